What follows belongs to an exercise in optimizing a design on an open flow for small area and a short achievable clock period; a production flow would make more cautious choices.
RTL that was checked went through simulation tests only; none was proved equivalent to the original.
Runs are listed by start time; runs that overlapped did not see each other's results, and the first one shown may already differ from the original design.
The series may have gaps, and a smaller design here may also do less where the tests do not look.
Function not checked in runs 4 to 8: the RTL went through the layout flow alone.

===== flow/config.mk =====
export PLATFORM = sky130hd
export DESIGN_NAME = spi_eeprom_responder
export DESIGN_NICKNAME = spi_eeprom_responder
export VERILOG_FILES = /design/flow/design.v
export SDC_FILE = /design/flow/constraint.sdc
export NUM_CORES = 4
export LEC_CHECK = 0
export CAP_MARGIN = 20
export CORE_MARGIN = 2
export CORE_UTILIZATION = 40
export SETUP_SLACK_MARGIN = 1.0
export SLEW_MARGIN = 20

===== flow/constraint.sdc =====
create_clock -name core_clock -period 3.8 [get_ports {FCLK_CLK0}]
set_input_delay 0.7600 -clock core_clock [delete_from_list [all_inputs] [get_ports {FCLK_CLK0}]]
set_output_delay 0.7600 -clock core_clock [all_outputs]
set_load 0.01 [all_outputs]

===== flow/design.v =====
package spi_eeprom_pkg;
   localparam logic [7:0] OP_WREN  = 8'h06;
   localparam logic [7:0] OP_WRDI  = 8'h04;
   localparam logic [7:0] OP_RDSR  = 8'h05;
   localparam logic [7:0] OP_READ  = 8'h03;
   localparam logic [7:0] OP_WRITE = 8'h02;
   typedef enum logic [2:0] {
      IDLE, CMD, ADDR, READ, WRITE, RDSR, IGNORE
   } state_t;
endpackage
module spi_sync_edge #(
   parameter logic RST_VAL = 1'b0
) (
   input  logic i_clk,
   input  logic i_rst,
   input  logic i_d,
   output logic o_q,
   output logic o_rise,
   output logic o_fall
);
   logic r_s1, r_s2, r_s3;
   always_ff @(posedge i_clk) begin
      if (i_rst) begin
         r_s1 <= RST_VAL;
         r_s2 <= RST_VAL;
         r_s3 <= RST_VAL;
      end else begin
         r_s1 <= i_d;
         r_s2 <= r_s1;
         r_s3 <= r_s2;
      end
   end
   assign o_q    = r_s2;
   assign o_rise = r_s2 & ~r_s3;
   assign o_fall = ~r_s2 & r_s3;
endmodule
module spi_eeprom_responder #(
   parameter int DEPTH  = 256,
   parameter int ADDR_W = 8,
   parameter int PAGE   = 16
) (
   input  logic FCLK_CLK0,
   input  logic RST,
   input  logic i_sclk,
   input  logic i_mosi,
   input  logic i_ss_n,
   output logic o_miso,
   output logic o_miso_oe,
   output logic o_wel,
   output logic o_cmd_err
);
   localparam logic [ADDR_W-1:0] PMASK = ADDR_W'(PAGE - 1);
   spi_eeprom_pkg::state_t              r_state, w_state_nx;
   logic [2:0]          r_bit_cnt;
   logic [7:0]          r_shift_in, r_miso_sr, r_rdata;
   logic [ADDR_W-1:0]   r_addr;
   logic                r_wel, r_is_write, r_wr_armed, r_cmd_err;
   logic                r_mosi_s1, r_mosi_s2;
   logic [1:0]          r_ld_pipe;
   logic [7:0]          r_mem [DEPTH];
   logic w_sclk_rise, w_sclk_fall, w_unused_sclk_lvl;
   logic w_ss_n, w_ss_rise, w_ss_fall;
   logic w_byte_done;
   logic [7:0] w_byte;
   logic w_set_wel, w_clr_wel, w_cmd_err, w_ld_sts, w_ld_addr;
   logic w_rd_start, w_rd_next, w_wr_next, w_set_wr, w_set_rd, w_mem_we;
   spi_sync_edge #(.RST_VAL(1'b0)) u_sclk (
      .i_clk (FCLK_CLK0), .i_rst (RST), .i_d (i_sclk),
      .o_q (w_unused_sclk_lvl), .o_rise (w_sclk_rise), .o_fall (w_sclk_fall)
   );
   spi_sync_edge #(.RST_VAL(1'b1)) u_ss (
      .i_clk (FCLK_CLK0), .i_rst (RST), .i_d (i_ss_n),
      .o_q (w_ss_n), .o_rise (w_ss_rise), .o_fall (w_ss_fall)
   );
   assign w_byte      = {r_shift_in[6:0], r_mosi_s2};
   assign w_byte_done = w_sclk_rise & (r_bit_cnt == 3'd7) & ~w_ss_n;
   assign w_mem_we    = w_wr_next & r_wel & ~RST;
   always_ff @(posedge FCLK_CLK0) begin
      if (RST) r_state <= spi_eeprom_pkg::IDLE;
      else     r_state <= w_state_nx;
   end
   always_comb begin
      w_state_nx = r_state;
      w_set_wel  = 1'b0;
      w_clr_wel  = 1'b0;
      w_cmd_err  = 1'b0;
      w_ld_sts   = 1'b0;
      w_ld_addr  = 1'b0;
      w_rd_start = 1'b0;
      w_rd_next  = 1'b0;
      w_wr_next  = 1'b0;
      w_set_wr   = 1'b0;
      w_set_rd   = 1'b0;
      if (w_ss_rise) begin
         w_state_nx = spi_eeprom_pkg::IDLE;
         w_clr_wel  = r_wr_armed;
      end else begin
         case (r_state)
            spi_eeprom_pkg::IDLE: if (w_ss_fall) w_state_nx = spi_eeprom_pkg::CMD;
            spi_eeprom_pkg::CMD: if (w_byte_done) begin
               case (w_byte)
                  spi_eeprom_pkg::OP_WREN:  begin w_set_wel = 1'b1; w_state_nx = spi_eeprom_pkg::IGNORE; end
                  spi_eeprom_pkg::OP_WRDI:  begin w_clr_wel = 1'b1; w_state_nx = spi_eeprom_pkg::IGNORE; end
                  spi_eeprom_pkg::OP_RDSR:  begin w_ld_sts  = 1'b1; w_state_nx = spi_eeprom_pkg::RDSR;   end
                  spi_eeprom_pkg::OP_READ:  begin w_set_rd  = 1'b1; w_state_nx = spi_eeprom_pkg::ADDR;   end
                  spi_eeprom_pkg::OP_WRITE: begin w_set_wr  = 1'b1; w_state_nx = spi_eeprom_pkg::ADDR;   end
                  default:  begin w_cmd_err = 1'b1; w_state_nx = spi_eeprom_pkg::IGNORE; end
               endcase
            end
            spi_eeprom_pkg::ADDR: if (w_byte_done) begin
               w_ld_addr  = 1'b1;
               w_rd_start = ~r_is_write;
               w_state_nx = r_is_write ? spi_eeprom_pkg::WRITE : spi_eeprom_pkg::READ;
            end
            spi_eeprom_pkg::READ:  if (w_byte_done) w_rd_next = 1'b1;
            spi_eeprom_pkg::WRITE: if (w_byte_done) w_wr_next = 1'b1;
            spi_eeprom_pkg::RDSR:  if (w_byte_done) w_ld_sts  = 1'b1;
            default: ;
         endcase
      end
   end
   always_ff @(posedge FCLK_CLK0) begin
      if (RST) begin
         r_bit_cnt  <= '0;
         r_shift_in <= '0;
         r_miso_sr  <= '0;
         r_addr     <= '0;
         r_wel      <= 1'b0;
         r_is_write <= 1'b0;
         r_wr_armed <= 1'b0;
         r_cmd_err  <= 1'b0;
         r_mosi_s1  <= 1'b0;
         r_mosi_s2  <= 1'b0;
         r_ld_pipe  <= '0;
      end else begin
         r_mosi_s1 <= i_mosi;
         r_mosi_s2 <= r_mosi_s1;
         r_cmd_err <= w_cmd_err;
         r_ld_pipe <= {r_ld_pipe[0], w_rd_start | w_rd_next};
         if (w_ss_fall || w_ss_rise) begin
            r_bit_cnt  <= '0;
            r_shift_in <= '0;
         end else if (w_sclk_rise && !w_ss_n) begin
            r_bit_cnt  <= r_bit_cnt + 3'd1;
            r_shift_in <= w_byte;
         end
         if (w_set_wel)      r_wel <= 1'b1;
         else if (w_clr_wel) r_wel <= 1'b0;
         if (w_set_wr)      r_is_write <= 1'b1;
         else if (w_set_rd) r_is_write <= 1'b0;
         if (w_ss_rise)                     r_wr_armed <= 1'b0;
         else if (w_ld_addr && r_is_write) r_wr_armed <= 1'b1;
         if (w_ld_addr)      r_addr <= w_byte[ADDR_W-1:0];
         else if (w_rd_next) r_addr <= r_addr + ADDR_W'(1);
         else if (w_wr_next) r_addr <= (r_addr & ~PMASK) | ((r_addr + ADDR_W'(1)) & PMASK);
         if (w_ss_fall)                                 r_miso_sr <= '0;
         else if (w_ld_sts)                             r_miso_sr <= {6'b0, r_wel, 1'b0};
         else if (r_ld_pipe[1] && r_state == spi_eeprom_pkg::READ)      r_miso_sr <= r_rdata;
         else if (w_sclk_fall && r_bit_cnt != 3'd0)     r_miso_sr <= {r_miso_sr[6:0], 1'b0};
      end
   end
   always_ff @(posedge FCLK_CLK0) begin
      if (w_mem_we) r_mem[r_addr] <= w_byte;
      r_rdata <= r_mem[r_addr];
   end
   assign o_miso    = ((r_state == spi_eeprom_pkg::READ) || (r_state == spi_eeprom_pkg::RDSR)) & r_miso_sr[7];
   assign o_miso_oe = ~w_ss_n;
   assign o_wel     = r_wel;
   assign o_cmd_err = r_cmd_err;
endmodule

===== flow/run.sh =====
#!/bin/bash
# synth_recipe.tcl (not shown) runs the flow's synth.tcl, then flattens the netlist and writes it again
# the make line also repeats each setting of config.mk as NAME=value (left out here)
make -C /OpenROAD-flow-scripts/flow DESIGN_CONFIG=/design/flow/config.mk WORK_HOME=/design/flow/orfs CLKGATE_MAP_FILE= SYNTH_SCRIPT=/design/flow/synth_recipe.tcl finish

==> results of run 1 <==
-- logic make-up (layout without fill, tap and decap cells) --
family          after synthesis  in the layout  synth area share [%]
simple gates                415            415                  2.20
flops                      2099           2099                  77.8
fa+ha+maj                     9              9                 0.140
other cells                   0              1                     0
buf+inv                     251            861                  1.38
compound gates              469            469                  3.95
mux                         521            521                  14.5
xor+xnor                      3              3                0.0327
-- layer usage --
| metal | up-vias | share of wire (%) | track usage [%] |
|---|---|---|---|
| met5 | - | 0 | 0 |
| li1 | 16700 | - | - |
| met1 | 21300 | 43 | 28.4 |
| met3 | 290 | 7.3 | 3.30 |
| met2 | 1699 | 48 | 30.8 |
| met4 | 0 | 2.4 | 5.18 |
-- path summary, 6_finish.rpt --
kind / slack, ns / endpoint / startpoint / cells past startpoint
setup / recovery: 0.92 / r_rdata[6] / r_addr[0] / 9
hold / removal: 0.44 / r_mosi_s2 / r_mosi_s1 / 1
hold reg to reg: 0.44 / r_mosi_s2 / r_mosi_s1 / 1
setup reg to reg: 0.92 / r_rdata[6] / r_addr[0] / 9
-- synthesized netlist by cell type, drive strengths merged (10+ instances only) --
cell type,number
edfxtp,2048
mux4,512
nor2,279
a22oi,258
clkbuf,163
a21oi,149
buf,80
nand2,57
dfxtp,51
o41ai,32
nor2b,14
nand4,13
nor3,10
-- layout by cell type (no fill, tap or decap), types with 11 or more instances in the layout --
master     Yosys  layout
edfxtp_1    2048    2048
mux4_2       512     512
buf_4          1     399
nor2_1       279     264
clkbuf_16      0     213
a22oi_1      258     187
a21oi_1      149     126
a22oi_2        0      71
buf_12         0      48
clkinv_1       0      43
clkinv_2       0      37
dfxtp_1       51      36
nand2_1       57      33
clkbuf_1     163      33
o41ai_2        0      27
bufinv_16      0      26
nand2_2        0      23
a21oi_2        0      23
buf_16         0      15
nand4_1       13      13
dfxtp_4        0      12
nor2b_1       14      11
nor2_2         0      11
-- layout make-up --
cell class	count	area share, %
Sequential cell	2099	65.9
Multi-Input combinational cell	1417	18.5
Clock buffer	241	5.61
Timing Repair Buffer	491	5.13
Tap cell	2656	3.50
Clock inverter	121	1.35
Inverter	8	0.0316
Antenna cell	1	0.00264
-- metrics by stage --
stage | util, % | hold WS (ns) | instance area [sq um] | setup WS, ns
CTS | 47.2 | 0.433 | 94200 | 0.862
detailed placement | 43.3 | 0.428 | 86500 | 0.0957
finish | 47.5 | 0.437 | 94900 | 0.925
global route | 47.5 | 0.448 | 94900 | 0.892
global placement | 43.3 | 0.421 | 86500 | 0.0511
floorplan | - | 0.389 | 80400 | 1.03
-- registers in the layout, indices dropped and copies added, names as in the netlist, 2 cells and up --
register    flops
r_bit_cnt       3
r_addr          8
r_miso_sr       8
r_mem        2048
r_rdata         8
r_state         3
r_ld_pipe       2
r_shift_in      7
-- timing repair --
action / 4_1_cts / 5_1_grt
pin swaps: 10 / 21
resized for setup: 125 / 84
setup endpoints to repair: 906 / 1177
setup buffers: 15 / 20
gates cloned: 9 / 5
==> flow_summary.toml, run 1 <==
[status]
outcome = "no timing/DRC/antenna violations"

[synthesis]
synth_area_leader_cell = "edfxtp_1"
synth_top_flop_cell = "edfxtp_1"
synthesis.area_sq_mm = 0.0803
synthTopCellsByArea = "edfxtp_1 (77%), mux4_2 (14%), a22oi_1 (2.4%), nor2_1 (1.3%), dfxtp_1 (1.3%)"
synthDominantCellAreaShare_pct = 76.6
ys_types = 49
syn_avg_cell_area_sq_um = 21.3
synth_edf_count = 2048
ys_seq_area_share_pct = 77.8
ys_ff_latch = 2099
synthCells = 3767
synthArstFlopShare_pct = 0
synth_nets = 3781
yosysWarnings = 3

[finish]
drive_above_1_share_pct = 33.7
fin_nets = 4231
stdcell_count = 7034
syn_to_final_growth_pct = 18.2
fill_cells = 16100
multi_input_area_sq_mm = 0.0175
ff_latch_area_sq_mm = 0.0626

[floorplan]
initial_utilization_pct = 40.2
io_pins = 9
die_area_sq_mm = 0.204
die_h_um = 452
rows = 164
design.core.area_sq_mm = 0.200
die_w_um = 452

[detailed_routing]
wl_per_cell_um = 28.8
wl_um = 202000
first_pass_iters = 5
viasPerCell = 5.70
drt-initial-drc-count = 4440
antenna_left = 0
vias = 40100
drc = 0

[timing]
min_period_over_period_pct = 75.7
fin_worst_skew_ns = 0.0329
setup_tns_ns = 0
setup_viol = 0
worstMarginPinSlew_ns = 1.12
relSlewSlack_pct = 25.5
fmax_ghz = 0.348
drv_slew = 0
hold_violations = 0
fin_crit_ns = 2.88
rsz0062_at_grt = "true"

[setup_path]
crit_chain = "buf_4 > clkbuf_16 > bufbuf_16 > mux4_2 > a22oi_1 > a21oi_1 > o41ai_2 > buf_4 > nand4_1"
crit_path_end_kind = "register"
path_max_fanout = 11
timing.critical_path.buf_inv = 4
cp_top_family = "buffers and inverters"
crit_slowest_cell = "mux4_2"
arrival_ns = 3.59
worstSetupPathType = "register to register"
crit_path_start_kind = "register"
slowest_delay_ns = 0.52
cp.required_ns = 4.51
worst_path_most_repeated_cell = "buf_4"

[global_routing]
grt_pass1_wl_um = 291000
grt_remaining_overflow = 0
grt_util_all_layers_pct = 19.6
grt_max_degree = 178
antenna_found_initial = 3
first_global_vias = 40400

[clock_tree]
path_clk_slew_ns = 0.06
root_buffer = "clkbuf_16"
hold_buffers = 0
cts.path.max_buffers = 3
cts_tree = "built"
htreeDepth = 4
cts_buffers = 200
clkLatencyLatePin_ns = 0.83
cts_sinks = 2099

[run]
maxCapViolCount = 0

[place]
dpl.cell_count = 6620
finalWeightedCongestion = 0.827
hpwl_um = 117000
io_buffers = 8

[min_path]
min_path_type = "register to register"
Power of run 1 is not shown: the default activity estimate is doubtful for this run.
==> run 2: changes to the inputs <==
--- a/flow/design.v
+++ b/flow/design.v
@@ -35,4 +35,33 @@
    assign o_fall = ~r_s2 & r_s3;
 endmodule
+module spi_eeprom_cell (
+   input  logic i_clk,
+   input  logic i_wr,
+   input  logic i_keep,
+   input  logic i_col,
+   output logic o_q
+);
+   always_ff @(posedge i_clk) o_q <= ~((o_q | i_wr) & (i_keep | i_col));
+endmodule
+module spi_eeprom_rd2 (
+   input  logic i_sel_a_n,
+   input  logic i_q_a,
+   input  logic i_sel_b_n,
+   input  logic i_q_b,
+   output logic o_y
+);
+   assign o_y = ~((i_sel_a_n | i_q_a) & (i_sel_b_n | i_q_b));
+endmodule
+module spi_eeprom_rowdec (
+   input  logic i_hi,
+   input  logic i_lo,
+   input  logic i_hi_wr_n,
+   input  logic i_lo_n,
+   output logic o_wr,
+   output logic o_rsel_n
+);
+   assign o_wr     = ~(i_hi_wr_n | i_lo_n);
+   assign o_rsel_n = ~(i_hi & i_lo);
+endmodule
 module spi_eeprom_responder #(
    parameter int DEPTH  = 256,
@@ -50,30 +79,44 @@
    output logic o_cmd_err
 );
-   localparam logic [ADDR_W-1:0] PMASK = ADDR_W'(PAGE - 1);
    spi_eeprom_pkg::state_t              r_state, w_state_nx;
    logic [2:0]          r_bit_cnt;
-   logic [7:0]          r_shift_in, r_miso_sr, r_rdata;
-   logic [ADDR_W-1:0]   r_addr;
+   logic [7:0]          r_shift_in, r_miso_sr;
+   logic [15:0]         r_lo, r_hi;    
    logic                r_wel, r_is_write, r_wr_armed, r_cmd_err;
    logic                r_mosi_s1, r_mosi_s2;
    logic [1:0]          r_ld_pipe;
-   logic [7:0]          r_mem [DEPTH];
-   logic w_sclk_rise, w_sclk_fall, w_unused_sclk_lvl;
-   logic w_ss_n, w_ss_rise, w_ss_fall;
+   logic                r_wpend, r_winc;
+   logic r_sclk_s1, r_sclk_s2, r_sclk_s3;
+   logic r_sel_s1, r_sel_s2, r_sel_s3;
+   logic w_sclk_rise, w_sclk_fall;
+   logic w_sel, w_ss_rise, w_ss_fall;
    logic w_byte_done;
    logic [7:0] w_byte;
    logic w_set_wel, w_clr_wel, w_cmd_err, w_ld_sts, w_ld_addr;
-   logic w_rd_start, w_rd_next, w_wr_next, w_set_wr, w_set_rd, w_mem_we;
-   spi_sync_edge #(.RST_VAL(1'b0)) u_sclk (
-      .i_clk (FCLK_CLK0), .i_rst (RST), .i_d (i_sclk),
-      .o_q (w_unused_sclk_lvl), .o_rise (w_sclk_rise), .o_fall (w_sclk_fall)
-   );
-   spi_sync_edge #(.RST_VAL(1'b1)) u_ss (
-      .i_clk (FCLK_CLK0), .i_rst (RST), .i_d (i_ss_n),
-      .o_q (w_ss_n), .o_rise (w_ss_rise), .o_fall (w_ss_fall)
-   );
+   logic w_rd_start, w_rd_next, w_wr_next, w_set_wr, w_set_rd;
+   always_ff @(posedge FCLK_CLK0) begin
+      if (RST) begin
+         r_sclk_s1 <= 1'b0;
+         r_sclk_s2 <= 1'b0;
+         r_sclk_s3 <= 1'b0;
+         r_sel_s1  <= 1'b0;
+         r_sel_s2  <= 1'b0;
+         r_sel_s3  <= 1'b0;
+      end else begin
+         r_sclk_s1 <= i_sclk;
+         r_sclk_s2 <= r_sclk_s1;
+         r_sclk_s3 <= r_sclk_s2;
+         r_sel_s1  <= ~i_ss_n;
+         r_sel_s2  <= r_sel_s1;
+         r_sel_s3  <= r_sel_s2;
+      end
+   end
+   assign w_sclk_rise = r_sclk_s2 & ~r_sclk_s3;
+   assign w_sclk_fall = ~r_sclk_s2 & r_sclk_s3;
+   assign w_sel       = r_sel_s2;
+   assign w_ss_rise   = ~r_sel_s2 & r_sel_s3;
+   assign w_ss_fall   = r_sel_s2 & ~r_sel_s3;
    assign w_byte      = {r_shift_in[6:0], r_mosi_s2};
-   assign w_byte_done = w_sclk_rise & (r_bit_cnt == 3'd7) & ~w_ss_n;
-   assign w_mem_we    = w_wr_next & r_wel & ~RST;
+   assign w_byte_done = w_sclk_rise & (r_bit_cnt == 3'd7) & w_sel;
    always_ff @(posedge FCLK_CLK0) begin
       if (RST) r_state <= spi_eeprom_pkg::IDLE;
@@ -125,5 +168,6 @@
          r_shift_in <= '0;
          r_miso_sr  <= '0;
-         r_addr     <= '0;
+         r_lo       <= 16'd1;
+         r_hi       <= 16'd1;
          r_wel      <= 1'b0;
          r_is_write <= 1'b0;
@@ -133,4 +177,6 @@
          r_mosi_s2  <= 1'b0;
          r_ld_pipe  <= '0;
+         r_wpend    <= 1'b0;
+         r_winc     <= 1'b0;
       end else begin
          r_mosi_s1 <= i_mosi;
@@ -138,8 +184,10 @@
          r_cmd_err <= w_cmd_err;
          r_ld_pipe <= {r_ld_pipe[0], w_rd_start | w_rd_next};
+         r_wpend   <= w_wr_next & r_wel;
+         r_winc    <= w_wr_next;
          if (w_ss_fall || w_ss_rise) begin
             r_bit_cnt  <= '0;
             r_shift_in <= '0;
-         end else if (w_sclk_rise && !w_ss_n) begin
+         end else if (w_sclk_rise && w_sel) begin
             r_bit_cnt  <= r_bit_cnt + 3'd1;
             r_shift_in <= w_byte;
@@ -151,19 +199,68 @@
          if (w_ss_rise)                     r_wr_armed <= 1'b0;
          else if (w_ld_addr && r_is_write) r_wr_armed <= 1'b1;
-         if (w_ld_addr)      r_addr <= w_byte[ADDR_W-1:0];
-         else if (w_rd_next) r_addr <= r_addr + ADDR_W'(1);
-         else if (w_wr_next) r_addr <= (r_addr & ~PMASK) | ((r_addr + ADDR_W'(1)) & PMASK);
-         if (w_ss_fall)                                 r_miso_sr <= '0;
+         if (w_ld_addr) begin
+            r_lo <= 16'd1 << w_byte[3:0];
+            r_hi <= 16'd1 << w_byte[7:4];
+         end else if (w_rd_next) begin
+            r_lo <= {r_lo[14:0], r_lo[15]};
+            if (r_lo[15]) r_hi <= {r_hi[14:0], r_hi[15]};
+         end else if (r_winc) begin
+            r_lo <= {r_lo[14:0], r_lo[15]};
+         end
+         if (w_ss_fall || w_ss_rise)                    r_miso_sr <= '0;
          else if (w_ld_sts)                             r_miso_sr <= {6'b0, r_wel, 1'b0};
-         else if (r_ld_pipe[1] && r_state == spi_eeprom_pkg::READ)      r_miso_sr <= r_rdata;
+         else if (r_ld_pipe[1] && r_state == spi_eeprom_pkg::READ)      r_miso_sr <= w_rd;
          else if (w_sclk_fall && r_bit_cnt != 3'd0)     r_miso_sr <= {r_miso_sr[6:0], 1'b0};
       end
    end
-   always_ff @(posedge FCLK_CLK0) begin
-      if (w_mem_we) r_mem[r_addr] <= w_byte;
-      r_rdata <= r_mem[r_addr];
-   end
-   assign o_miso    = ((r_state == spi_eeprom_pkg::READ) || (r_state == spi_eeprom_pkg::RDSR)) & r_miso_sr[7];
-   assign o_miso_oe = ~w_ss_n;
+   logic        r_ph;
+   logic [7:0]  w_col;
+   logic [7:0]  w_pair [DEPTH/2];    
+   logic [7:0][7:0] w_part;          
+   logic [7:0][7:0] r_part;
+   logic [7:0]  w_rd;
+   always_ff @(posedge FCLK_CLK0) r_ph <= ~r_ph;
+   assign w_col = {8{~r_wpend}} | (r_shift_in ^ {8{r_ph}});
+   logic [15:0] w_hi_wr_n, w_lo_n;
+   assign w_hi_wr_n = ~({16{r_wpend}} & r_hi);
+   assign w_lo_n    = ~r_lo;
+   for (genvar r = 0; r < DEPTH; r++) begin : g_row
+      logic w_wr, w_rsel_n;
+      logic [7:0] w_q;
+      spi_eeprom_rowdec u_dec (
+         .i_hi (r_hi[r / 16]), .i_lo (r_lo[r % 16]),
+         .i_hi_wr_n (w_hi_wr_n[r / 16]), .i_lo_n (w_lo_n[r % 16]),
+         .o_wr (w_wr), .o_rsel_n (w_rsel_n)
+      );
+      for (genvar c = 0; c < 8; c++) begin : g_bit
+         spi_eeprom_cell u_cell (
+            .i_clk (FCLK_CLK0), .i_wr (w_wr), .i_keep (w_rsel_n), .i_col (w_col[c]),
+            .o_q (w_q[c])
+         );
+      end
+   end
+   for (genvar p = 0; p < DEPTH / 2; p++) begin : g_pair
+      for (genvar c = 0; c < 8; c++) begin : g_bit
+         spi_eeprom_rd2 u_rd (
+            .i_sel_a_n (g_row[2*p].w_rsel_n),   .i_q_a (g_row[2*p].w_q[c]),
+            .i_sel_b_n (g_row[2*p+1].w_rsel_n), .i_q_b (g_row[2*p+1].w_q[c]),
+            .o_y (w_pair[p][c])
+         );
+      end
+   end
+   always_comb begin
+      for (int k = 0; k < 8; k++) begin
+         w_part[k] = '0;
+         for (int p = 0; p < 16; p++) w_part[k] = w_part[k] | w_pair[16*k + p];
+      end
+   end
+   always_ff @(posedge FCLK_CLK0) r_part <= w_part;
+   always_comb begin
+      w_rd = '0;
+      for (int k = 0; k < 8; k++) w_rd = w_rd | r_part[k];
+      w_rd = w_rd ^ {8{r_ph}};
+   end
+   assign o_miso    = r_miso_sr[7];
+   assign o_miso_oe = w_sel;
    assign o_wel     = r_wel;
    assign o_cmd_err = r_cmd_err;
--- a/flow/config.mk
+++ b/flow/config.mk
@@ -8,5 +8,9 @@
 export CAP_MARGIN = 20
 export CORE_MARGIN = 2
-export CORE_UTILIZATION = 40
-export SETUP_SLACK_MARGIN = 1.0
+export CORE_UTILIZATION = 55
+export CTS_CLUSTER_DIAMETER = 80
+export CTS_CLUSTER_SIZE = 30
+export PLACE_DENSITY = 0.65
+export SETUP_SLACK_MARGIN = 1.8
 export SLEW_MARGIN = 20
+export SYNTH_HIERARCHICAL = 1
==> run 2 against run 1 <==
Sequential share of layout area fell by 11 points. Global-route usage is 17 points higher. Flip-flop and latch count increased by 84. Cell area is 16% lower. Utilization is 16 points higher.
==> flow_summary.toml, run 2 <==
[status]
outcome = "no timing/DRC/antenna violations"

[detailed_routing]
first_pass_iters = 6
antenna_left = 0
vias = 61200
wl_per_cell_um = 28.8
drc = 0
viasPerCell = 7.21
drt-initial-drc-count = 6509
wl_um = 244000

[synthesis]
synth_fa_ha_area_share_pct = 0.0906
synthTopCellsByArea = "dfxtp_1 (63%), o22ai_1 (28%), nor4_1 (2.5%), nand2_1 (1.6%), nor2_1 (1.5%)"
synth_top_flop_cell = "dfxtp_1"
yosysWarnings = 9
syn_avg_cell_area_sq_um = 10.7
synth-compound-area-share_pct = 28.6
synth_area_leader_cell = "dfxtp_1"
ys_ff_latch = 2183
synthesis.area_sq_mm = 0.0691
synth_edf_count = 0
synth_comb_area_leader = "compound AO/OA/AOI/OAI gates"
synth-simple-area-share_pct = 6.93
synthDominantCellAreaShare_pct = 63.3
synthArstFlopShare_pct = 0
synth_nets = 6454
synth_mux_area_share_pct = 0.536
synth_xor_area_share_pct = 0.190
ys_types = 46
yosysMostFrequentCell = "o22ai_1"
ys_seq_area_share_pct = 63.3
synthCells = 6444
synthTopCellsByCount = "o22ai_1 (3094), dfxtp_1 (2183), nand2_1 (299)"

[global_routing]
grt_max_degree = 85
grt_util_all_layers_pct = 36.4
grt_use_met1_pct = 49.8
first_global_vias = 54700
grt_remaining_overflow = 0
busiest_layer = "met2"
use_met2_pct = 53.6
grt_pass1_wl_um = 356000
globalRouteMet3Util_pct = 8.25
antenna_found_initial = 8

[run]
maxCapViolCount = 0

[finish]
fin_nets = 6802
mostFrequentLayoutCell = "o22ai_1"
ff_latch_area_sq_mm = 0.0438
fill_cells = 10100
drive_above_1_share_pct = 15.3
largest_registers = "g_row.g_bit.u_cell.o_q x2048, r_part x64"
syn_to_final_growth_pct = 15.2
stdcell_count = 8488
multi_input_area_sq_mm = 0.0280
regMostFlops = "g_row.g_bit.u_cell.o_q"
final_cell_mix = "o22ai_1 (3090), dfxtp_1 (2138), buf_4 (202)"
largest_reg_flops = 2048

[floorplan]
die_w_um = 358
design.core.area_sq_mm = 0.125
io_pins = 9
rows = 130
initial_utilization_pct = 55.2
die_area_sq_mm = 0.128
die_h_um = 358

[clock_tree]
cts.path.max_buffers = 3
cts_sinks = 2183
htreeDepth = 3
cts_buffers = 93
path_clk_slew_ns = 0.11
cts_tree = "built"
clkLatencyLatePin_ns = 0.76
root_buffer = "clkbuf_16"

[timing]
min_period_over_period_pct = 55.3
setup_tns_ns = 0
relSlewSlack_pct = 35.2
fmax_ghz = 0.476
setup_viol = 0
rsz0062_at_grt = "true"
worstMarginPinSlew_ns = 0.963
hold_violations = 0
setup_ws_ns = 1.70
drv_slew = 0
fin_worst_skew_ns = 0.0311
fin_crit_ns = 2.10

[place]
finalWeightedCongestion = 0.904
pre_cts_ws_ns = 1.03
dpl.cell_count = 8241
io_buffers = 8
hpwl_um = 148000

[min_path]
worstHoldPathCells = 1
min_path_type = "register to register"

[setup_path]
path_max_fanout = 5
r2r_cells = 7
worstSetupPathType = "register to register"
rrSetupSlack_ns = 1.70
crit_path_start_kind = "register"
crit_path_end_kind = "register"
arrival_ns = 2.77
cp.required_ns = 4.47
-- run 2: changes by cell type after synthesis, sizes merged, moves of 52 or more --
| cell | delta |
|---|---|
| o22ai | +3094 |
| nor4 | +272 |
| clkbuf | -146 |
| a21oi | -132 |
| edfxtp | -2048 |
| a22oi | -256 |
| mux4 | -512 |
| buf | -68 |
| nand4 | +52 |
| nand2 | +242 |
| dfxtp | +2132 |
-- run 2: modules after synthesis (local to each module, per instance) --
| module | flip-flops and latches | cells inside |
|---|---|---|
| spi_eeprom_cell | 1 | 2 |
| spi_eeprom_responder | 135 | 812 |
| spi_eeprom_rowdec | 0 | 2 |
| spi_eeprom_rd2 | 0 | 1 |
-- run 2: final timing paths --
check | endpoint | from
worst max-delay path | r_hi[9] | r_sel_s2
worst min-delay path | g_row[229].g_bit[5].u_cell.o_q | g_row[229].g_bit[5].u_cell.o_q
worst max register to register | r_hi[9] | r_sel_s2
worst min register to register | g_row[229].g_bit[5].u_cell.o_q | g_row[229].g_bit[5].u_cell.o_q
-- run 2: per-stage QoR --
stage / instance area [sq um] / hold WS, ns / util, %
6_report: 79600 / 0.448 / 63.6
5_1_grt: 79600 / 0.458 / 63.6
4_1_cts: 78300 / 0.450 / 62.6
3_5_place_dp: 72600 / 0.431 / 58.1
3_3_place_gp: 72600 / 0.417 / 58.1
2_1_floorplan: 69200 / 0.414 / -
-- run 2: what timing repair did --
item                       4_1_cts  5_1_grt
cloned                          16        1
hold buffers                     0        0
setup buffers                   49       40
setup endpoints to repair     2154     1040
resized for setup              572      197
pin swaps                       27       29
-- run 2: per-layer routing --
layer,up-vias,wire length (um)
met3,629,23300
met1,30100,101000
met2,2797,106000
met4,8,14000
li1,27700,-
met5,-,47
-- run 2: worst max-delay path: stages, from the launching register on --
cell,delay (ns)
dfxtp_4,0.38
buf_12,0.11
inv_6,0.03
ha_4,0.15
or3b_4,0.40
or3_4,0.39
or3_4,0.43
o22ai_2,0.15
-- run 2: kinds of logic (layout without fill, tap and decap cells) --
| group | Yosys count | count (layout) |
|---|---|---|
| fa+ha+maj | 5 | 5 |
| compound gates | 3157 | 3157 |
| xor+xnor | 15 | 15 |
| mux | 37 | 37 |
| other cells | 0 | 6 |
| simple gates | 992 | 1007 |
| buf+inv | 55 | 428 |
| flops | 2183 | 2183 |
-- run 2: cell type report --
| type | instances | share of cell area (%) |
|---|---|---|
| Antenna cell | 6 | 0.0189 |
| Clock buffer | 97 | 3.02 |
| Clock inverter | 38 | 0.574 |
| Inverter | 26 | 0.129 |
| Multi-Input combinational cell | 4221 | 35.2 |
| Sequential cell | 2183 | 55.1 |
| Tap cell | 1650 | 2.59 |
| Timing Repair Buffer | 267 | 3.34 |
Power of run 2 is not shown: the default activity estimate is doubtful for this run.
==> run 3: changes to the inputs <==
--- a/flow/config.mk
+++ b/flow/config.mk
@@ -8,8 +8,8 @@
 export CAP_MARGIN = 20
 export CORE_MARGIN = 2
-export CORE_UTILIZATION = 55
+export CORE_UTILIZATION = 45
 export CTS_CLUSTER_DIAMETER = 80
 export CTS_CLUSTER_SIZE = 30
-export PLACE_DENSITY = 0.65
+export PLACE_DENSITY = 0.6
 export SETUP_SLACK_MARGIN = 1.8
 export SLEW_MARGIN = 20
==> run 3 against run 2 <==
Synthesized area did not move. Maximum frequency fell by 1.6%. Still clean on timing, DRC and antenna. Critical path depth fell by 4. Synthesized cell count did not move. Wire length rose by 1.0%. Critical endpoint is now g_row[149].g_bit[5].u_cell.o_q. Flip-flop and latch count did not move.
==> flow_summary.toml, run 3 <==
[clock_tree]
hold_buffers = 0
clkLatencyLatePin_ns = 0.79
root_buffer = "clkbuf_16"
path_clk_slew_ns = 0.10
cts_tree = "built"
cts_sinks = 2183
cts.path.max_buffers = 3
cts_buffers = 100
htreeDepth = 3

[setup_path]
worstSetupPathType = "register to register"
cp.required_ns = 4.43
path_max_fanout = 19
crit_slowest_cell = "dfxtp_2"
crit_chain = "nand2_2 > nor2_1 > o22ai_1"
crit_path_end_kind = "register"
slowest_delay_ns = 0.72
crit_path_start_kind = "register"
cp_top_family = "simple AND/OR/NAND/NOR gates"
timing.critical_path.buf_inv = 0
arrival_ns = 2.76

[place]
io_buffers = 8
finalWeightedCongestion = 0.901
hpwl_um = 151000

[detailed_routing]
wl_um = 247000
viasPerCell = 6.89
vias = 61000
drt-initial-drc-count = 6004
drc = 0
first_pass_iters = 5
wl_per_cell_um = 27.8
antenna_left = 0

[floorplan]
die_h_um = 396
io_pins = 9
design.core.area_sq_mm = 0.152
rows = 143
die_w_um = 396
die_area_sq_mm = 0.157
initial_utilization_pct = 45.4

[finish]
final_core_util_pct = 52.9
regMostFlops = "g_row.g_bit.u_cell.o_q"
largest_reg_flops = 2048
diodes = 0
largest_registers = "g_row.g_bit.u_cell.o_q x2048, r_part x64"
ff_latch_area_sq_mm = 0.0438
drive_above_1_share_pct = 16.1
multi_input_area_sq_mm = 0.0284
final_cell_mix = "o22ai_1 (3089), dfxtp_1 (2139), nor2_2 (203)"
fill_cells = 13600
fin_nets = 6764
mostFrequentLayoutCell = "o22ai_1"
syn_to_final_growth_pct = 16.6

[synthesis]
ys_ff_latch = 2183
synth_edf_count = 0
synth_nets = 6454
synth_area_leader_cell = "dfxtp_1"
yosysMostFrequentCell = "o22ai_1"
synth_top_flop_cell = "dfxtp_1"
syn_avg_cell_area_sq_um = 10.7
ys_seq_area_share_pct = 63.3
yosysWarnings = 9
synthTopCellsByCount = "o22ai_1 (3094), dfxtp_1 (2183), nand2_1 (299)"
synthArstFlopShare_pct = 0
synthesis.area_sq_mm = 0.0691
synthTopCellsByArea = "dfxtp_1 (63%), o22ai_1 (28%), nor4_1 (2.5%), nand2_1 (1.6%), nor2_1 (1.5%)"
synthDominantCellAreaShare_pct = 63.3
synthCells = 6444
ys_types = 46

[status]
outcome = "no timing/DRC/antenna violations"

[timing]
fin_worst_skew_ns = 0.0570
fin_crit_ns = 2.14
drv_slew = 0
fmax_ghz = 0.468
min_period_over_period_pct = 56.2
holdWs_ns = 0.447
relSlewSlack_pct = 31.0
hold_violations = 0
setup_viol = 0
rsz0062_at_grt = "true"
worstMarginPinSlew_ns = 1.03
setup_tns_ns = 0

[global_routing]
grt_pass1_wl_um = 361000
first_global_vias = 54900
grt_max_degree = 73
antenna_found_initial = 1
grt_remaining_overflow = 0
grt_util_all_layers_pct = 29.9

[run]
maxCapViolCount = 0

[min_path]
min_path_type = "register to register"
[run 3: cell counts after synthesis]
Identical to the previous run, type by type.
[run 3: kinds of logic (layout without fill, tap and decap cells)]
| family | after synthesis | count (layout) | share of synthesized area, % |
|---|---|---|---|
| buffers and inverters | 55 | 422 | 0.346 |
| muxes | 37 | 37 | 0.536 |
| DFF | 2183 | 2183 | 63.3 |
| xor gates and xnor gates | 15 | 15 | 0.190 |
| and+or+nand+nor | 992 | 1004 | 6.93 |
| adders and majority gates | 5 | 5 | 0.0906 |
| AOI/OAI and AO/OA | 3157 | 3157 | 28.6 |
[run 3: path summary, 6_finish.rpt]
kind	from	end	slack, ns	depth (start not counted)
max	r_hi[9]	g_row[149].g_bit[5].u_cell.o_q	1.66	3
max reg2reg	r_hi[9]	g_row[149].g_bit[5].u_cell.o_q	1.66	3
min reg2reg	g_row[255].g_bit[3].u_cell.o_q	g_row[255].g_bit[3].u_cell.o_q	0.45	1
min	g_row[255].g_bit[3].u_cell.o_q	g_row[255].g_bit[3].u_cell.o_q	0.45	1
[run 3: cell type report]
type	count	area share, %
clock buffer	109	3.23
clock inverter	62	0.950
inverter	26	0.124
multi-input combinational	4218	35.3
sequential	2183	54.5
tap	2030	3.16
timing repair buffer	225	2.82
[run 3: what timing repair did]
| action | CTS | global route |
|---|---|---|
| setup endpoints to repair | 2154 | 999 |
| hold endpoints to repair | 0 | 0 |
| setup buffers | 39 | 27 |
| cloned | 11 | 3 |
| pin swaps | 20 | 23 |
| resized for setup | 605 | 246 |
[run 3: through the flow]
| stage | setup slack [ns] | instances | cell area, sq um |
|---|---|---|---|
| 3_3_place_gp | 1.05 | 8602 | 73100 |
| 5_1_grt | 1.61 | 8853 | 80500 |
| 3_5_place_dp | 1.01 | 8602 | 73100 |
| 2_1_floorplan | 1.73 | 6444 | 69200 |
| 4_1_cts | 1.68 | 8823 | 79200 |
| 6_report | 1.66 | 8853 | 80500 |
[run 3: metal layers]
metal / wire, um / vias to the layer above / GRT usage, %
met1: 107000 / 30100 / 42.5
met4: 11800 / 0 / 12.4
met3: 19900 / 533 / 4.47
met5: 0 / - / 0
li1: - / 27700 / -
met2: 108000 / 2642 / 45.4
[run 3: modules after synthesis (local to each module, per instance)]
module | flip-flops and latches | copies in the design
spi_eeprom_cell | 1 | 2048
spi_eeprom_rd2 | 0 | 1024
spi_eeprom_rowdec | 0 | 256
spi_eeprom_responder | 135 | 1
Power of run 3 is not shown: the default activity estimate is doubtful for this run.
==> run 4: changes to the inputs <==
--- a/flow/design.v
+++ b/flow/design.v
@@ -178,4 +178,5 @@
          r_ld_pipe  <= '0;
          r_wpend    <= 1'b0;
+         r_hi_wr_n  <= '1;
          r_winc     <= 1'b0;
       end else begin
@@ -185,4 +186,5 @@
          r_ld_pipe <= {r_ld_pipe[0], w_rd_start | w_rd_next};
          r_wpend   <= w_wr_next & r_wel;
+         r_hi_wr_n <= ~({16{w_wr_next & r_wel}} & r_hi);
          r_winc    <= w_wr_next;
          if (w_ss_fall || w_ss_rise) begin
@@ -222,6 +224,5 @@
    always_ff @(posedge FCLK_CLK0) r_ph <= ~r_ph;
    assign w_col = {8{~r_wpend}} | (r_shift_in ^ {8{r_ph}});
-   logic [15:0] w_hi_wr_n, w_lo_n;
-   assign w_hi_wr_n = ~({16{r_wpend}} & r_hi);
+   logic [15:0] r_hi_wr_n, w_lo_n;
    assign w_lo_n    = ~r_lo;
    for (genvar r = 0; r < DEPTH; r++) begin : g_row
@@ -230,5 +231,5 @@
       spi_eeprom_rowdec u_dec (
          .i_hi (r_hi[r / 16]), .i_lo (r_lo[r % 16]),
-         .i_hi_wr_n (w_hi_wr_n[r / 16]), .i_lo_n (w_lo_n[r % 16]),
+         .i_hi_wr_n (r_hi_wr_n[r / 16]), .i_lo_n (w_lo_n[r % 16]),
          .o_wr (w_wr), .o_rsel_n (w_rsel_n)
       );
--- a/flow/config.mk
+++ b/flow/config.mk
@@ -12,5 +12,5 @@
 export CTS_CLUSTER_SIZE = 30
 export PLACE_DENSITY = 0.6
-export SETUP_SLACK_MARGIN = 1.8
+export SETUP_SLACK_MARGIN = 1.7
 export SLEW_MARGIN = 20
 export SYNTH_HIERARCHICAL = 1
==> run 4 against run 3 <==
Critical path depth up 3. Worst setup slack worse by 0.028 ns. Maximum frequency is 1.3% lower. Die area grew 0.48%. Register-to-register slack got worse by 0.03 ns. Utilization decreased by 1.5 points. Sequential share of layout area up 1.3 points. Flip-flop and latch count is 16 higher. Critical path type unchanged.
==> flow_summary.toml, run 4 <==
[clock_tree]
clkLatencyLatePin_ns = 0.75
root_buffer = "clkbuf_16"
hold_buffers = 0
cts.path.max_buffers = 3
cts_tree = "built"
path_clk_slew_ns = 0.11
cts_sinks = 2199
htreeDepth = 3
cts_buffers = 97

[synthesis]
yosysMostFrequentCell = "o22ai_1"
ys_ff_latch = 2199
synth_nets = 6485
syn_avg_cell_area_sq_um = 10.7
synthCells = 6475
synthesis.area_sq_mm = 0.0694
synthTopCellsByCount = "o22ai_1 (3072), dfxtp_1 (2199), nor2_1 (312)"
yosysWarnings = 9
synth_edf_count = 0
ys_types = 57
synthTopCellsByArea = "dfxtp_1 (63%), o22ai_1 (28%), nor4_1 (2.5%), nor2_1 (1.7%), nand2_1 (1.7%)"
synthArstFlopShare_pct = 0
synth_area_leader_cell = "dfxtp_1"
ys_seq_area_share_pct = 63.4
synth_top_flop_cell = "dfxtp_1"
synthDominantCellAreaShare_pct = 63.4

[place]
finalWeightedCongestion = 0.871
io_buffers = 8
hpwl_um = 149000

[finish]
fin_nets = 6792
syn_to_final_growth_pct = 14.0
drive_above_1_share_pct = 12.4
fill_cells = 13800
mostFrequentLayoutCell = "o22ai_1"
final_cell_mix = "o22ai_1 (3072), dfxtp_1 (2157), nor2_1 (207)"
regMostFlops = "g_row.g_bit.u_cell.o_q"
largest_reg_flops = 2048
final_core_util_pct = 51.5
largest_registers = "g_row.g_bit.u_cell.o_q x2048, r_part x64"

[timing]
rsz0062_at_grt = "true"
drv_slew = 0
fmax_ghz = 0.462
fin_worst_skew_ns = 0.0372
setup_viol = 0
fin_crit_ns = 2.16
min_period_over_period_pct = 56.9
relSlewSlack_pct = 20.3
hold_violations = 0
worstMarginPinSlew_ns = 1.18
setup_tns_ns = 0

[detailed_routing]
drc = 0
antenna_left = 0
vias = 60500
wl_per_cell_um = 27.2
first_pass_iters = 6
drt-initial-drc-count = 6247
wl_um = 241000
viasPerCell = 6.81

[status]
outcome = "no timing/DRC/antenna violations"

[setup_path]
rrSetupSlack_ns = 1.64
arrival_ns = 2.74
worstSetupPathType = "register to register"
cp.required_ns = 4.38
path_max_fanout = 16
crit_path_start_kind = "register"
crit_path_end_kind = "register"

[floorplan]
io_pins = 9
rows = 144
initial_utilization_pct = 45.2
die_h_um = 397
die_w_um = 397
design.core.area_sq_mm = 0.154
die_area_sq_mm = 0.157

[global_routing]
grt_pass1_wl_um = 358000
grt_remaining_overflow = 0
grt_max_degree = 97
first_global_vias = 54700
grt_util_all_layers_pct = 29.4
antenna_found_initial = 5

[run]
maxCapViolCount = 0

[min_path]
min_path_type = "primary input to register"
run 4: critical path, cell delays in order (launching register included):
cell and delay [ns]:
dfxtp_4 0.54, buf_4 0.30, nand2_1 0.08, buf_4 0.22
o22ai_1 0.13, nor4_1 0.46, nand4_1 0.24
run 4: layout make-up:
type                    instances  area [sq um]  share of cell area, %
diodes                          1          2.50                0.00316
inverters                      25           108                  0.136
flip-flops and latches       2199         44100                   55.8
repair buffers                235          2140                   2.70
clock inverters                53           693                  0.876
multi-input cells            4224         26900                   34.0
clock buffers                 105          2560                   3.24
well taps                    2044          2560                   3.23
run 4: final timing paths:
path	from	endpoint	depth (start not counted)
setup / recovery	r_lo[7]	r_part[4]	6
hold / removal	RST	r_state[1]	3
setup reg to reg	r_lo[7]	r_part[4]	6
hold reg to reg	g_row[213].g_bit[4].u_cell.o_q	g_row[213].g_bit[4].u_cell.o_q	1
run 4: modules after synthesis (local to each module, per instance):
module                copies in the design  area (sq um)  cells
spi_eeprom_responder                     1          7250    843
spi_eeprom_cell                       2048          26.3      2
spi_eeprom_rowdec                      256          7.51      2
spi_eeprom_rd2                        1024          6.26      1
run 4: layer usage:
layer	up-vias	global-route usage [%]	wire, um
met3	440	4.41	19900
met2	2515	44.3	106000
met5	-	0	0
met1	29800	42.4	106000
met4	0	11.6	9950
li1	27700	-	-
run 4: kinds of logic (layout without fill, tap and decap cells):
logic type | after synthesis | count (layout) | synth area share (%)
compound gates | 3149 | 3149 | 28.5
xor+xnor | 15 | 15 | 0.189
fa+ha+maj | 5 | 5 | 0.0902
buf+inv | 60 | 418 | 0.382
flops | 2199 | 2199 | 63.4
mux | 17 | 17 | 0.247
other cells | 0 | 1 | 0
simple gates | 1030 | 1038 | 7.11
run 4: repair_timing:
action / 4_1_cts / 5_1_grt
gates resized for setup: 347 / 141
pin swaps: 10 / 20
cloned: 8 / 1
endpoints found under the hold margin: 0 / 0
setup endpoints to repair: 2048 / 376
setup buffers: 12 / 21
run 4: stage by stage:
stage	cell area (sq um)	instances	setup slack [ns]	hold slack, ns
after global placement	73700	8685	1.13	0.423
final	79100	8886	1.64	0.405
after detailed placement	73700	8685	1.15	0.427
after global routing	79100	8885	1.62	0.395
after floorplan	69500	6475	1.82	0.414
after CTS	78400	8863	1.51	0.345
Power of run 4 is not shown: the default activity estimate is doubtful for this run.
==> run 5: changes to the inputs <==
--- a/flow/config.mk
+++ b/flow/config.mk
@@ -8,9 +8,9 @@
 export CAP_MARGIN = 20
 export CORE_MARGIN = 2
-export CORE_UTILIZATION = 45
+export CORE_UTILIZATION = 55
 export CTS_CLUSTER_DIAMETER = 80
 export CTS_CLUSTER_SIZE = 30
-export PLACE_DENSITY = 0.6
-export SETUP_SLACK_MARGIN = 1.7
+export PLACE_DENSITY = 0.65
+export SETUP_SLACK_MARGIN = 1.4
 export SLEW_MARGIN = 20
 export SYNTH_HIERARCHICAL = 1
==> run 5 against run 4 <==
Highest routed layer is now met5. Critical endpoint is now g_row[192].g_bit[5].u_cell.o_q. Flip-flop and latch count unchanged. Synthesized cell count unchanged. Wire length down 3.1%. First-iteration DRC count up 8.7%. Via count down 0.31%. Largest cell class unchanged. Still clean. Utilization up 9.1 points.
==> flow_summary.toml, run 5 <==
[status]
outcome = "no timing/DRC/antenna violations"

[global_routing]
first_global_vias = 53300
grt_remaining_overflow = 0
grt_pass1_wl_um = 340000
grt_max_degree = 104
grt_util_all_layers_pct = 33.9
antenna_found_initial = 11

[synthesis]
synthDominantCellAreaShare_pct = 63.4
synthCells = 6475
yosysWarnings = 9
synthTopCellsByArea = "dfxtp_1 (63%), o22ai_1 (28%), nor4_1 (2.5%), nor2_1 (1.7%), nand2_1 (1.7%)"
synthesis.area_sq_mm = 0.0694
synthArstFlopShare_pct = 0
ys_seq_area_share_pct = 63.4
synth_top_flop_cell = "dfxtp_1"
synthTopCellsByCount = "o22ai_1 (3072), dfxtp_1 (2199), nor2_1 (312)"
yosysMostFrequentCell = "o22ai_1"
ys_ff_latch = 2199
synth_nets = 6485
synth_edf_count = 0
synth_area_leader_cell = "dfxtp_1"
syn_avg_cell_area_sq_um = 10.7
ys_types = 57

[place]
io_buffers = 8
finalWeightedCongestion = 0.898
hpwl_um = 143000
dpl-instance-area_sq_mm = 0.0724
pre_cts_ws_ns = 0.539

[setup_path]
path_max_fanout = 74
worstSetupEndpoint = "g_row[192].g_bit[5].u_cell.o_q"
r2r_cells = 4
arrival_ns = 3.08
r2r-start = "r_ph"
crit_path_start_kind = "register"
cp.required_ns = 4.38
reg2reg_to = "g_row[192].g_bit[5].u_cell.o_q"
worstSetupPathType = "register to register"
rrSetupSlack_ns = 1.31
crit_path_end_kind = "register"
startpoint = "r_ph"

[floorplan]
rows = 130
design.core.area_sq_mm = 0.125
die_w_um = 359
die_h_um = 359
initial_utilization_pct = 55.3
io_pins = 9
die_area_sq_mm = 0.129

[clock_tree]
htreeDepth = 3
cts_tree = "built"
cts_buffers = 91
root_buffer = "clkbuf_16"
cts.path.max_buffers = 3
clkLatencyLatePin_ns = 0.75
cts_sinks = 2199
path_clk_slew_ns = 0.11
hold_buffers = 0

[finish]
regMostFlops = "g_row.g_bit.u_cell.o_q"
final_cell_mix = "o22ai_1 (3072), dfxtp_1 (2169), nor2_1 (308)"
drive_above_1_share_pct = 6.07
fill_cells = 10500
syn_to_final_growth_pct = 9.42
multi_input_area_sq_mm = 0.0257
fin_nets = 6657
largest_registers = "g_row.g_bit.u_cell.o_q x2048, r_part x64"
final_core_util_pct = 60.5
largest_reg_flops = 2048
mostFrequentLayoutCell = "o22ai_1"
stdcell_area_sq_mm = 0.0759
ff_latch_area_sq_mm = 0.0441

[timing]
setup_viol = 0
fin_crit_ns = 2.49
fin_worst_skew_ns = 0.0358
rsz0062_at_grt = "true"
fmax_ghz = 0.401
relSlewSlack_pct = 27.4
setup_tns_ns = 0
hold_violations = 0
worstMarginPinSlew_ns = 1.08
setup_ws_ns = 1.31
drv_slew = 0
min_period_over_period_pct = 65.6

[detailed_routing]
antenna_left = 0
viasPerCell = 7.23
first_pass_iters = 6
vias = 60300
wl_per_cell_um = 28.1
drc = 0
drt-initial-drc-count = 6790
wl_um = 234000

[run]
maxCapViolCount = 0

[min_path]
min_path_type = "primary input to register"
## run 5: per-module statistics from Yosys (local to each module, per instance)
module | flip-flops and latches | times used
spi_eeprom_rd2 | 0 | 1024
spi_eeprom_cell | 1 | 2048
spi_eeprom_responder | 151 | 1
spi_eeprom_rowdec | 0 | 256
## run 5: how the worst min path moves through the flow
stage | from | end | slack, ns | cells past startpoint
floorplan | r_ld_pipe[0] | r_ld_pipe[1] | 0.41 | 1
global placement | r_ld_pipe[0] | r_ld_pipe[1] | 0.42 | 1
detailed placement | r_ld_pipe[0] | r_ld_pipe[1] | 0.44 | 1
CTS | RST | r_state[1] | 0.35 | 3
global route | RST | r_state[1] | 0.37 | 3
finish | RST | r_state[1] | 0.41 | 3
## run 5: per-stage QoR
step	hold WS, ns	std cells
6_report	0.414	8338
5_1_grt	0.374	8334
4_1_cts	0.354	8318
3_5_place_dp	0.436	8188
3_3_place_gp	0.419	8188
2_1_floorplan	0.414	6475
## run 5: what timing repair did
| item | in CTS | in global routing |
|---|---|---|
| endpoints found under the setup margin | 1149 | 302 |
| setup buffers | 0 | 10 |
| gates resized for setup | 70 | 76 |
| gates cloned | 0 | 6 |
| pin swaps | 1 | 5 |
| endpoints found under the hold margin | 0 | 0 |
## run 5: logic make-up after synthesis
logic type / count (synthesis) / synth area share [%]
compound gates: 3149 / 28.5
xor+xnor: 15 / 0.189
fa+ha+maj: 5 / 0.0902
buf+inv: 60 / 0.382
flops: 2199 / 63.4
mux: 17 / 0.247
simple gates: 1030 / 7.11
## run 5: final cells by class
class | instances | area share (%)
clock inverter | 29 | 0.493
inverter | 25 | 0.130
sequential | 2199 | 58.1
clock buffer | 101 | 3.23
timing repair buffer | 108 | 1.43
multi-input combinational | 4222 | 33.9
tap | 1650 | 2.72
antenna | 4 | 0.0132
## run 5: critical path, cell delays in order (launching register included)
cell and delay (ns):
dfxtp_1 0.75, xnor2_1 0.28, nand2_8 0.61, buf_4 0.48
o22ai_1 0.16
## run 5: metal layers
metal  up-vias  global-route usage (%)  wire length, um
met3       544                    5.70            20800
met1     29400                    48.3            99400
met4         2                    14.5            11400
met2      2903                    51.0           102000
met5         -                       0               12
li1      27400                       -                -
Power of run 5 is not shown: the default activity estimate is doubtful for this run.
==> run 6: changes to the inputs <==
--- a/flow/design.v
+++ b/flow/design.v
@@ -83,4 +83,5 @@
    logic [7:0]          r_shift_in, r_miso_sr;
    logic [15:0]         r_lo, r_hi;    
+   logic [15:0]         r_lo_n;        
    logic                r_wel, r_is_write, r_wr_armed, r_cmd_err;
    logic                r_mosi_s1, r_mosi_s2;
@@ -179,4 +180,5 @@
          r_wpend    <= 1'b0;
          r_hi_wr_n  <= '1;
+         r_lo_n     <= ~16'd1;
          r_winc     <= 1'b0;
       end else begin
@@ -202,11 +204,14 @@
          else if (w_ld_addr && r_is_write) r_wr_armed <= 1'b1;
          if (w_ld_addr) begin
-            r_lo <= 16'd1 << w_byte[3:0];
+            r_lo   <= 16'd1 << w_byte[3:0];
+            r_lo_n <= ~(16'd1 << w_byte[3:0]);
             r_hi <= 16'd1 << w_byte[7:4];
          end else if (w_rd_next) begin
-            r_lo <= {r_lo[14:0], r_lo[15]};
+            r_lo   <= {r_lo[14:0], r_lo[15]};
+            r_lo_n <= {r_lo_n[14:0], r_lo_n[15]};
             if (r_lo[15]) r_hi <= {r_hi[14:0], r_hi[15]};
          end else if (r_winc) begin
-            r_lo <= {r_lo[14:0], r_lo[15]};
+            r_lo   <= {r_lo[14:0], r_lo[15]};
+            r_lo_n <= {r_lo_n[14:0], r_lo_n[15]};
          end
          if (w_ss_fall || w_ss_rise)                    r_miso_sr <= '0;
@@ -224,6 +229,5 @@
    always_ff @(posedge FCLK_CLK0) r_ph <= ~r_ph;
    assign w_col = {8{~r_wpend}} | (r_shift_in ^ {8{r_ph}});
-   logic [15:0] r_hi_wr_n, w_lo_n;
-   assign w_lo_n    = ~r_lo;
+   logic [15:0] r_hi_wr_n;
    for (genvar r = 0; r < DEPTH; r++) begin : g_row
       logic w_wr, w_rsel_n;
@@ -231,5 +235,5 @@
       spi_eeprom_rowdec u_dec (
          .i_hi (r_hi[r / 16]), .i_lo (r_lo[r % 16]),
-         .i_hi_wr_n (r_hi_wr_n[r / 16]), .i_lo_n (w_lo_n[r % 16]),
+         .i_hi_wr_n (r_hi_wr_n[r / 16]), .i_lo_n (r_lo_n[r % 16]),
          .o_wr (w_wr), .o_rsel_n (w_rsel_n)
       );
--- a/flow/config.mk
+++ b/flow/config.mk
@@ -12,5 +12,5 @@
 export CTS_CLUSTER_SIZE = 30
 export PLACE_DENSITY = 0.65
-export SETUP_SLACK_MARGIN = 1.4
+export SETUP_SLACK_MARGIN = 1.7
 export SLEW_MARGIN = 20
 export SYNTH_HIERARCHICAL = 1
==> run 6 against run 5 <==
Still clean on timing, DRC and antenna. Via count grew 2.1%. Global-route usage grew 2.2 points. Cell area grew 2.4%. Critical path depth grew 1. Worst setup slack gained 0.26 ns. Register-to-register slack gained 0.26 ns. Sequential share of layout area shrank 0.89 points. Final cell count grew 0.82%.
==> flow_summary.toml, run 6 <==
[synthesis]
synthTopCellsByArea = "dfxtp_1 (63%), o22ai_1 (27%), nor4_1 (2.5%), nand2_1 (1.7%), nor2_1 (1.6%)"
synthDominantCellAreaShare_pct = 63.3
synth_top_flop_cell = "dfxtp_1"
synth_area_leader_cell = "dfxtp_1"
ys_seq_area_share_pct = 63.3
synth_edf_count = 0
ys_ff_latch = 2215
yosysWarnings = 9
synthCells = 6533
syn_avg_cell_area_sq_um = 10.7
synthTopCellsByCount = "o22ai_1 (3072), dfxtp_1 (2215), nand2_1 (315)"
ys_types = 54
synthesis.area_sq_mm = 0.0700
yosysMostFrequentCell = "o22ai_1"
synthArstFlopShare_pct = 0
synth_nets = 6543

[setup_path]
crit_path_start_kind = "register"
arrival_ns = 2.83
worstSetupPathType = "register to register"
reg2reg_to = "r_part[8]"
cp.required_ns = 4.40
rrSetupSlack_ns = 1.57
r2r_cells = 5
crit_path_end_kind = "register"
r2r-start = "r_lo[9]"
path_max_fanout = 16

[timing]
fmax_ghz = 0.447
rsz0062_at_grt = "true"
worstMarginPinSlew_ns = 1.28
setup_viol = 0
setup_tns_ns = 0
drv_slew = 0
fin_crit_ns = 2.23
min_period_over_period_pct = 58.8
relSlewSlack_pct = 14.7
fin_worst_skew_ns = 0.0328
hold_violations = 0

[run]
maxCapViolCount = 0

[detailed_routing]
first_pass_iters = 8
viasPerCell = 7.32
wl_per_cell_um = 29.3
wl_um = 246000
vias = 61500
drc = 0
drt-initial-drc-count = 7194
antenna_left = 0

[global_routing]
grt_util_all_layers_pct = 36.1
antenna_found_initial = 8
grt_pass1_wl_um = 361000
grt_remaining_overflow = 0
grt_max_degree = 99
first_global_vias = 55400

[floorplan]
initial_utilization_pct = 55.6
rows = 130
die_h_um = 361
io_pins = 9
die_w_um = 361
design.core.area_sq_mm = 0.126
die_area_sq_mm = 0.130

[clock_tree]
cts.path.max_buffers = 3
cts_tree = "built"
cts_buffers = 89
htreeDepth = 3
clkLatencyLatePin_ns = 0.75
hold_buffers = 0
cts_sinks = 2215
path_clk_slew_ns = 0.12
root_buffer = "clkbuf_16"

[finish]
ff_latch_area_sq_mm = 0.0445
largest_registers = "g_row.g_bit.u_cell.o_q x2048, r_part x64"
multi_input_area_sq_mm = 0.0272
regMostFlops = "g_row.g_bit.u_cell.o_q"
fin_nets = 6730
final_cell_mix = "o22ai_1 (3072), dfxtp_1 (2154), nor2_1 (293)"
fill_cells = 10600
drive_above_1_share_pct = 9.37
largest_reg_flops = 2048
syn_to_final_growth_pct = 11.1
mostFrequentLayoutCell = "o22ai_1"

[min_path]
worstHoldStart = "g_row[69].g_bit[6].u_cell.o_q"
min_path_type = "register to register"
worstHoldPathCells = 1
hold_path_end = "g_row[69].g_bit[6].u_cell.o_q"

[place]
finalWeightedCongestion = 0.900
io_buffers = 8
hpwl_um = 147000

[status]
outcome = "no timing/DRC/antenna violations"
==> run 6: cell count changes after synthesis, moves of 7 or more <==
cell	change
nand2b_1	+17
nor2_1	-17
a21oi_1	+16
dfxtp_1	+16
clkbuf_1	+15
o21ai_0	+15
a221o_1	+14
inv_1	-14
a31oi_1	+13
and3_1	+8
a221oi_1	-7
a311oi_1	-7
nand3_1	-7
==> run 6: per-module statistics from Yosys (local to each module, per instance) <==
| module | cells inside | flip-flops and latches |
|---|---|---|
| spi_eeprom_cell | 2 | 1 |
| spi_eeprom_responder | 901 | 167 |
| spi_eeprom_rowdec | 2 | 0 |
| spi_eeprom_rd2 | 1 | 0 |
==> run 6: worst max path at each step <==
stage	from	endpoint
after floorplan	r_ph	g_row[0].g_bit[4].u_cell.o_q
after global placement	r_hi[13]	r_part[54]
after detailed placement	r_lo[1]	r_part[48]
after CTS	r_shift_in[0]	g_row[15].g_bit[0].u_cell.o_q
after global routing	r_lo[1]	r_part[48]
final	r_lo[9]	r_part[8]
==> run 6: routing by layer <==
layer	routed length, um	track usage, %	vias to the layer above	share of wire, %
met1	103000	50.5	30200	42
met2	106000	53.4	2947	43
li1	-	-	27700	-
met4	13100	16.7	14	5.3
met3	23800	7.71	625	9.7
met5	95	0	-	0.039
==> run 6: repair_timing <==
item / in CTS / in global routing
pin swaps: 11 / 10
setup buffers: 10 / 9
gates cloned: 17 / 2
setup endpoints to repair: 1707 / 616
resized for setup: 308 / 117
==> run 6: stage by stage <==
stage	worst slack, ns	area (sq um)	std cells	util (%)	hold WS [ns]
floorplan	1.69	70200	6533	-	0.414
CTS	1.65	77200	8393	61.3	0.451
detailed placement	0.991	73000	8241	58.0	0.435
finish	1.57	77800	8406	61.8	0.448
global route	1.58	77800	8404	61.8	0.458
global placement	0.958	73000	8239	58.0	0.417
==> run 6: kinds of logic (layout without fill, tap and decap cells) <==
family	Yosys count	after routing	synth area share [%]
flip-flops	2215	2215	63.3
AO/OA/AOI/OAI	3203	3203	28.8
XOR/XNOR	15	15	0.188
AND/OR/NAND/NOR	1034	1049	7.14
buffers and inverters	51	257	0.288
other	0	2	0
adder cells (fa/ha/maj)	5	5	0.0894
multiplexers	10	10	0.143
==> run 6: critical path: stages (launching register included) <==
cell	delay [ns]
dfxtp_4	0.49
buf_4	0.31
nand2_2	0.29
o22ai_1	0.16
nor4_1	0.62
nand4_1	0.21
==> run 6: layout make-up <==
| class | instances | area share (%) |
|---|---|---|
| tap | 1650 | 2.65 |
| antenna | 2 | 0.00643 |
| timing repair buffer | 121 | 1.60 |
| clock inverter | 25 | 0.457 |
| inverter | 11 | 0.0579 |
| multi-input combinational | 4282 | 34.9 |
| clock buffer | 100 | 3.11 |
| sequential | 2215 | 57.2 |
Power of run 6 is not shown: the default activity estimate is doubtful for this run.
==> run 7: changes to the inputs <==
--- a/flow/config.mk
+++ b/flow/config.mk
@@ -12,5 +12,5 @@
 export CTS_CLUSTER_SIZE = 30
 export PLACE_DENSITY = 0.65
-export SETUP_SLACK_MARGIN = 1.7
+export SETUP_SLACK_MARGIN = 1.9
 export SLEW_MARGIN = 20
 export SYNTH_HIERARCHICAL = 1
==> run 7 against run 6 <==
First-iteration DRC count up 12%. Maximum frequency up 5.3%. Worst setup slack better by 0.11 ns. Still clean. Final cell count up 1.5%. Utilization up 2.4 points. Cell area up 3.8%. Via count up 2.1%. Critical path depth up 3. Wire length up 4.0%. Hold slack worse by 0.047 ns.
==> flow_summary.toml, run 7 <==
[floorplan]
design.core.area_sq_mm = 0.126
die_h_um = 361
rows = 130
die_area_sq_mm = 0.130
initial_utilization_pct = 55.6
die_w_um = 361
io_pins = 9

[synthesis]
synth-simple-area-share_pct = 7.14
synth_nets = 6543
yosysMostFrequentCell = "o22ai_1"
syn_avg_cell_area_sq_um = 10.7
synthCells = 6533
synth_area_leader_cell = "dfxtp_1"
synthArstFlopShare_pct = 0
synth_fa_ha_area_share_pct = 0.0894
synth-compound-area-share_pct = 28.8
ys_seq_area_share_pct = 63.3
synthDominantCellAreaShare_pct = 63.3
synthTopCellsByCount = "o22ai_1 (3072), dfxtp_1 (2215), nand2_1 (315)"
ys_ff_latch = 2215
synthTopCellsByArea = "dfxtp_1 (63%), o22ai_1 (27%), nor4_1 (2.5%), nand2_1 (1.7%), nor2_1 (1.6%)"
synth_mux_area_share_pct = 0.143
ys_types = 54
synth_edf_count = 0
synth_top_flop_cell = "dfxtp_1"
synth_comb_area_leader = "compound AO/OA/AOI/OAI gates"
synthesis.area_sq_mm = 0.0700
yosysWarnings = 9
synth_xor_area_share_pct = 0.188

[detailed_routing]
drc = 0
vias = 62800
viasPerCell = 7.36
wl_um = 256000
first_pass_iters = 10
wl_per_cell_um = 30.0
antenna_left = 0
drt-initial-drc-count = 8053

[global_routing]
grt_max_degree = 91
grt_pass1_wl_um = 367000
grt_remaining_overflow = 0
antenna_found_initial = 13
first_global_vias = 55800
grt_util_all_layers_pct = 36.8

[finish]
ff_latch_area_sq_mm = 0.0445
syn_to_final_growth_pct = 15.4
largest_registers = "g_row.g_bit.u_cell.o_q x2048, r_part x64"
largest_reg_flops = 2048
diodes = 0
fill_cells = 10100
final_cell_mix = "o22ai_1 (3065), dfxtp_1 (2149), nor2_1 (281)"
drive_above_1_share_pct = 13.7
fin_nets = 6852
mostFrequentLayoutCell = "o22ai_1"
multi_input_area_sq_mm = 0.0287
regMostFlops = "g_row.g_bit.u_cell.o_q"

[setup_path]
crit_path_start_kind = "register"
r2r_cells = 8
path_depth = 8
crit_path_end_kind = "register"
worst_path_most_repeated_cell = "ha_4"
r2r-start = "r_bit_cnt[1]"
startpoint = "r_bit_cnt[1]"
timing.critical_path.buf_inv = 2
cp_top_family = "compound AO/OA/AOI/OAI gates"
arrival_ns = 2.77
crit_chain = "ha_4 > ha_4 > nand4b_4 > buf_4 > buf_6 > nor4_4 > a21oi_1 > a221o_1"
crit_slowest_cell = "dfxtp_2"
cp.required_ns = 4.45
worstSetupPathType = "register to register"
slowest_delay_ns = 0.37
path_max_fanout = 6

[timing]
drv_slew = 0
relSlewSlack_pct = 13.9
holdWs_ns = 0.402
hold_violations = 0
rsz0062_at_grt = "true"
setup_viol = 0
setup_ws_ns = 1.68
min_period_over_period_pct = 55.8
fmax_ghz = 0.471
fin_worst_skew_ns = 0.0381
worstMarginPinSlew_ns = 1.29
setup_tns_ns = 0
fin_crit_ns = 2.12

[place]
pre_cts_ws_ns = 1.01
io_buffers = 8
hpwl_um = 145000
finalWeightedCongestion = 0.904

[clock_tree]
path_clk_slew_ns = 0.11
cts_buffers = 92
cts.path.max_buffers = 3
cts_tree = "built"
root_buffer = "clkbuf_16"
htreeDepth = 3
cts_sinks = 2215
clkLatencyLatePin_ns = 0.76

[min_path]
worstHoldStart = "RST"
min_path_type = "primary input to register"
worstHoldPathCells = 2

[status]
outcome = "no timing/DRC/antenna violations"

[run]
maxCapViolCount = 0
==> run 7: modules after synthesis (local to each module, per instance) <==
module                cells inside  flip-flops and latches  area [sq um]  times used
spi_eeprom_cell                  2                       1          26.3        2048
spi_eeprom_rd2                   1                       0          6.26        1024
spi_eeprom_responder           901                     167          7860           1
spi_eeprom_rowdec                2                       0          7.51         256
==> run 7: path summary, 6_finish.rpt <==
path,to,slack (ns)
min,r_sel_s3,0.40
min reg2reg,g_row[79].g_bit[3].u_cell.o_q,0.45
max reg2reg,r_lo_n[6],1.68
max,r_lo_n[6],1.68
==> run 7: final cells by class <==
cell class                 count  share of cell area [%]
multi-input combinational   4290                    35.5
inverter                      11                  0.0527
sequential                  2215                    55.1
clock buffer                 104                    3.05
clock inverter                31                   0.474
tap                         1650                    2.56
timing repair buffer         232                    3.26
==> run 7: metrics by stage <==
stage,std cells,cell area [sq um],utilization (%)
after floorplan,6533,70200,-
after global placement,8224,73000,58.0
after detailed placement,8224,73000,58.0
after CTS,8487,79300,63.0
after global routing,8533,80800,64.2
final,8533,80800,64.2
==> run 7: repair_timing <==
item | CTS | global route
hold buffers | 0 | 0
setup buffers | 106 | 37
pin swaps | 34 | 46
gates cloned | 22 | 9
resized for setup | 548 | 208
setup endpoints to repair | 2193 | 966
endpoints found under the hold margin | 0 | 0
==> run 7: kinds of logic (layout without fill, tap and decap cells) <==
logic type                 count (synthesis)  in the layout
AOI/OAI and AO/OA                       3203           3203
DFF                                     2215           2215
and+or+nand+nor                         1034           1057
buffers and inverters                     51            378
xor gates and xnor gates                  15             15
muxes                                     10             10
adders and majority gates                  5              5
==> run 7: metal layers <==
layer  share of wire (%)  global-route usage [%]
met3                  10                    7.28
met2                  43                    55.1
met1                  41                    50.8
met4                 6.1                    18.3
met5                0.11                       0
Power of run 7 is not shown: the default activity estimate is doubtful for this run.
==> run 8: changes to the inputs <==
--- a/flow/design.v
+++ b/flow/design.v
@@ -63,4 +63,17 @@
    assign o_wr     = ~(i_hi_wr_n | i_lo_n);
    assign o_rsel_n = ~(i_hi & i_lo);
+endmodule
+module spi_eeprom_nor2 (
+   input  logic i_a,
+   input  logic i_b,
+   output logic o_y
+);
+   assign o_y = ~(i_a | i_b);
+endmodule
+module spi_eeprom_nand4 (
+   input  logic [3:0] i_a,
+   output logic       o_y
+);
+   assign o_y = ~&i_a;
 endmodule
 module spi_eeprom_responder #(
@@ -224,6 +237,6 @@
    logic [7:0]  w_col;
    logic [7:0]  w_pair [DEPTH/2];    
-   logic [7:0][7:0] w_part;          
-   logic [7:0][7:0] r_part;
+   logic [7:0][7:0] w_part_n;        
+   logic [7:0][7:0] r_part_n;
    logic [7:0]  w_rd;
    always_ff @(posedge FCLK_CLK0) r_ph <= ~r_ph;
@@ -254,15 +267,24 @@
       end
    end
+   for (genvar k = 0; k < 8; k++) begin : g_grp
+      for (genvar c = 0; c < 8; c++) begin : g_bit
+         logic [7:0] w_n2;
+         logic [1:0] w_n4;
+         for (genvar j = 0; j < 8; j++) begin : g_n2
+            spi_eeprom_nor2 u_n2 (
+               .i_a (w_pair[16*k + 2*j][c]), .i_b (w_pair[16*k + 2*j + 1][c]), .o_y (w_n2[j])
+            );
+         end
+         for (genvar j = 0; j < 2; j++) begin : g_n4
+            spi_eeprom_nand4 u_n4 (.i_a (w_n2[4*j +: 4]), .o_y (w_n4[j]));
+         end
+         spi_eeprom_nor2 u_o (.i_a (w_n4[0]), .i_b (w_n4[1]), .o_y (w_part_n[k][c]));
+      end
+   end
+   always_ff @(posedge FCLK_CLK0) r_part_n <= w_part_n;
    always_comb begin
-      for (int k = 0; k < 8; k++) begin
-         w_part[k] = '0;
-         for (int p = 0; p < 16; p++) w_part[k] = w_part[k] | w_pair[16*k + p];
-      end
-   end
-   always_ff @(posedge FCLK_CLK0) r_part <= w_part;
-   always_comb begin
-      w_rd = '0;
-      for (int k = 0; k < 8; k++) w_rd = w_rd | r_part[k];
-      w_rd = w_rd ^ {8{r_ph}};
+      w_rd = '1;
+      for (int k = 0; k < 8; k++) w_rd = w_rd & r_part_n[k];
+      w_rd = ~w_rd ^ {8{r_ph}};
    end
    assign o_miso    = r_miso_sr[7];
--- a/flow/config.mk
+++ b/flow/config.mk
@@ -12,5 +12,5 @@
 export CTS_CLUSTER_SIZE = 30
 export PLACE_DENSITY = 0.65
-export SETUP_SLACK_MARGIN = 1.9
+export SETUP_SLACK_MARGIN = 1.8
 export SLEW_MARGIN = 20
 export SYNTH_HIERARCHICAL = 1
==> run 8 against run 7 <==
Still clean on timing, DRC and antenna. Via count up 0.27%. Global-route usage down 1.6 points. Wire length down 3.5%. Sequential share of layout area up 0.51 points. Critical path depth up 4. Hold slack better by 0.046 ns. Final cell count up 4.8%. Critical endpoint is now r_hi[0].
==> flow_summary.toml, run 8 <==
[status]
outcome = "no timing/DRC/antenna violations"

[detailed_routing]
drt-initial-drc-count = 7198
first_pass_iters = 6
drc = 0
vias = 63000
wl_um = 247000
viasPerCell = 7.04
wl_per_cell_um = 27.6
antenna_left = 0

[synthesis]
synthTopCellsByArea = "dfxtp_1 (62%), o22ai_1 (27%), nor2_1 (4.7%), nand2_1 (1.6%), nand4_1 (1.3%)"
synthTopCellsByCount = "o22ai_1 (3074), dfxtp_1 (2215), nor2_1 (886)"
ys_ff_latch = 2215
synthDominantCellAreaShare_pct = 62.4
yosysMostFrequentCell = "o22ai_1"
synth_edf_count = 0
syn_avg_cell_area_sq_um = 10.2
synthesis.area_sq_mm = 0.0711
synthCells = 6941
ys_types = 59
synth_nets = 6951
synthArstFlopShare_pct = 0
yosysWarnings = 9
synth_top_flop_cell = "dfxtp_1"
synth_area_leader_cell = "dfxtp_1"
ys_seq_area_share_pct = 62.4

[run]
maxCapViolCount = 0

[setup_path]
path_max_fanout = 8
startpoint = "r_bit_cnt[1]"
cp.required_ns = 4.46
r2r-start = "r_bit_cnt[1]"
crit_path_start_kind = "register"
r2r_cells = 12
worstSetupPathType = "register to register"
crit_path_end_kind = "register"
reg2reg_to = "r_hi[0]"
arrival_ns = 2.91
rrSetupSlack_ns = 1.55

[floorplan]
die_w_um = 364
die_h_um = 364
design.core.area_sq_mm = 0.128
rows = 131
die_area_sq_mm = 0.132
initial_utilization_pct = 55.6
io_pins = 9

[finish]
largest_reg_flops = 2048
syn_to_final_growth_pct = 12.5
fill_cells = 10700
largest_registers = "g_row.g_bit.u_cell.o_q x2048, r_part_n x64"
final_cell_mix = "o22ai_1 (3073), dfxtp_1 (2156), nor2_1 (876)"
stdcell_area_sq_mm = 0.0800
regMostFlops = "g_row.g_bit.u_cell.o_q"
drive_above_1_share_pct = 9.74
mostFrequentLayoutCell = "o22ai_1"
fin_nets = 7251

[place]
dpl-instance-area_sq_mm = 0.0747
hpwl_um = 148000
io_buffers = 8
pre_cts_ws_ns = 1.08
finalWeightedCongestion = 0.893

[clock_tree]
hold_buffers = 0
cts_sinks = 2215
htreeDepth = 3
cts_buffers = 92
path_clk_slew_ns = 0.11
root_buffer = "clkbuf_16"
cts_tree = "built"
clkLatencyLatePin_ns = 0.77
cts.path.max_buffers = 3

[min_path]
hold_path_end = "g_row[105].g_bit[7].u_cell.o_q"
worstHoldStart = "g_row[105].g_bit[7].u_cell.o_q"
min_path_type = "register to register"
worstHoldPathCells = 1

[timing]
fin_crit_ns = 2.25
drv_slew = 0
fin_worst_skew_ns = 0.0498
hold_violations = 0
min_period_over_period_pct = 59.1
relSlewSlack_pct = 22.9
setup_tns_ns = 0
rsz0062_at_grt = "true"
setup_ws_ns = 1.55
worstMarginPinSlew_ns = 1.16
fmax_ghz = 0.445
setup_viol = 0

[global_routing]
antenna_found_initial = 5
grt_max_degree = 84
grt_remaining_overflow = 0
grt_pass1_wl_um = 357000
grt_util_all_layers_pct = 35.2
first_global_vias = 55600
-- run 8: critical path: stages, from the launching register on --
cell and delay [ns]:
dfxtp_2 0.37, ha_4 0.15, ha_4 0.13, nand4b_1 0.17, buf_6 0.18, buf_6 0.11, buf_6 0.11, buf_6 0.11
nor4_4 0.25, buf_4 0.17, clkbuf_16 0.15, nor3_2 0.04, a41oi_1 0.20
-- run 8: area by class of cell --
cell class / instances / area [sq um] / share of cell area (%)
inverter: 11 / 41.3 / 0.0516
sequential: 2215 / 44500 / 55.6
tap: 1662 / 2080 / 2.60
clock buffer: 99 / 2390 / 2.99
clock inverter: 32 / 425 / 0.532
timing repair buffer: 235 / 2540 / 3.17
antenna: 4 / 10.0 / 0.0125
multi-input combinational: 4686 / 28000 / 35.0
-- run 8: kinds of logic after synthesis --
| family | after synthesis | synth area share (%) |
|---|---|---|
| buf+inv | 56 | 0.327 |
| mux | 17 | 0.239 |
| compound gates | 3193 | 28.2 |
| simple gates | 1439 | 8.54 |
| flops | 2215 | 62.4 |
| xor+xnor | 16 | 0.197 |
| fa+ha+maj | 5 | 0.0880 |
-- run 8: routing by layer --
metal,track usage (%),wire length (um),up-vias
met2,52.8,108000,2901
met4,15.7,12800,4
met5,0,27,-
met3,6.63,22600,565
met1,49.4,104000,30700
li1,-,-,28900
-- run 8: timing repair --
item / 4_1_cts / 5_1_grt
setup endpoints to repair: 650 / 915
setup buffers: 36 / 42
gates cloned: 13 / 8
resized for setup: 176 / 243
pin swaps: 31 / 35
-- run 8: metrics by stage --
| step | utilization, % | hold slack (ns) | cells |
|---|---|---|---|
| floorplan | - | 0.414 | 6941 |
| global route | 62.5 | 0.458 | 8940 |
| detailed placement | 58.4 | 0.429 | 8710 |
| finish | 62.5 | 0.448 | 8944 |
| global placement | 58.4 | 0.426 | 8710 |
| CTS | 61.5 | 0.450 | 8890 |
-- run 8: worst max-delay path by stage --
| stage | endpoint | cells after the start |
|---|---|---|
| after global routing | r_hi[0] | 12 |
| after floorplan | r_lo[3] | 8 |
| after global placement | r_lo[3] | 8 |
| final | r_hi[0] | 12 |
| after CTS | r_hi[0] | 11 |
| after detailed placement | r_lo[3] | 8 |
-- run 8: modules after synthesis (local to each module, per instance) --
module                area [sq um]  times used  cells inside
spi_eeprom_nor2               3.75         576             1
spi_eeprom_rd2                6.26        1024             1
spi_eeprom_nand4              6.26         128             1
spi_eeprom_cell               26.3        2048             2
spi_eeprom_responder          5980           1           605
spi_eeprom_rowdec             7.51         256             2
Power of run 8 is not shown: the default activity estimate is doubtful for this run.
==> run 9: changes to the inputs <==
--- a/flow/design.v
+++ b/flow/design.v
@@ -94,4 +94,5 @@
    spi_eeprom_pkg::state_t              r_state, w_state_nx;
    logic [2:0]          r_bit_cnt;
+   logic                r_cnt7;        
    logic [7:0]          r_shift_in, r_miso_sr;
    logic [15:0]         r_lo, r_hi;    
@@ -132,5 +133,5 @@
    assign w_ss_fall   = r_sel_s2 & ~r_sel_s3;
    assign w_byte      = {r_shift_in[6:0], r_mosi_s2};
-   assign w_byte_done = w_sclk_rise & (r_bit_cnt == 3'd7) & w_sel;
+   assign w_byte_done = w_sclk_rise & r_cnt7 & w_sel;
    always_ff @(posedge FCLK_CLK0) begin
       if (RST) r_state <= spi_eeprom_pkg::IDLE;
@@ -180,4 +181,5 @@
       if (RST) begin
          r_bit_cnt  <= '0;
+         r_cnt7     <= 1'b0;
          r_shift_in <= '0;
          r_miso_sr  <= '0;
@@ -205,7 +207,9 @@
          if (w_ss_fall || w_ss_rise) begin
             r_bit_cnt  <= '0;
+            r_cnt7     <= 1'b0;
             r_shift_in <= '0;
          end else if (w_sclk_rise && w_sel) begin
             r_bit_cnt  <= r_bit_cnt + 3'd1;
+            r_cnt7     <= (r_bit_cnt == 3'd6);
             r_shift_in <= w_byte;
          end
--- a/flow/config.mk
+++ b/flow/config.mk
@@ -8,8 +8,8 @@
 export CAP_MARGIN = 20
 export CORE_MARGIN = 2
-export CORE_UTILIZATION = 55
+export CORE_UTILIZATION = 45
 export CTS_CLUSTER_DIAMETER = 80
 export CTS_CLUSTER_SIZE = 30
-export PLACE_DENSITY = 0.65
+export PLACE_DENSITY = 0.6
 export SETUP_SLACK_MARGIN = 1.8
 export SLEW_MARGIN = 20
==> run 9 against run 8 <==
Cell area up 0.35%. Clock skew down 0.0087 ns. Global-route usage shrank 5.6 points. Maximum frequency grew 8.1%. Sequential share of layout area shrank 0.16 points. Hold slack worse by 0.020 ns. Worst setup slack improved by 0.17 ns. Utilization shrank 11 points. Via count decreased by 0.50%. Critical endpoint is now o_miso.
==> flow_summary.toml, run 9 <==
[status]
outcome = "no timing/DRC/antenna violations"

[setup_path]
worstSetupPathType = "register to primary output"
r2r_cells = 2
crit_slowest_cell = "dfxtp_4"
cp_top_family = "flip-flops"
timing.critical_path.buf_inv = 1
crit_path_end_kind = "primary output"
crit_chain = "buf_6"
slowest_delay_ns = 0.43
cp.required_ns = 3.04
arrival_ns = 1.32
crit_path_start_kind = "register"
path_depth = 1
path_max_fanout = 2

[finish]
diodes = 0
largest_registers = "g_row.g_bit.u_cell.o_q x2048, r_part_n x64"
fill_cells = 14300
largest_reg_flops = 2048
mostFrequentLayoutCell = "o22ai_1"
regMostFlops = "g_row.g_bit.u_cell.o_q"
drive_above_1_share_pct = 8.83
syn_to_final_growth_pct = 12.9
fin_nets = 7241
final_cell_mix = "o22ai_1 (3081), dfxtp_1 (2157), nor2_1 (880)"

[synthesis]
yosysWarnings = 9
synthTopCellsByArea = "dfxtp_1 (62%), o22ai_1 (27%), nor2_1 (4.7%), nand2_1 (1.7%), nand4_1 (1.3%)"
synthArstFlopShare_pct = 0
synthDominantCellAreaShare_pct = 62.4
ys_ff_latch = 2216
syn_avg_cell_area_sq_um = 10.2
ys_seq_area_share_pct = 62.4
ys_types = 56
synth_area_leader_cell = "dfxtp_1"
synthTopCellsByCount = "o22ai_1 (3081), dfxtp_1 (2216), nor2_1 (882)"
synthCells = 6933
synth_nets = 6943
synthesis.area_sq_mm = 0.0711
synth_edf_count = 0
synth_top_flop_cell = "dfxtp_1"
yosysMostFrequentCell = "o22ai_1"

[timing]
fin_crit_ns = 2.08
fmax_ghz = 0.482
relSlewSlack_pct = 13.9
drv_slew = 0
hold_violations = 0
setup_viol = 0
worstMarginPinSlew_ns = 1.29
rsz0062_at_grt = "true"
fin_worst_skew_ns = 0.0411
setup_tns_ns = 0
min_period_over_period_pct = 54.6

[detailed_routing]
antenna_left = 0
first_pass_iters = 9
viasPerCell = 6.69
drt-initial-drc-count = 7011
vias = 62700
drc = 0
wl_per_cell_um = 27.0
wl_um = 253000

[floorplan]
rows = 145
die_w_um = 401
design.core.area_sq_mm = 0.157
die_area_sq_mm = 0.161
initial_utilization_pct = 45.4
io_pins = 9
die_h_um = 401

[place]
finalWeightedCongestion = 0.883
io_buffers = 8
hpwl_um = 149000

[clock_tree]
htreeDepth = 3
cts_sinks = 2216
root_buffer = "clkbuf_16"
path_clk_slew_ns = 0.12
cts.path.max_buffers = 3
clkLatencyLatePin_ns = 0.78
cts_buffers = 103
hold_buffers = 0
cts_tree = "built"

[global_routing]
grt_util_all_layers_pct = 29.6
first_global_vias = 56400
grt_max_degree = 75
grt_remaining_overflow = 0
grt_pass1_wl_um = 367000
antenna_found_initial = 2

[min_path]
min_path_type = "primary input to register"
worstHoldPathCells = 3

[run]
maxCapViolCount = 0
## run 9: cell type report
class                      instances  area (sq um)  area share, %
inverter                          17          63.8         0.0795
timing repair buffer             213          2150           2.68
clock inverter                    67           820           1.02
clock buffer                     111          2720           3.39
multi-input combinational       4680         27400           34.1
tap                             2058          2570           3.21
sequential                      2216         44500           55.5
## run 9: per-module statistics from Yosys, one instance, submodules excluded
module	cell area, sq um	cells	flip-flops and latches
spi_eeprom_nor2	3.75	1	0
spi_eeprom_rd2	6.26	1	0
spi_eeprom_cell	26.3	2	1
spi_eeprom_rowdec	7.51	2	0
spi_eeprom_nand4	6.26	1	0
spi_eeprom_responder	5960	597	168
## run 9: metal layers
| metal | part of all wire (%) | track usage (%) |
|---|---|---|
| met1 | 44 | 41.9 |
| met2 | 44 | 44.4 |
| met3 | 8.3 | 5.16 |
| met4 | 4.6 | 12.3 |
| met5 | 0 | 0 |
## run 9: what timing repair did
item                        CTS  global route
setup buffers                38            15
setup endpoints to repair  2189           278
gates resized for setup     145           126
pin swaps                    13            10
gates cloned                 18             4
## run 9: kinds of logic (layout without fill, tap and decap cells)
kind of cell	count (synthesis)	count (layout)	synth area share, %
AOI/OAI and AO/OA	3198	3198	28.4
xor gates and xnor gates	16	16	0.197
adders and majority gates	5	5	0.0880
buffers and inverters	56	408	0.356
DFF	2216	2216	62.4
muxes	1	1	0.0158
and+or+nand+nor	1441	1460	8.54
## run 9: final timing paths
path                     start                              to  slack [ns]
setup / recovery  r_miso_sr[7]                          o_miso        1.72
hold / removal             RST                          r_winc        0.43
setup reg to reg     r_lo_n[9]  g_row[169].g_bit[7].u_cell.o_q        1.73
hold reg to reg      r_mosi_s1                       r_mosi_s2        0.43
## run 9: metrics by stage
stage                     worst slack (ns)  instance area, sq um  util (%)  std cells  hold slack [ns]
final                                 1.72                 80200      51.2       9362            0.428
after global routing                  1.70                 80200      51.2       9362            0.378
after CTS                             1.71                 79700      50.9       9343            0.359
after detailed placement              1.04                 75100      48.0       9109            0.422
after global placement                1.09                 75100      48.0       9109            0.426
after floorplan                       1.75                 71300         -       6933            0.414
Power of run 9 is not shown: the default activity estimate is doubtful for this run.
==> run 10: changes to the inputs <==
--- a/flow/config.mk
+++ b/flow/config.mk
@@ -8,8 +8,8 @@
 export CAP_MARGIN = 20
 export CORE_MARGIN = 2
-export CORE_UTILIZATION = 45
+export CORE_UTILIZATION = 55
 export CTS_CLUSTER_DIAMETER = 80
 export CTS_CLUSTER_SIZE = 30
-export PLACE_DENSITY = 0.6
+export PLACE_DENSITY = 0.65
 export SETUP_SLACK_MARGIN = 1.8
 export SLEW_MARGIN = 20
==> run 10 against run 9 <==
Still clean. Count of clock-buffer cells in the layout is 12 lower. Synthesized area stayed put. Flip-flop and latch count stayed put. Hold slack worse by 0.087 ns. Wire length is 5.2% lower. Maximum frequency is 0.86% higher. Global-route usage is 5.2 points higher. Final cell count is 5.0% lower. Clock skew hardly changed. Cell area is 1.8% lower. Via count is 0.54% lower. Critical endpoint unchanged.
==> flow_summary.toml, run 10 <==
[status]
outcome = "no timing/DRC/antenna violations"

[synthesis]
yosysMostFrequentCell = "o22ai_1"
synthCells = 6933
ys_seq_area_share_pct = 62.4
synthArstFlopShare_pct = 0
ys_types = 56
synth_nets = 6943
synthTopCellsByCount = "o22ai_1 (3081), dfxtp_1 (2216), nor2_1 (882)"
synthesis.area_sq_mm = 0.0711
syn_avg_cell_area_sq_um = 10.2
synth_edf_count = 0
synthDominantCellAreaShare_pct = 62.4
yosysWarnings = 9
synthTopCellsByArea = "dfxtp_1 (62%), o22ai_1 (27%), nor2_1 (4.7%), nand2_1 (1.7%), nand4_1 (1.3%)"
synth_area_leader_cell = "dfxtp_1"
synth_top_flop_cell = "dfxtp_1"
ys_ff_latch = 2216

[global_routing]
grt_pass1_wl_um = 354000
grt_max_degree = 79
grt_remaining_overflow = 0
first_global_vias = 56100
antenna_found_initial = 8
grt_util_all_layers_pct = 34.8

[timing]
relSlewSlack_pct = 21.2
setup_tns_ns = 0
fin_worst_skew_ns = 0.0411
setup_viol = 0
min_period_over_period_pct = 54.2
hold_violations = 0
holdWs_ns = 0.341
drv_slew = 0
worstMarginPinSlew_ns = 1.18
fin_crit_ns = 2.06
fmax_ghz = 0.486
rsz0062_at_grt = "true"

[run]
maxCapViolCount = 0

[detailed_routing]
antenna_left = 0
vias = 62300
first_pass_iters = 6
wl_um = 239000
drc = 0
drt-initial-drc-count = 6811
viasPerCell = 7.01
wl_per_cell_um = 26.9

[clock_tree]
cts_buffers = 93
cts_tree = "built"
cts_sinks = 2216
htreeDepth = 3
root_buffer = "clkbuf_16"
cts.path.max_buffers = 3
clkLatencyLatePin_ns = 0.77
path_clk_slew_ns = 0.11
hold_buffers = 0

[setup_path]
crit_slowest_cell = "dfxtp_4"
path_depth = 1
cp.required_ns = 3.04
r2r_cells = 6
arrival_ns = 1.30
crit_path_end_kind = "primary output"
crit_chain = "buf_8"
cp_top_family = "flip-flops"
timing.critical_path.buf_inv = 1
worstSetupPathType = "register to primary output"
slowest_delay_ns = 0.39
path_max_fanout = 2
crit_path_start_kind = "register"

[min_path]
worstHoldPathCells = 2
min_path_type = "primary input to register"

[place]
hpwl_um = 146000
finalWeightedCongestion = 0.888
io_buffers = 8

[finish]
final_core_util_pct = 61.6
fin_nets = 7193
regMostFlops = "g_row.g_bit.u_cell.o_q"
final_cell_mix = "o22ai_1 (3081), dfxtp_1 (2155), nor2_1 (877)"
largest_registers = "g_row.g_bit.u_cell.o_q x2048, r_part_n x64"
mostFrequentLayoutCell = "o22ai_1"
syn_to_final_growth_pct = 10.9
drive_above_1_share_pct = 7.94
largest_reg_flops = 2048

[floorplan]
rows = 131
design.core.area_sq_mm = 0.128
die_area_sq_mm = 0.132
initial_utilization_pct = 55.6
die_h_um = 363
io_pins = 9
die_w_um = 363
==> run 10: path summary, 6_finish.rpt <==
path | startpoint | endpoint | slack (ns)
worst max-delay path | r_miso_sr[7] | o_miso | 1.74
worst min-delay path | RST | r_sel_s3 | 0.34
worst max register to register | r_lo[8] | r_part_n[54] | 1.75
worst min register to register | g_row[180].g_bit[5].u_cell.o_q | g_row[180].g_bit[5].u_cell.o_q | 0.45
==> run 10: modules after synthesis, one instance, submodules excluded <==
module	copies in the design	cell area (sq um)	flops+latches
spi_eeprom_cell	2048	26.3	1
spi_eeprom_rd2	1024	6.26	0
spi_eeprom_nand4	128	6.26	0
spi_eeprom_rowdec	256	7.51	0
spi_eeprom_responder	1	5960	168
spi_eeprom_nor2	576	3.75	0
==> run 10: cell type report <==
class	instances	area, sq um
Sequential cell	2216	44500
Multi-Input combinational cell	4672	27300
Antenna cell	5	12.5
Inverter	17	63.8
Tap cell	1662	2080
Clock inverter	39	553
Timing Repair Buffer	183	1870
Clock buffer	99	2420
Fill cell	10900	49100
==> run 10: kinds of logic after synthesis <==
| family | count (synthesis) | share of synthesized area [%] |
|---|---|---|
| AO/OA/AOI/OAI | 3198 | 28.4 |
| XOR/XNOR | 16 | 0.197 |
| adder cells (fa/ha/maj) | 5 | 0.0880 |
| buffers and inverters | 56 | 0.356 |
| flip-flops | 2216 | 62.4 |
| multiplexers | 1 | 0.0158 |
| AND/OR/NAND/NOR | 1441 | 8.54 |
==> run 10: repair_timing <==
item                                    in CTS  in global routing
pin swaps                                   11                  9
endpoints found under the hold margin        0                  0
gates resized for setup                    156                105
gates cloned                                11                  0
endpoints found under the setup margin    2179                235
setup buffers                               17                 14
==> run 10: layer usage <==
| layer | wire, um | share of wire (%) | up-vias | track usage [%] |
|---|---|---|---|---|
| li1 | - | - | 28600 | - |
| met1 | 100000 | 42 | 30500 | 48.7 |
| met2 | 106000 | 44 | 2717 | 53.0 |
| met3 | 22000 | 9.2 | 522 | 6.39 |
| met4 | 11000 | 4.6 | 10 | 14.7 |
| met5 | 63 | 0.026 | - | 0 |
==> run 10: through the flow <==
| stage | std cells | setup slack, ns | area (sq um) |
|---|---|---|---|
| after floorplan | 6933 | 1.75 | 71300 |
| after global placement | 8708 | 1.20 | 74700 |
| after detailed placement | 8708 | 1.13 | 74700 |
| after CTS | 8874 | 1.68 | 78300 |
| after global routing | 8888 | 1.70 | 78800 |
| final | 8893 | 1.74 | 78800 |
Power of run 10 is not shown: the default activity estimate is doubtful for this run.
==> run 11: changes to the inputs <==
--- a/flow/config.mk
+++ b/flow/config.mk
@@ -12,5 +12,5 @@
 export CTS_CLUSTER_SIZE = 30
 export PLACE_DENSITY = 0.65
-export SETUP_SLACK_MARGIN = 1.8
+export SETUP_SLACK_MARGIN = 1.75
 export SLEW_MARGIN = 20
 export SYNTH_HIERARCHICAL = 1
==> run 11 against run 10 <==
Cell area is 0.27% lower. Non-clock buffer count is 22 lower. Critical path depth is 4 higher. Highest routed layer is now met4. Global-route usage is 0.81 points higher. First-iteration DRC count is 4.9% higher. Count of clock-buffer cells in the layout stayed put. Utilization is 0.17 points lower. Synthesized area stayed put. Critical endpoint is now r_part_n[8]. Final cell count is 0.22% lower. Flip-flop and latch count stayed put. Sequential share of layout area is 0.16 points higher.
==> flow_summary.toml, run 11 <==
[finish]
drive_above_1_share_pct = 7.05
final_cell_mix = "o22ai_1 (3081), dfxtp_1 (2157), nor2_1 (882)"
stdcell_area_sq_mm = 0.0786
syn_to_final_growth_pct = 10.6
regMostFlops = "g_row.g_bit.u_cell.o_q"
ff_latch_area_sq_mm = 0.0445
multi_input_area_sq_mm = 0.0273
mostFrequentLayoutCell = "o22ai_1"
fill_cells = 10900
largest_registers = "g_row.g_bit.u_cell.o_q x2048, r_part_n x64"
fin_nets = 7176
largest_reg_flops = 2048
stdcell_count = 8873

[floorplan]
die_w_um = 363
design.core.area_sq_mm = 0.128
initial_utilization_pct = 55.6
io_pins = 9
rows = 131
die_area_sq_mm = 0.132
die_h_um = 363

[synthesis]
ys_ff_latch = 2216
synthTopCellsByCount = "o22ai_1 (3081), dfxtp_1 (2216), nor2_1 (882)"
synthTopCellsByArea = "dfxtp_1 (62%), o22ai_1 (27%), nor2_1 (4.7%), nand2_1 (1.7%), nand4_1 (1.3%)"
ys_seq_area_share_pct = 62.4
yosysWarnings = 9
synthArstFlopShare_pct = 0
synth_top_flop_cell = "dfxtp_1"
synthesis.area_sq_mm = 0.0711
synthCells = 6933
yosysMostFrequentCell = "o22ai_1"
synth_area_leader_cell = "dfxtp_1"
synth_nets = 6943
syn_avg_cell_area_sq_um = 10.2
synth_edf_count = 0
ys_types = 56
synthDominantCellAreaShare_pct = 62.4

[timing]
setup_tns_ns = 0
drv_slew = 0
min_period_over_period_pct = 55.1
fin_worst_skew_ns = 0.0412
setup_viol = 0
worstMarginPinSlew_ns = 1.28
relSlewSlack_pct = 15.0
rsz0062_at_grt = "true"
fmax_ghz = 0.477
setup_ws_ns = 1.70
fin_crit_ns = 2.10
hold_violations = 0

[clock_tree]
hold_buffers = 0
htreeDepth = 3
cts_tree = "built"
cts_sinks = 2216
clkLatencyLatePin_ns = 0.76
cts.path.max_buffers = 3
root_buffer = "clkbuf_16"
cts_buffers = 91
path_clk_slew_ns = 0.12

[place]
hpwl_um = 142000
pre_cts_ws_ns = 1.11
finalWeightedCongestion = 0.882
io_buffers = 8
dpl.cell_count = 8665
dpl-instance-area_sq_mm = 0.0742

[setup_path]
worst_path_most_repeated_cell = "nor2_1"
slowest_delay_ns = 0.74
crit_path_start_kind = "register"
crit_slowest_cell = "dfxtp_2"
cp.required_ns = 4.44
crit_path_end_kind = "register"
worstSetupPathType = "register to register"
crit_chain = "nand2_1 > o22ai_1 > nor2_1 > nand4_1 > nor2_1"
path_max_fanout = 19
arrival_ns = 2.74

[global_routing]
first_global_vias = 56600
grt_max_degree = 87
grt_pass1_wl_um = 360000
grt_util_all_layers_pct = 35.6
antenna_found_initial = 3
grt_remaining_overflow = 0

[detailed_routing]
viasPerCell = 7.08
vias = 62800
drt-initial-drc-count = 7143
wl_per_cell_um = 27.8
wl_um = 246000
drc = 0
first_pass_iters = 6
antenna_left = 0

[status]
outcome = "no timing/DRC/antenna violations"

[run]
maxCapViolCount = 0

[min_path]
min_path_type = "primary input to register"
[run 11: worst max-delay path, delay by kind of cell (launching register included)]
family	cells	cell delay, ns
compound gates	1	0.37
flops	1	0.74
simple gates	4	0.86
[run 11: area by class of cell]
cell class	count	share of cell area, %
Clock inverter	35	0.518
Clock buffer	99	3.00
Sequential cell	2216	56.6
Antenna cell	4	0.0127
Timing Repair Buffer	161	2.40
Tap cell	1662	2.65
Multi-Input combinational cell	4679	34.7
Inverter	17	0.0812
[run 11: per-module statistics from Yosys (local to each module, per instance)]
module	copies in the design	area [sq um]	cells inside
spi_eeprom_responder	1	5960	597
spi_eeprom_cell	2048	26.3	2
spi_eeprom_nor2	576	3.75	1
spi_eeprom_nand4	128	6.26	1
spi_eeprom_rd2	1024	6.26	1
spi_eeprom_rowdec	256	7.51	2
[run 11: kinds of logic (layout without fill, tap and decap cells)]
group	after synthesis	count (layout)	share of synthesized area (%)
AOI/OAI and AO/OA	3198	3198	28.4
xor gates and xnor gates	16	16	0.197
adders and majority gates	5	5	0.0880
buffers and inverters	56	312	0.356
DFF	2216	2216	62.4
muxes	1	1	0.0158
other	0	4	0
and+or+nand+nor	1441	1459	8.54
[run 11: per-layer routing]
metal / vias to the layer above / track usage, % / routed length, um
li1: 28600 / - / -
met1: 30800 / 49.7 / 104000
met2: 2859 / 54.3 / 109000
met3: 551 / 5.69 / 20700
met4: 0 / 16.5 / 12200
met5: - / 0 / 0
[run 11: path summary, 6_finish.rpt]
kind,from,end,slack [ns],cells after the start
max,r_hi[3],r_part_n[8],1.70,5
min,RST,r_winc,0.35,3
max reg2reg,r_hi[3],r_part_n[8],1.70,5
min reg2reg,g_row[77].g_bit[0].u_cell.o_q,g_row[77].g_bit[0].u_cell.o_q,0.45,1
[run 11: what timing repair did]
action,CTS,global route
pin swaps,22,5
gates resized for setup,124,108
setup buffers,32,16
endpoints found under the hold margin,0,0
cloned,18,4
endpoints found under the setup margin,2147,796
[run 11: stage by stage]
step / utilization [%] / hold WS (ns)
global route: 61.4 / 0.326
CTS: 61.0 / 0.300
floorplan: - / 0.414
detailed placement: 58.1 / 0.426
global placement: 58.1 / 0.419
finish: 61.5 / 0.352
Power of run 11 is not shown: the default activity estimate is doubtful for this run.
==> run 12: changes to the inputs <==
--- a/flow/config.mk
+++ b/flow/config.mk
@@ -8,9 +8,9 @@
 export CAP_MARGIN = 20
 export CORE_MARGIN = 2
-export CORE_UTILIZATION = 55
+export CORE_UTILIZATION = 50
 export CTS_CLUSTER_DIAMETER = 80
 export CTS_CLUSTER_SIZE = 30
-export PLACE_DENSITY = 0.65
-export SETUP_SLACK_MARGIN = 1.75
+export PLACE_DENSITY = 0.62
+export SETUP_SLACK_MARGIN = 1.8
 export SLEW_MARGIN = 20
 export SYNTH_HIERARCHICAL = 1
==> run 12 against run 11 <==
Still clean on timing, DRC and antenna. Clock skew grew 0.0075 ns. Sequential share of layout area fell by 0.69 points. First-iteration DRC count fell by 10%. Flip-flop and latch count stayed put. Hold slack worse by 0.0029 ns. Synthesized area stayed put. Maximum frequency is 1.0% higher. Utilization decreased by 5.1 points. Count of clock-buffer cells in the layout grew 9. Final cell count up 3.0%. Via count decreased by 0.49%. Die area up 9.9%. Critical path type unchanged. Critical endpoint is now r_lo_n[6]. Largest cell class unchanged. Highest routed layer unchanged.
==> flow_summary.toml, run 12 <==
[clock_tree]
cts_sinks = 2216
cts.path.max_buffers = 3
cts_tree = "built"
root_buffer = "clkbuf_16"
path_clk_slew_ns = 0.12
clkLatencyLatePin_ns = 0.79
htreeDepth = 3
cts_buffers = 99

[finish]
syn_to_final_growth_pct = 12.0
regMostFlops = "g_row.g_bit.u_cell.o_q"
fill_cells = 12500
mostFrequentLayoutCell = "o22ai_1"
stdcell_area_sq_mm = 0.0796
final_cell_mix = "o22ai_1 (3080), dfxtp_1 (2159), nor2_1 (881)"
largest_registers = "g_row.g_bit.u_cell.o_q x2048, r_part_n x64"
largest_reg_flops = 2048
fin_nets = 7193
drive_above_1_share_pct = 8.56

[synthesis]
yosysMostFrequentCell = "o22ai_1"
ys_ff_latch = 2216
ys_seq_area_share_pct = 62.4
synthTopCellsByArea = "dfxtp_1 (62%), o22ai_1 (27%), nor2_1 (4.7%), nand2_1 (1.7%), nand4_1 (1.3%)"
synth_edf_count = 0
synthArstFlopShare_pct = 0
ys_types = 56
synthCells = 6933
syn_avg_cell_area_sq_um = 10.2
synthTopCellsByCount = "o22ai_1 (3081), dfxtp_1 (2216), nor2_1 (882)"
synth_nets = 6943
synthDominantCellAreaShare_pct = 62.4
synthesis.area_sq_mm = 0.0711
synth_area_leader_cell = "dfxtp_1"
synth_top_flop_cell = "dfxtp_1"
yosysWarnings = 9

[floorplan]
design.core.area_sq_mm = 0.141
die_h_um = 381
initial_utilization_pct = 50.3
die_area_sq_mm = 0.145
die_w_um = 381
io_pins = 9
rows = 138

[detailed_routing]
first_pass_iters = 6
wl_um = 245000
vias = 62500
drt-initial-drc-count = 6399
viasPerCell = 6.84
drc = 0
antenna_left = 0
wl_per_cell_um = 26.8

[min_path]
min_path_type = "primary input to register"

[global_routing]
first_global_vias = 56600
grt_pass1_wl_um = 362000
grt_util_all_layers_pct = 32.2
antenna_found_initial = 5
grt_remaining_overflow = 0
grt_max_degree = 87

[timing]
relSlewSlack_pct = 16.5
worstMarginPinSlew_ns = 1.25
fin_crit_ns = 2.07
rsz0062_at_grt = "true"
drv_slew = 0
fin_worst_skew_ns = 0.0487
fmax_ghz = 0.482
setup_tns_ns = 0
setup_viol = 0
min_period_over_period_pct = 54.6
hold_violations = 0

[place]
io_buffers = 8
finalWeightedCongestion = 0.864
hpwl_um = 147000
dpl-instance-area_sq_mm = 0.0748

[setup_path]
path_max_fanout = 11
arrival_ns = 2.76
cp.required_ns = 4.49
worstSetupPathType = "register to register"
crit_path_start_kind = "register"
crit_path_end_kind = "register"

[status]
outcome = "no timing/DRC/antenna violations"

[run]
maxCapViolCount = 0
run 12: cell counts after synthesis:
Identical to the previous run, type by type.
run 12: routing by layer:
layer	global-route usage (%)	routed length, um	vias to the layer above
li1	-	-	28700
met2	49.0	108000	2539
met1	45.7	107000	30800
met4	13.4	11500	0
met5	0	0	-
met3	4.67	18900	456
run 12: path summary, 6_finish.rpt:
check / from / to / slack [ns] / cells after the start
worst min register to register: r_sel_s1 / r_sel_s2 / 0.44 / 1
worst min-delay path: RST / r_winc / 0.35 / 3
worst max-delay path: r_shift_in[0] / r_lo_n[6] / 1.73 / 4
worst max register to register: r_shift_in[0] / r_lo_n[6] / 1.73 / 4
run 12: timing repair:
| item | in CTS | in global routing |
|---|---|---|
| pin swaps | 13 | 9 |
| gates cloned | 14 | 2 |
| hold buffers | 0 | 0 |
| hold endpoints to repair | 0 | 0 |
| endpoints found under the setup margin | 1762 | 1352 |
| gates resized for setup | 134 | 164 |
| setup buffers | 20 | 18 |
run 12: Yosys stat by module (local to each module, per instance):
module	times used	cell area, sq um	cells	flops+latches
spi_eeprom_cell	2048	26.3	2	1
spi_eeprom_nand4	128	6.26	1	0
spi_eeprom_nor2	576	3.75	1	0
spi_eeprom_rd2	1024	6.26	1	0
spi_eeprom_responder	1	5960	597	168
spi_eeprom_rowdec	256	7.51	2	0
run 12: metrics by stage:
stage                     setup slack [ns]  hold WS (ns)  utilization (%)  std cells
after floorplan                       1.75         0.414                -       6933
after global placement                1.11         0.429             53.0       8918
after detailed placement              1.12         0.426             53.0       8918
after CTS                             1.61         0.304             55.9       9116
after global routing                  1.64         0.325             56.3       9136
final                                 1.73         0.349             56.3       9137
run 12: cell families (layout without fill, tap and decap cells):
kind of cell / Yosys count / count (layout) / share of synthesized area, %
flip-flops: 2216 / 2216 / 62.4
AND/OR/NAND/NOR: 1441 / 1457 / 8.54
multiplexers: 1 / 1 / 0.0158
other: 0 / 1 / 0
AO/OA/AOI/OAI: 3198 / 3198 / 28.4
buffers and inverters: 56 / 353 / 0.356
XOR/XNOR: 16 / 16 / 0.197
adder cells (fa/ha/maj): 5 / 5 / 0.0880
run 12: layout make-up:
type / instances / area (sq um) / area share (%)
flip-flops and latches: 2216 / 44500 / 55.9
multi-input cells: 4677 / 27400 / 34.5
clock buffers: 108 / 2580 / 3.25
well taps: 1890 / 2360 / 2.97
repair buffers: 172 / 1770 / 2.23
clock inverters: 56 / 821 / 1.03
inverters: 17 / 63.8 / 0.0802
diodes: 1 / 2.50 / 0.00315
run 12: critical path: stages, from the launching register on:
cell and delay (ns):
dfxtp_1 0.65, or3b_2 0.50, nor4_2 0.30, a21oi_1 0.21
a221o_1 0.32
Power of run 12 is not shown: the default activity estimate is doubtful for this run.

what the ideal ports hide:
In the flow no input, the clock included, has a driving cell. The finished layouts below were timed again as built, in two steps.
Step 1 sets driving cells, clkbuf_16 on the clock port and buf_2 on the other inputs (assumed; they add their load-dependent delay and slew).
Step 2 moves the port delays by t, midway between the first and last clock arrival at a register: inputs arrive t later, outputs are due t later. That takes back most of the time a late clock gives input paths.
a / b / c = ideal / step 1 / step 2; a / b = the first two.
run	shift t [ns]	setup slack, ns	hold slack, ns	latest minus earliest clock arrival (ns)	pins driven straight from the clock port
run 1	0.903	0.924 / 0.924 / 0.428	0.437 / 0.437 / 0.437	0.039 / 0.039	1
run 2	0.823	1.700 / 1.628 / 1.330	0.448 / 0.448 / 0.448	0.044 / 0.044	1
run 3	0.839	1.665 / 1.631 / 1.192	0.447 / 0.437 / 0.447	0.059 / 0.060	1
run 4	0.819	1.637 / 1.637 / 1.197	0.405 / 0.355 / 0.447	0.047 / 0.048	1
run 5	0.811	1.307 / 1.307 / 1.307	0.414 / 0.358 / 0.448	0.041 / 0.041	1
run 6	0.808	1.565 / 1.565 / 1.219	0.448 / 0.448 / 0.448	0.040 / 0.040	1
run 7	0.826	1.678 / 1.662 / 1.342	0.402 / 0.344 / 0.448	0.046 / 0.046	1
run 8	0.836	1.555 / 1.555 / 1.206	0.448 / 0.448 / 0.448	0.050 / 0.050	1
run 9	0.845	1.724 / 1.636 / 1.475	0.428 / 0.362 / 0.435	0.044 / 0.044	1
run 10	0.839	1.741 / 1.657 / 1.414	0.341 / 0.275 / 0.446	0.048 / 0.047	1
run 11	0.829	1.705 / 1.666 / 1.283	0.352 / 0.300 / 0.448	0.045 / 0.045	1
run 12	0.850	1.726 / 1.647 / 1.243	0.349 / 0.288 / 0.444	0.052 / 0.052	1
After both steps setup and hold are still met in every run listed. The setup slack of run 1, which loses most, moves by 0.000 ns with the drivers and by -0.496 ns with both steps.
